This is an optimization exercise on Yosys and OpenROAD, whose aim is small area, not a production implementation. Function was checked by simulation only, so behaviour that the tests miss may differ from the original. Runs are listed by start time; runs that overlapped did not see each other's results, and the first one shown may already differ from the original design. The series may have gaps, and a smaller design here may also do less where the tests do not look. Power figures rest on the tool's default switching activity, not on a simulated workload.

==> flow/design.v <==
module register_file_sb_entry #(
    parameter int DATA_WIDTH = 32,
    parameter bit HARD_ZERO  = 1'b0
) (
    input  logic                  CLK,
    input  logic                  RST,
    input  logic                  wr_en,
    input  logic                  clr_en,
    input  logic [DATA_WIDTH-1:0] wd,
    input  logic                  busy_flush,
    input  logic                  busy_set,
    input  logic                  busy_drop,
    output logic [DATA_WIDTH-1:0] q,
    output logic                  busy
);
    always_ff @(posedge CLK) begin
        if (RST || HARD_ZERO)
            q <= '0;
        else if (clr_en)
            q <= '0;
        else if (wr_en)
            q <= wd;
    end
    always_ff @(posedge CLK) begin
        if (RST || HARD_ZERO || busy_flush)
            busy <= 1'b0;
        else if (busy_set)
            busy <= 1'b1;
        else if (busy_drop)
            busy <= 1'b0;
    end
endmodule
module register_file_sb #(
    parameter int DATA_WIDTH = 32,
    parameter int ADDR_WIDTH = 5,
    parameter int ZERO_REG   = 1,
    parameter int BYPASS     = 1
) (
    input  logic                  CLK,
    input  logic                  RST,
    input  logic [ADDR_WIDTH-1:0] A1,
    input  logic [ADDR_WIDTH-1:0] A2,
    output logic [DATA_WIDTH-1:0] RD1,
    output logic [DATA_WIDTH-1:0] RD2,
    input  logic                  WE3,
    input  logic [ADDR_WIDTH-1:0] A3,
    input  logic [DATA_WIDTH-1:0] WD3,
    input  logic                  RSV_EN,
    input  logic [ADDR_WIDTH-1:0] RSV_ADDR,
    output logic                  BUSY1,
    output logic                  BUSY2,
    input  logic                  CLR_REQ,
    output logic                  CLR_BUSY
);
    localparam int                    DEPTH = 2 ** ADDR_WIDTH;
    localparam logic [ADDR_WIDTH-1:0] LAST  = '1;
    typedef enum logic {IDLE = 1'b0, CLEAR = 1'b1} state_t;
    state_t                               state;
    logic [ADDR_WIDTH-1:0]                cnt;
    logic                                 clr_busy_q;
    logic [DEPTH-1:0][DATA_WIDTH-1:0]     mem_q;
    logic [DEPTH-1:0]                     busy_q;
    logic idle, wr_ok, rsv_ok, flush;
    logic zero1, zero2, byp1, byp2;
    assign idle   = (state == IDLE);
    assign wr_ok  = idle && WE3;
    assign rsv_ok = idle && RSV_EN;
    assign flush  = idle && CLR_REQ;
    always_ff @(posedge CLK) begin
        if (RST) begin
            state      <= IDLE;
            cnt        <= '0;
            clr_busy_q <= 1'b0;
        end else begin
            case (state)
                IDLE: begin
                    if (CLR_REQ) begin
                        state      <= CLEAR;
                        cnt        <= '0;
                        clr_busy_q <= 1'b1;
                    end
                end
                CLEAR: begin
                    if (cnt == LAST) begin
                        state      <= IDLE;
                        cnt        <= '0;
                        clr_busy_q <= 1'b0;
                    end else begin
                        cnt <= cnt + ADDR_WIDTH'(1);
                    end
                end
            endcase
        end
    end
    assign CLR_BUSY = clr_busy_q;
    genvar i;
    generate
        for (i = 0; i < DEPTH; i++) begin : g_ent
            register_file_sb_entry #(
                .DATA_WIDTH (DATA_WIDTH),
                .HARD_ZERO  ((ZERO_REG != 0) && (i == 0))
            ) u_ent (
                .CLK        (CLK),
                .RST        (RST),
                .wr_en      (wr_ok && (A3 == ADDR_WIDTH'(i))),
                .clr_en     (!idle && (cnt == ADDR_WIDTH'(i))),
                .wd         (WD3),
                .busy_flush (flush),
                .busy_set   (rsv_ok && (RSV_ADDR == ADDR_WIDTH'(i))),
                .busy_drop  (wr_ok && (A3 == ADDR_WIDTH'(i))),
                .q          (mem_q[i]),
                .busy       (busy_q[i])
            );
        end
    endgenerate
    always_comb begin
        zero1 = (ZERO_REG != 0) && (A1 == '0);
        zero2 = (ZERO_REG != 0) && (A2 == '0);
        byp1  = (BYPASS != 0) && wr_ok && (A3 == A1) && !zero1;
        byp2  = (BYPASS != 0) && wr_ok && (A3 == A2) && !zero2;
    end
    assign RD1   = zero1 ? '0 : (byp1 ? WD3 : mem_q[A1]);
    assign RD2   = zero2 ? '0 : (byp2 ? WD3 : mem_q[A2]);
    assign BUSY1 = idle && !byp1 && busy_q[A1];
    assign BUSY2 = idle && !byp2 && busy_q[A2];
endmodule
==> flow/run.sh <==
#!/bin/bash
# synth_recipe.tcl (not shown) runs the flow's synth.tcl, then flattens the netlist and writes it again
# the make line also repeats each setting of config.mk as NAME=value (left out here)
make -C /OpenROAD-flow-scripts/flow DESIGN_CONFIG=/design/flow/config.mk WORK_HOME=/design/flow/orfs CLKGATE_MAP_FILE= SYNTH_SCRIPT=/design/flow/synth_recipe.tcl finish
==> flow/config.mk <==
export PLATFORM = sky130hd
export DESIGN_NAME = register_file_sb
export DESIGN_NICKNAME = register_file_sb
export VERILOG_FILES = /design/flow/design.v
export SDC_FILE = /design/flow/constraint.sdc
export NUM_CORES = 4
export LEC_CHECK = 0
export CAP_MARGIN = 20
export CORE_MARGIN = 2
export CORE_UTILIZATION = 40
export PLACE_DENSITY = 0.6
export SLEW_MARGIN = 20
==> flow/constraint.sdc <==
create_clock -name core_clock -period 7.0 [get_ports {CLK}]
set_input_delay 1.4000 -clock core_clock [delete_from_list [all_inputs] [get_ports {CLK}]]
set_output_delay 1.4000 -clock core_clock [all_outputs]
set_load 0.01 [all_outputs]
==> results of run 1 <==
## report_power, final
| part | internal (mW) | switching [mW] | leakage (nW) |
|---|---|---|---|
| sequential | 5.90 | 0.0262 | 8.30 |
| clock | 3.82 | 2.66 | 1.97 |
| combinational | 0.417 | 0.981 | 8.99 |
| total | 10.1 | 3.67 | 19.3 |
## path summary, 6_finish.rpt
kind,start,to,slack (ns),depth (start not counted)
hold reg to reg,g_ent[26].u_ent.q[6]$_SDFFE_PP0P_,g_ent[26].u_ent.q[6]$_SDFFE_PP0P_,0.46,2
setup / recovery,A2[0],RD2[3],0.68,8
hold / removal,g_ent[26].u_ent.q[6]$_SDFFE_PP0P_,g_ent[26].u_ent.q[6]$_SDFFE_PP0P_,0.46,2
setup reg to reg,state$_SDFF_PP0_,g_ent[12].u_ent.q[23]$_SDFFE_PP0P_,3.65,7
## per-layer routing
layer,vias up,GRT usage,part of all wire
met3,1050,0.108,0.15
met2,4194,0.503,0.42
met5,-,0,0.00026
li1,21100,-,-
met1,24400,0.436,0.36
met4,10,0.207,0.070
## cell usage in the layout (no fill, tap or decap), types with 65 or more instances in the layout
cell,Yosys,routed
sky130_fd_sc_hd__mux2_2,74,74
sky130_fd_sc_hd__a21oi_1,1009,1009
sky130_fd_sc_hd__buf_4,21,200
sky130_fd_sc_hd__nand2_1,2077,2060
sky130_fd_sc_hd__clkbuf_16,0,114
sky130_fd_sc_hd__nor2b_1,101,98
sky130_fd_sc_hd__mux4_2,463,463
sky130_fd_sc_hd__a221oi_1,65,65
sky130_fd_sc_hd__nor2_1,120,98
sky130_fd_sc_hd__clkdlybuf4s50_1,0,110
sky130_fd_sc_hd__dfxtp_1,1030,1030
## state kept, by name (all words and copies together), names as in the netlist
register / flops
g_ent.u_ent.q: 992
clr_busy_q: 1
cnt: 5
state: 1
g_ent.u_ent.busy: 31
## layout make-up
type / count / share of cell area
well taps: 1755 / 0.0366
diodes: 3 / 0.000125
clock inverters: 45 / 0.0104
clock buffers: 168 / 0.0564
inverters: 7 / 0.000437
multi-input cells: 4463 / 0.505
repair buffers: 331 / 0.0483
flip-flops and latches: 1030 / 0.343
## synth_stat cells (11+ instances only)
cell / n / share of area
sky130_fd_sc_hd__buf_6: 11 / 0.0023
sky130_fd_sc_hd__mux4_2: 463 / 0.20
sky130_fd_sc_hd__dfxtp_1: 1030 / 0.39
sky130_fd_sc_hd__nor2_1: 120 / 0.0085
sky130_fd_sc_hd__mux2_2: 74 / 0.016
sky130_fd_sc_hd__buf_4: 21 / 0.0030
sky130_fd_sc_hd__o31ai_1: 11 / 0.0016
sky130_fd_sc_hd__o21ai_0: 40 / 0.0038
sky130_fd_sc_hd__a22oi_1: 52 / 0.0073
sky130_fd_sc_hd__nand2_1: 2077 / 0.15
sky130_fd_sc_hd__a21o_1: 22 / 0.0031
sky130_fd_sc_hd__a21oi_1: 1009 / 0.095
sky130_fd_sc_hd__nand3_1: 30 / 0.0028
sky130_fd_sc_hd__a221oi_1: 65 / 0.011
sky130_fd_sc_hd__nor3_1: 56 / 0.0053
sky130_fd_sc_hd__a32o_1: 39 / 0.0073
sky130_fd_sc_hd__clkbuf_1: 515 / 0.036
sky130_fd_sc_hd__buf_1: 19 / 0.0013
sky130_fd_sc_hd__nor2b_1: 101 / 0.012
sky130_fd_sc_hd__nand2b_1: 45 / 0.0053
sky130_fd_sc_hd__o22ai_1: 52 / 0.0061
sky130_fd_sc_hd__mux2i_1: 55 / 0.010
sky130_fd_sc_hd__buf_2: 72 / 0.0068
sky130_fd_sc_hd__a22o_1: 26 / 0.0043
sky130_fd_sc_hd__a211oi_1: 23 / 0.0032
sky130_fd_sc_hd__o41ai_1: 21 / 0.0035
## kinds of logic (layout without fill, tap and decap cells)
family / after synthesis / after routing / synth area share
multiplexers: 595 / 595 / 0.223
AO/OA/AOI/OAI: 1391 / 1391 / 0.151
XOR/XNOR: 10 / 10 / 0.00165
adder cells (fa/ha/maj): 6 / 6 / 0.00141
other: 0 / 3 / 0
AND/OR/NAND/NOR: 2461 / 2461 / 0.185
flip-flops: 1030 / 1030 / 0.388
buffers and inverters: 649 / 551 / 0.0507
## through the flow
step | total power, mW | util | std cells | hold WS, ns
after global routing | 14.1 | 0.456 | 7801 | 0.484
final | 13.8 | 0.456 | 7802 | 0.463
after CTS | 13.7 | 0.456 | 7798 | 0.465
after global placement | 7.38 | 0.426 | 7585 | 0.448
after detailed placement | 7.38 | 0.426 | 7585 | 0.457
after floorplan | 6.78 | - | 6142 | 0.442
## worst min-delay path: stages (launching register included)
cell,delay (ns)
sky130_fd_sc_hd__dfxtp_1,0.31
sky130_fd_sc_hd__nand2_1,0.05
sky130_fd_sc_hd__a21oi_1,0.05
==> flow_results.org, run 1 <==
** Run status
- The flow ran to the end and the layout has no timing, DRC or antenna violations.

** STA
- Final period util :: 0.903
- The number of pins with negative max-slew slack in the final report came to 0.
- Setup repair after global routing left no endpoint under its margin.
- For the final routed database, the setup TNS stands at 0 ns.
- Min setup slack post-route :: a little under 0.7 ns
- Transition time at the pin with the least slew margin :: roughly 1.3 ns
- Worst max-slew margin expressed relative to the limit :: 0.154
- Highest Clock Rate :: 158 MHz
- The worst path needs approximately 6.3 ns of the cycle, external delays included.
- Setup violations remaining at the end of the flow were counted as 0.
- Hold Vio Cnt, Final :: 0
- Worst clock skew :: about 0.055 ns

** Die
- The die is roughly 370 µm wide.
- The total area inside the core boundary comes to ~130000 µm².
- The floorplan step set the die height to about 370 µm.
- Count of standard-cell rows :: about 130
- The floorplan step defined a die boundary enclosing 136000 µm².
- The initial utilization of the core area, before any placement, comes to 0.404.
- I/O pins :: around 120

** Synth
- Cell variety after synth :: 54
- Part of the Yosys area used for sequential elements :: 0.388
- Summing every instance area after synthesis gives 53100 µm².
- Synthesized instance count :: around 6000
- Average size of a mapped cell :: about 8.7 µm²
- Number of enable-type register cells in the synthesized netlist :: 0
- Synthesized flop and latch total :: a little over 1000
- Among all flip-flop cells after synthesis, the most frequent one is sky130_fd_sc_hd__dfxtp_1.
- Share of flip-flops with an asynchronous set or reset after synthesis :: 0
- Synth warnings :: 3

** Route
- Number of iterations in the first detailed-routing pass :: 8
- DRC violations left :: 0
- In this run the remaining antenna-violating nets after routing total 0.
- First-iteration detailed-routing DRC count :: around 7700
- Final routed wire length divided by cell count :: 30.5 µm
- DR vias :: between 50000 and 60000
- DR vias/cell :: roughly 6.5
- The final layout contains routed wiring with a total length of roughly 240000 µm.

** Clock tree
- Clock tree from TritonCTS :: done
- Number of H-tree branching levels :: 3
- Total setup buffers inserted after CTS :: 0
- The number of hold buffers added after CTS was 0.
- CTS clock-pin slew for the worst setup and hold paths :: around 0.060 ns
- The longest clock path from root to sink contains 3 buffers.
- After clock tree synthesis, the repair step resized 0 gates.
- Root buffer cell :: sky130_fd_sc_hd__clkbuf_16
- TritonCTS created 112 clock buffers.
- Counting every sink on the clock net gives between 1000 and 1500.
- For the worst-skew pair, the clock arrives at the later sink with an insertion delay of about 0.8 ns.

** Critical path
- Along the worst path, the maximum fanout reaches 26.
- For this run, the slowest stage of the critical path takes 1.03 ns.
- Crit path arrival time :: about 5 ns
- Start-to-end type of the worst setup path :: input port to output pin
- Data on the critical path is required at its endpoint by approximately 5.6 ns.
- Worst Path Buf+Inv :: 3
- The most numerous cell type found on the critical path is sky130_fd_sc_hd__nor3_1.
- CP max-delay cell :: sky130_fd_sc_hd__o41ai_1
- Nature of the critical path endpoint :: output pin
- Startpoint type of the worst setup path :: input port
- Top cell family by delay on the critical path :: buffers and inverters
- Critical path, cell by cell :: buf_8 -> nor2b_4 -> buf_4 -> a221oi_1 -> nor3_1 -> nor3_1 -> o41ai_1 -> clkdlybuf4s50_1

** Global routing
- Largest net degree at the start of global routing :: 84
- The initial antenna violation count came to 9.
- Global routing finished with a remaining overflow of 0.
- First-pass GRT wire length :: ~340000 µm
- The via count of the first global-routing pass was about 48000.
- Overall track demand over capacity in global routing :: 0.341

** Job
- The tool flagged a number of max-cap violations equal to 0.

** Final layout
- Area of all sequential standard cells :: around 21000 µm²
- The net count of the finished layout is between 6000 and 7000.
- From synthesis to final layout, the design area changed by 13.0%.
- In the final layout, the share of cells above drive strength 1 is 0.172.
- Fill cell total of the finished layout :: ~12000
- Area used by multi-input combinational logic :: approximately 30000 µm²
- Final std cell area, no fill :: between 60000 and 70000 µm²

** Placed design
- The HPWL after detailed placement is about 140000 µm.
- After detailed placement, the total cell area comes to 56000 µm².
- Before CTS, the worst setup slack after placement is around 0.9 ns.
- Total of buffers placed on input and output ports :: approximately 120
- Routability-driven placement finished with a final weighted congestion of around 0.94.

** Pwr
- Summed over all cells, the static leakage comes to ~19 nW.
- The worst-case IR drop observed on VDD is 0.000231 V.
- PwrDens :: between 200 and 250 nW/µm²

** Hold path
- Type of the tightest min-delay check :: register to register
==> run 2: changes to the inputs <==
==> flow/design.v (replaced) <==
module rf_aoi3 (
    input  logic [2:0] a,
    input  logic [2:0] b,
    output logic       y
);
    assign y = ~|(a & b);
endmodule
module rf_aoi2 (
    input  logic [1:0] a,
    input  logic [1:0] b,
    output logic       y
);
    assign y = ~|(a & b);
endmodule
module rf_nand #(
    parameter int N = 2
) (
    input  logic [N-1:0] x,
    output logic         y
);
    assign y = ~&x;
endmodule
module rf_ld (
    input  logic ld,
    input  logic ld_n,
    input  logic d,
    input  logic q,
    output logic y
);
    assign y = (ld & d) | (ld_n & q);
endmodule
module rf_sel #(
    parameter int N = 32
) (
    input  logic [N-1:0] d,
    input  logic [N-1:0] s,
    output logic         y
);
    localparam int G3 = N / 3;
    localparam int R  = N % 3;
    localparam int NG = G3 + ((R != 0) ? 1 : 0);
    logic [NG-1:0] g_n;
    genvar g;
    generate
        for (g = 0; g < G3; g++) begin : g_a3
            rf_aoi3 u (.a(d[3*g +: 3]), .b(s[3*g +: 3]), .y(g_n[g]));
        end
        if (R == 2) begin : g_r2
            rf_aoi2 u (.a(d[3*G3 +: 2]), .b(s[3*G3 +: 2]), .y(g_n[G3]));
        end else if (R == 1) begin : g_r1
            assign g_n[G3] = ~(d[3*G3] & s[3*G3]);
        end
    endgenerate
    rf_nand #(.N(NG)) u_or (.x(g_n), .y(y));
endmodule
module register_file_sb #(
    parameter int DATA_WIDTH = 32,
    parameter int ADDR_WIDTH = 5,
    parameter int ZERO_REG   = 1,
    parameter int BYPASS     = 1
) (
    input  logic                  CLK,
    input  logic                  RST,
    input  logic [ADDR_WIDTH-1:0] A1,
    input  logic [ADDR_WIDTH-1:0] A2,
    output logic [DATA_WIDTH-1:0] RD1,
    output logic [DATA_WIDTH-1:0] RD2,
    input  logic                  WE3,
    input  logic [ADDR_WIDTH-1:0] A3,
    input  logic [DATA_WIDTH-1:0] WD3,
    input  logic                  RSV_EN,
    input  logic [ADDR_WIDTH-1:0] RSV_ADDR,
    output logic                  BUSY1,
    output logic                  BUSY2,
    input  logic                  CLR_REQ,
    output logic                  CLR_BUSY
);
    localparam int                    DEPTH = 2 ** ADDR_WIDTH;
    localparam int                    FIRST = (ZERO_REG != 0) ? 1 : 0;
    localparam int                    NENT  = DEPTH - FIRST;            
    localparam int                    NTERM = NENT + ((BYPASS != 0) ? 1 : 0);
    localparam logic [ADDR_WIDTH-1:0] LAST  = '1;
    logic                             clr_q;    
    logic [ADDR_WIDTH-1:0]            cnt;      
    logic [DEPTH-1:0][DATA_WIDTH-1:0] mem_q;
    logic [DEPTH-1:0]                 busy_q;
    logic idle, wr_ok, rsv_ok, flush, load_zero;
    logic [DATA_WIDTH-1:0] wd_next;
    logic byp1, byp2;
    logic [DEPTH-1:0] sel1, sel2;
    assign idle   = !clr_q;
    assign wr_ok  = idle && WE3;
    assign rsv_ok = idle && RSV_EN;
    assign flush  = idle && CLR_REQ;
    always_ff @(posedge CLK) begin
        if (RST) begin
            clr_q <= 1'b0;
            cnt   <= '0;
        end else if (clr_q) begin
            cnt <= cnt + ADDR_WIDTH'(1);
            if (cnt == LAST)
                clr_q <= 1'b0;
        end else if (CLR_REQ) begin
            clr_q <= 1'b1;
        end
    end
    assign CLR_BUSY = clr_q;
    assign load_zero = RST || clr_q;
    assign wd_next   = load_zero ? '0 : WD3;
    genvar i, b;
    generate
        for (i = 0; i < DEPTH; i++) begin : g_ent
            if (i < FIRST) begin : g_zero
                assign mem_q[i]  = '0;
                assign busy_q[i] = 1'b0;
            end else begin : g_reg
                logic wr_i, ld_i, ld_n_i;
                logic [DATA_WIDTH-1:0] nxt_i;
                assign wr_i   = wr_ok && (A3 == ADDR_WIDTH'(i));
                assign ld_i   = RST || (clr_q && (cnt == ADDR_WIDTH'(i))) || wr_i;
                assign ld_n_i = !ld_i;
                for (b = 0; b < DATA_WIDTH; b++) begin : g_bit
                    rf_ld u_ld (.ld(ld_i), .ld_n(ld_n_i), .d(wd_next[b]), .q(mem_q[i][b]),
                                .y(nxt_i[b]));
                end
                always_ff @(posedge CLK)
                    mem_q[i] <= nxt_i;
                always_ff @(posedge CLK) begin
                    if (RST || flush)
                        busy_q[i] <= 1'b0;
                    else if (rsv_ok && (RSV_ADDR == ADDR_WIDTH'(i)))
                        busy_q[i] <= 1'b1;
                    else if (wr_i)
                        busy_q[i] <= 1'b0;
                end
            end
        end
    endgenerate
    assign byp1 = (BYPASS != 0) && wr_ok && (A3 == A1) && !((ZERO_REG != 0) && (A1 == '0));
    assign byp2 = (BYPASS != 0) && wr_ok && (A3 == A2) && !((ZERO_REG != 0) && (A2 == '0));
    always_comb begin
        for (int k = 0; k < DEPTH; k++) begin
            sel1[k] = !byp1 && (A1 == ADDR_WIDTH'(k));
            sel2[k] = !byp2 && (A2 == ADDR_WIDTH'(k));
        end
    end
    logic [NTERM-1:0] s1, s2;
    generate
        if (BYPASS != 0) begin : g_bs
            assign s1 = {sel1[DEPTH-1:FIRST], byp1};
            assign s2 = {sel2[DEPTH-1:FIRST], byp2};
        end else begin : g_nbs
            assign s1 = sel1[DEPTH-1:FIRST];
            assign s2 = sel2[DEPTH-1:FIRST];
        end
        for (b = 0; b < DATA_WIDTH; b++) begin : g_rd
            logic [NTERM-1:0] d;
            always_comb begin
                for (int k = FIRST; k < DEPTH; k++)
                    d[NTERM - DEPTH + k] = mem_q[k][b];
                if (BYPASS != 0)
                    d[0] = WD3[b];
            end
            rf_sel #(.N(NTERM)) u_rd1 (.d(d), .s(s1), .y(RD1[b]));
            rf_sel #(.N(NTERM)) u_rd2 (.d(d), .s(s2), .y(RD2[b]));
        end
    endgenerate
    assign BUSY1 = idle && |(busy_q[DEPTH-1:FIRST] & sel1[DEPTH-1:FIRST]);
    assign BUSY2 = idle && |(busy_q[DEPTH-1:FIRST] & sel2[DEPTH-1:FIRST]);
endmodule
--- a/flow/config.mk
+++ b/flow/config.mk
@@ -10,3 +10,5 @@
 export CORE_UTILIZATION = 40
 export PLACE_DENSITY = 0.6
 export SLEW_MARGIN = 20
+export SYNTH_HIERARCHICAL = 1
+export SYNTH_MINIMUM_KEEP_SIZE = 0
==> flow_results.org, run 2 <==
** Global routing
- The largest net degree at the start of global routing is 40 (-52%).
- The initial antenna violation count was 12 (+3).
- The met1 global-route usage was 0.489 (+0.0529).
- Met2 Use GR :: 0.524 (+0.0206)
- Overall track demand over capacity in global routing :: 0.375 (+0.0332)
- Vias in the first global route :: 38800 (-19%)
- Total congestion overflow after global routing :: 0 (unchanged)
- Met3 usage in global routing :: 0.124 (+0.0160)
- First-pass GRT wire length :: 287000 µm (-16%)
- Routing layer with the top usage in global route :: met2

** Critical path
- Critical-path maximum fanout :: 32 (+23%)
- Endpoint of the most critical setup path :: RD1[17]
- In this run the critical register-to-register path is captured at mem_q[469]$_DFF_P_.
- Count of cell instances traversed by the critical path :: 11 (+3)
- Worst Path Buf+Inv :: 2 (-1)
- Startpoint type of the worst setup path :: input port
- Worst stage delay on the critical path :: 1.04 ns (about the same)
- CP max-delay cell :: sky130_fd_sc_hd__nor2_4
- Top cell family by delay on the critical path :: simple AND/OR/NAND/NOR gates
- The most critical setup path has its startpoint at A3[1].
- The worst setup path is of the input port to output pin kind.
- R2r setup slk :: 3.19 ns (-0.46 ns)
- Crit path arrival time :: 5.64 ns (+0.72 ns)
- The cell that appears most often on the critical path is sky130_fd_sc_hd__clkdlybuf4s50_1.
- The endpoint required time on the critical path came to 5.60 ns (about the same).
- Launching point of the worst reg2reg path :: clr_q$_SDFF_PP0_
- The depth of the worst register-to-register path is 7 (unchanged).
- Walking the worst path, the cells encountered are clkdlybuf4s50_1 -> xnor2_2 -> nand3_1 -> nor4_4 -> a21boi_4 -> nand2_1 -> nor2_4 -> a222oi_1 -> nand4_1 -> or3_1 -> clkdlybuf4s50_1.
- STA classifies the critical path endpoint as an output pin.

** Clock tree
- The maximum root-to-sink buffer count is 3 (unchanged).
- Clock tree from TritonCTS :: done
- The clock latency on the worst-skew pair is 0.73 ns (-0.05 ns).
- Clock tree synthesis selected as its root buffer the cell sky130_fd_sc_hd__clkbuf_16.
- The H-tree depth was 3 (unchanged).
- The number of buffers inserted during clock tree synthesis came to 107 (-4.5%).
- The count of clock tree sinks was 1029 (-0.097%).
- CTS clock-pin slew for the worst setup and hold paths :: 0.06 ns (about the same)

** Route
- The initial detailed-routing violation count was 10300 (+35%).
- The average wire per standard cell is 38.9 µm (+27%).
- Detail Route Antenna Nets :: 0 (unchanged)
- DR vias :: 42400 (-16%)
- DRC violations left :: 0 (unchanged)
- Number of iterations in the first detailed-routing pass :: 15 (+7)
- DR vias/cell :: 7.83 (+20%)
- Drt total wl :: 211000 µm (-11%)

** Synth
- The combined area of all synthesized cells was 41000 µm² (-23%).
- Number of enable-type register cells in the synthesized netlist :: 0 (unchanged)
- Largest cells by area after synthesis :: sky130_fd_sc_hd__dfxtp_1 (50%), sky130_fd_sc_hd__a22o_1 (21%), sky130_fd_sc_hd__a222oi_1 (16%), sky130_fd_sc_hd__nand4_1 (2.0%), sky130_fd_sc_hd__a22oi_2 (2.0%)
- The post-synthesis cell count is 3517 (-43%).
- Cell variety after synth :: 54 (unchanged)
- Share of Yosys cell area claimed by the top area cell type :: 0.503 (+0.115)
- Cell with the most instances after synthesis :: sky130_fd_sc_hd__dfxtp_1
- The register bit count reported by yosys is 1029 (-0.097%).
- Synth area leader :: sky130_fd_sc_hd__dfxtp_1
- The number of warnings printed during yosys synthesis is 7 (+4).
- Average size of a mapped cell :: 11.6 µm² (+35%)
- Share of flip-flops with an asynchronous set or reset after synthesis :: 0 (unchanged)
- Primary FF master, synth :: sky130_fd_sc_hd__dfxtp_1
- Part of the Yosys area used for sequential elements :: 0.503 (+0.115)
- Counting instances in the post-synthesis netlist gives the leading cell types as sky130_fd_sc_hd__dfxtp_1 (1029), sky130_fd_sc_hd__a22o_1 (992), sky130_fd_sc_hd__a222oi_1 (640), sky130_fd_sc_hd__nand4_1 (130), sky130_fd_sc_hd__nor2_1 (84).

** Die
- The placement row count is 117 (-12%).
- Full die area :: 105000 µm² (-23%)
- Initial standard-cell utilization of the core :: 0.403 (-0.000629)
- The core region area came to 102000 µm² (-23%).
- Horizontal die dimension :: 324 µm (-12%)
- The number of primary I/O pins came to 124 (unchanged).
- Vertical extent of the die :: 324 µm (-12%)

** Placed design
- DP Wirelength :: 122000 µm (-15%)
- Placement Cell Area :: 46000 µm² (-18%)
- RD Place Congestion :: 0.935 (-0.91%)
- The count of buffers inserted at the top-level ports is 123 (unchanged).
- Inst Count DP :: 5168 (-32%)
- Pre-CTS setup slack :: -0.0558 ns (-0.980 ns)

** Job
- Max cap viols :: 0 (unchanged)

** Final layout
- The largest registers in the layout are mem_q (992), busy_q (31), cnt (5).
- Ratio of cells with drive above 1 in the final layout :: 0.152 (-0.0204)
- The flip-flop count of the largest register after layout was 992 (unchanged).
- The layout net count is 4022 (-33%).
- mem_q holds more flip-flops than any other register.
- Post-Layout Cell Count :: 5423 (-30%)
- Most frequent standard cell in the layout excluding fill and tap cells :: sky130_fd_sc_hd__dfxtp_1
- Final std cell area, no fill :: 50400 µm² (-16%)
- P&R area growth vs syn :: 23.2%
- Leading cell types in the layout, fill and taps excluded :: sky130_fd_sc_hd__dfxtp_1 (1029), sky130_fd_sc_hd__a22o_1 (992), sky130_fd_sc_hd__a222oi_1 (640)

** Pwr
- The power density over cell area came to 289 nW/µm² (+26%).
- The internal power is 10.5 mW (+4.1%).
- The share of power burned in combinational logic is 0.120 (+0.019).
- The static leakage is 18.9 nW (-2.1%).
- Max VDD drop :: 0.000211 V (-8.9%)
- The net switching share of the total power was 0.278 (+0.0116).
- Sw Pwr :: 4.05 mW (+10%)
- Sum of internal, switching and leakage power :: 14.6 mW (+5.8%)
- The portion of total power attributed to the clock network came to 0.417 (-0.053).
- Flop pwr share :: 0.463 (+0.034)

** STA
- WHS :: 0.496 ns (+0.0334 ns)
- Final setup violating endpoints :: 7 (+7)
- The number of pins with negative max-slew slack in the final report was 0 (unchanged).
- The total count of hold-check failures in the final report came to 0 (unchanged).
- Setup repair after global routing could not meet its margin everywhere.
- Worst max-slew margin expressed relative to the limit :: 0.126 (-0.0286)
- The maximum clock skew at final layout is 0.0287 ns (-0.0262 ns).
- Final period util :: 1.01 (+0.102)
- Highest Clock Rate :: 142 MHz (-10%)
- Min setup slack post-route :: -0.0355 ns (-0.712 ns)
- Final min period :: 7.04 ns (+0.712 ns)
- Transition time at the pin with the least slew margin :: 1.31 ns (+0.0398 ns)

** Hold path
- Type of the tightest min-delay check :: register to register

** Run status
- Layout Check Failures :: negative setup slack
- The flow ran to the end, but the layout failed its checks.
[run 2: changes by cell type after synthesis, sizes merged, moves of 65 or more]
| cell | before | now |
|---|---|---|
| nand2 | 2077 | 74 |
| a22o | 26 | 992 |
| a21oi | 1009 | 47 |
| a222oi | 0 | 640 |
| clkbuf | 519 | 21 |
| mux4 | 463 | 1 |
| nand4 | 4 | 130 |
| buf | 123 | 20 |
| nor2b | 101 | 16 |
| mux2 | 77 | 4 |
| or3 | 1 | 68 |
| a221oi | 65 | 0 |
[run 2: kinds of logic (layout without fill, tap and decap cells)]
kind of cell / count (synthesis) / after routing / share of synthesized area
AOI/OAI and AO/OA: 1819 / 1819 / 0.407
xor gates and xnor gates: 11 / 11 / 0.00254
muxes: 15 / 15 / 0.00409
DFF: 1029 / 1029 / 0.503
adders and majority gates: 6 / 6 / 0.00183
buffers and inverters: 81 / 593 / 0.00816
and+or+nand+nor: 556 / 576 / 0.0733
other: 0 / 6 / 0
[run 2: layout make-up]
type                       count  area, µm²
fill                        9073      51200
multi-input combinational   2427      20900
sequential                  1029      20600
timing repair buffer         354       3370
clock buffer                 154       3100
tap                         1368       1710
clock inverter                45        597
inverter                      40        150
antenna                        6       15.0
[run 2: worst min path at each step]
stage / startpoint / to / depth (start not counted)
finish: mem_q[45]$_DFF_P_ / mem_q[45]$_DFF_P_ / 1
global placement: mem_q[120]$_DFF_P_ / mem_q[120]$_DFF_P_ / 1
floorplan: mem_q[100]$_DFF_P_ / mem_q[100]$_DFF_P_ / 1
detailed placement: mem_q[768]$_DFF_P_ / mem_q[768]$_DFF_P_ / 1
CTS: mem_q[725]$_DFF_P_ / mem_q[725]$_DFF_P_ / 1
global route: mem_q[739]$_DFF_P_ / mem_q[739]$_DFF_P_ / 1
[run 2: through the flow]
| stage | util | TNS (ns) |
|---|---|---|
| after floorplan | - | 0 |
| after global placement | 0.453 | -1.78 |
| after detailed placement | 0.453 | -0.442 |
| after CTS | 0.490 | -0.187 |
| after global routing | 0.496 | -0.128 |
| final | 0.497 | -0.0831 |
[run 2: power groups by stage]
stage / logic (mW) / clock network (mW) / registers, mW
after floorplan: 0.856 / 0 / 6.76
after global placement: 1.61 / 0 / 6.85
after detailed placement: 1.64 / 0 / 6.85
after CTS: 1.64 / 6.09 / 6.74
after global routing: 1.79 / 6.33 / 6.81
final: 1.76 / 6.08 / 6.76
[run 2: per-module statistics from Yosys (local to each module, per instance), a selection]
module            flops+latches  area [µm²]  cells inside
rf_ld                         0        8.76             1
register_file_sb           1029       23500          1565
rf_aoi3                       0        10.0             1
rf_aoi2                       0        12.5             1
[run 2: layer usage]
layer	vias to the layer above	wire length, µm	share of wire
met4	12	16400	0.078
met3	813	32700	0.15
met5	-	226	0.0011
li1	17000	-	-
met2	3956	84500	0.40
met1	20700	77100	0.37
[run 2: repair_timing]
item,in CTS,in global routing
pin swaps,7,20
hold buffers,0,0
setup buffers,0,27
setup endpoints to repair,18,53
resized for setup,5,33
gates cloned,5,15
==> run 3: changes to the inputs <==
==> flow/design.v (replaced) <==
module rf_aoi3 (
    input  logic [2:0] a,
    input  logic [2:0] b,
    output logic       y
);
    assign y = ~|(a & b);
endmodule
module rf_aoi2 (
    input  logic [1:0] a,
    input  logic [1:0] b,
    output logic       y
);
    assign y = ~|(a & b);
endmodule
module rf_nand #(
    parameter int N = 4
) (
    input  logic [N-1:0] x,
    output logic         y
);
    assign y = ~&x;
endmodule
module rf_fin #(
    parameter int N = 3
) (
    input  logic [N-1:0] x,
    input  logic         byp,
    input  logic         byp_n,
    input  logic         wd,
    output logic         y
);
    assign y = (|x & byp_n) | (wd & byp);
endmodule
module rf_ld (
    input  logic ld,
    input  logic ld_n,
    input  logic d,
    input  logic q,
    output logic y
);
    assign y = (ld & d) | (ld_n & q);
endmodule
module rf_sel #(
    parameter int N = 31
) (
    input  logic [N-1:0] d,
    input  logic [N-1:0] s,
    input  logic         byp,
    input  logic         byp_n,
    input  logic         wd,
    output logic         y
);
    localparam int G3 = N / 3;                       
    localparam int R  = N % 3;                       
    localparam int NG = G3 + ((R != 0) ? 1 : 0);     
    localparam int NC = (NG + 3) / 4;                
    logic [NG-1:0] g_n;
    logic [NC-1:0] c;
    genvar g;
    generate
        for (g = 0; g < G3; g++) begin : g_a3
            rf_aoi3 u (.a(d[3*g +: 3]), .b(s[3*g +: 3]), .y(g_n[g]));
        end
        if (R == 2) begin : g_r2
            rf_aoi2 u (.a(d[3*G3 +: 2]), .b(s[3*G3 +: 2]), .y(g_n[G3]));
        end else if (R == 1) begin : g_r1
            rf_nand #(.N(2)) u (.x({d[3*G3], s[3*G3]}), .y(g_n[G3]));
        end
        for (g = 0; g < NC; g++) begin : g_c
            localparam int W = ((NG - 4*g) < 4) ? (NG - 4*g) : 4;
            rf_nand #(.N(W)) u (.x(g_n[4*g +: W]), .y(c[g]));
        end
    endgenerate
    rf_fin #(.N(NC)) u_fin (.x(c), .byp(byp), .byp_n(byp_n), .wd(wd), .y(y));
endmodule
module register_file_sb #(
    parameter int DATA_WIDTH = 32,
    parameter int ADDR_WIDTH = 5,
    parameter int ZERO_REG   = 1,
    parameter int BYPASS     = 1
) (
    input  logic                  CLK,
    input  logic                  RST,
    input  logic [ADDR_WIDTH-1:0] A1,
    input  logic [ADDR_WIDTH-1:0] A2,
    output logic [DATA_WIDTH-1:0] RD1,
    output logic [DATA_WIDTH-1:0] RD2,
    input  logic                  WE3,
    input  logic [ADDR_WIDTH-1:0] A3,
    input  logic [DATA_WIDTH-1:0] WD3,
    input  logic                  RSV_EN,
    input  logic [ADDR_WIDTH-1:0] RSV_ADDR,
    output logic                  BUSY1,
    output logic                  BUSY2,
    input  logic                  CLR_REQ,
    output logic                  CLR_BUSY
);
    localparam int                    DEPTH = 2 ** ADDR_WIDTH;
    localparam int                    FIRST = (ZERO_REG != 0) ? 1 : 0;
    localparam int                    NENT  = DEPTH - FIRST;            
    localparam logic [ADDR_WIDTH-1:0] LAST  = '1;
    localparam int                    LOW   = (ADDR_WIDTH + 1) / 2;
    localparam int                    NLO   = 2 ** LOW;
    localparam int                    NHI   = DEPTH / NLO;
    logic                             clr_q;    
    logic [ADDR_WIDTH-1:0]            cnt;      
    logic [DEPTH-1:0][DATA_WIDTH-1:0] mem_q;
    logic [DEPTH-1:0]                 busy_q;
    logic idle, wr_ok, keep, rsv_go, wa_go;
    logic [ADDR_WIDTH-1:0] wa;
    logic [DATA_WIDTH-1:0] wd_next;
    logic byp1, byp2;
    logic [NLO-1:0] ld_lo, rs_lo, s1_lo, s2_lo;
    logic [NHI-1:0] ld_hi, rs_hi, s1_hi, s2_hi;
    logic [DEPTH-1:0] sel1, sel2;
    assign idle  = !clr_q;
    assign wr_ok = idle && WE3;
    always_ff @(posedge CLK) begin
        if (RST) begin
            clr_q <= 1'b0;
            cnt   <= '0;
        end else if (clr_q) begin
            cnt <= cnt + ADDR_WIDTH'(1);
            if (cnt == LAST)
                clr_q <= 1'b0;
        end else if (CLR_REQ) begin
            clr_q <= 1'b1;
        end
    end
    assign CLR_BUSY = clr_q;
    assign wa      = clr_q ? cnt : A3;
    assign wa_go   = clr_q || WE3;
    assign wd_next = (RST || clr_q) ? '0 : WD3;
    assign keep   = !RST && !(idle && CLR_REQ);
    assign rsv_go = idle && RSV_EN && keep;
    assign byp1 = (BYPASS != 0) && wr_ok && (A3 == A1) && !((ZERO_REG != 0) && (A1 == '0));
    assign byp2 = (BYPASS != 0) && wr_ok && (A3 == A2) && !((ZERO_REG != 0) && (A2 == '0));
    always_comb begin
        for (int j = 0; j < NLO; j++) begin
            ld_lo[j] = RST || (wa_go && (wa[LOW-1:0] == LOW'(j)));
            rs_lo[j] = rsv_go && (RSV_ADDR[LOW-1:0] == LOW'(j));
            s1_lo[j] = (A1[LOW-1:0] == LOW'(j));
            s2_lo[j] = (A2[LOW-1:0] == LOW'(j));
        end
        for (int j = 0; j < NHI; j++) begin
            ld_hi[j] = RST || ((wa >> LOW) == ADDR_WIDTH'(j));
            rs_hi[j] = ((RSV_ADDR >> LOW) == ADDR_WIDTH'(j));
            s1_hi[j] = ((A1 >> LOW) == ADDR_WIDTH'(j));
            s2_hi[j] = ((A2 >> LOW) == ADDR_WIDTH'(j));
        end
        for (int k = 0; k < DEPTH; k++) begin
            sel1[k] = s1_lo[k % NLO] && s1_hi[k / NLO];
            sel2[k] = s2_lo[k % NLO] && s2_hi[k / NLO];
        end
    end
    genvar i, b;
    generate
        for (i = 0; i < DEPTH; i++) begin : g_ent
            if (i < FIRST) begin : g_zero
                assign mem_q[i]  = '0;
                assign busy_q[i] = 1'b0;
            end else begin : g_reg
                logic ld_i, ld_n_i;
                logic [DATA_WIDTH-1:0] nxt_i;
                assign ld_i   = ld_lo[i % NLO] && ld_hi[i / NLO];
                assign ld_n_i = !ld_i;
                for (b = 0; b < DATA_WIDTH; b++) begin : g_bit
                    rf_ld u_ld (.ld(ld_i), .ld_n(ld_n_i), .d(wd_next[b]), .q(mem_q[i][b]),
                                .y(nxt_i[b]));
                end
                always_ff @(posedge CLK)
                    mem_q[i] <= nxt_i;
                always_ff @(posedge CLK)
                    busy_q[i] <= (busy_q[i] && ld_n_i && keep) ||
                                 (rs_lo[i % NLO] && rs_hi[i / NLO]);
            end
        end
    endgenerate
    logic byp1_n, byp2_n;
    assign byp1_n = !byp1;
    assign byp2_n = !byp2;
    generate
        for (b = 0; b < DATA_WIDTH; b++) begin : g_rd
            logic [NENT-1:0] d;
            for (i = FIRST; i < DEPTH; i++) begin : g_d
                assign d[i - FIRST] = mem_q[i][b];
            end
            rf_sel #(.N(NENT)) u_rd1 (.d(d), .s(sel1[DEPTH-1:FIRST]), .byp(byp1), .byp_n(byp1_n),
                                      .wd(WD3[b]), .y(RD1[b]));
            rf_sel #(.N(NENT)) u_rd2 (.d(d), .s(sel2[DEPTH-1:FIRST]), .byp(byp2), .byp_n(byp2_n),
                                      .wd(WD3[b]), .y(RD2[b]));
        end
    endgenerate
    rf_sel #(.N(NENT)) u_bz1 (.d(busy_q[DEPTH-1:FIRST]), .s(sel1[DEPTH-1:FIRST]), .byp(byp1),
                              .byp_n(byp1_n), .wd(1'b0), .y(BUSY1));
    rf_sel #(.N(NENT)) u_bz2 (.d(busy_q[DEPTH-1:FIRST]), .s(sel2[DEPTH-1:FIRST]), .byp(byp2),
                              .byp_n(byp2_n), .wd(1'b0), .y(BUSY2));
endmodule
==> flow/flow/run.sh (new file) <==
#!/bin/bash
# The standard layout (standard.sh, standard synthesis included), with two knobs set:
#  * port buffers use the smallest buffer cell instead of the flow's default pick;
#  * clock tree synthesis uses clkbuf_16 with larger sink clusters and no dummy loads.
# The full make output goes to flow_make.log here; ORFS keeps each step's log under orfs/logs.
set -euo pipefail
export BUFFER_PORTS_ARGS="-buffer_cell sky130_fd_sc_hd__buf_1"
export CTS_ARGS="-sink_clustering_enable -repair_clock_nets -dont_use_dummy_load -buf_list sky130_fd_sc_hd__clkbuf_16 -sink_clustering_size 25 -sink_clustering_max_diameter 90"
bash standard.sh "BUFFER_PORTS_ARGS=$BUFFER_PORTS_ARGS" "CTS_ARGS=$CTS_ARGS" finish > flow_make.log 2>&1
==> flow/standard.sh (new file) <==
#!/bin/bash
# synth_recipe.tcl (not shown) runs the flow's synth.tcl, then flattens the netlist and writes it again
# the make line also repeats each setting of config.mk as NAME=value (left out here)
make -C /OpenROAD-flow-scripts/flow DESIGN_CONFIG=/design/flow/config.mk WORK_HOME=/design/flow/orfs CLKGATE_MAP_FILE= SYNTH_SCRIPT=/design/flow/synth_recipe.tcl "${@:-finish}"
removed: flow/run.sh
==> flow_results.org, run 3 <==
** Synth
- Largest cells by area after synthesis :: sky130_fd_sc_hd__dfxtp_1 (51%), sky130_fd_sc_hd__a22o_1 (22%), sky130_fd_sc_hd__a222oi_1 (16%), sky130_fd_sc_hd__nand2_1 (2.3%), sky130_fd_sc_hd__nand4_1 (2.1%)
- Yosys instantiated no cell more often than sky130_fd_sc_hd__dfxtp_1.
- Synthesized instance count :: 3508 (-0.26%)
- The register bit count reported by yosys came to 1029 (unchanged).
- The combined area of all synthesized cells was 40300 µm² (-1.7%).
- The average footprint of a synthesized cell is 11.5 µm² (-1.5%).
- The fraction of registers with async set or reset after synthesis came to 0 (unchanged).
- Number of enable-type register cells in the synthesized netlist :: 0 (unchanged)
- Share of Yosys cell area claimed by the top area cell type :: 0.512 (+0.00874)
- The sequential area share after synthesis came to 0.512 (+0.00874).
- Synth area leader :: sky130_fd_sc_hd__dfxtp_1
- Cell variety after synth :: 43 (-20%)
- Top cells by instance count after synthesis :: sky130_fd_sc_hd__dfxtp_1 (1029), sky130_fd_sc_hd__a22o_1 (992), sky130_fd_sc_hd__a222oi_1 (660), sky130_fd_sc_hd__nand2_1 (247), sky130_fd_sc_hd__nand4_1 (133)
- The number of warnings printed during yosys synthesis is 7 (unchanged).
- Primary FF master, synth :: sky130_fd_sc_hd__dfxtp_1

** STA
- Worst max-slew margin expressed relative to the limit :: 0.115 (-0.0113)
- The final clock period utilization by the worst path came to 0.869 (-0.136).
- Final setup violating endpoints :: 0 (-7)
- Setup repair after global routing left no endpoint under its margin.
- Worst clock skew :: 0.0578 ns (+0.0291 ns)
- The summed negative setup slack over all endpoints is 0 ns (+0.0831 ns).
- Highest Clock Rate :: 164 MHz (+16%)
- Hold Vio Cnt, Final :: 0 (unchanged)
- Transition time at the pin with the least slew margin :: 1.32 ns (+0.0169 ns)
- The number of pins with negative max-slew slack in the final report was 0 (unchanged).
- The final critical delay including setup and external delays came to 6.08 ns (-0.951 ns).

** Final layout
- The flip-flop count of the largest register after layout is 992 (unchanged).
- Fin util :: 0.455 (-0.0410)
- P&R area growth vs syn :: 13.0%
- Largest registers :: mem_q (992), busy_q (31), cnt (5)
- Most frequent standard cell in the layout excluding fill and tap cells :: sky130_fd_sc_hd__dfxtp_1
- Fill cell total of the finished layout :: 9317 (+2.7%)
- The layout net count came to 3885 (-3.4%).
- Ratio of cells with drive above 1 in the final layout :: 0.0889 (-0.0627)
- Leading cell types in the layout, fill and taps excluded :: sky130_fd_sc_hd__dfxtp_1 (1029), sky130_fd_sc_hd__a22o_1 (992), sky130_fd_sc_hd__a222oi_1 (660)
- More flip-flops sit in one register than any other, and that register is mem_q.

** Route
- The antenna violation net count after detailed routing is 0 (unchanged).
- The DRC violation count after routing is 0 (unchanged).
- The aggregate routed wire length is 194000 µm (-8.2%).
- Final routed wire length divided by cell count :: 37.8 µm (-2.8%)
- The average via count per standard cell is 7.89 (+0.80%).
- The detailed-routing iteration count for the pre-antenna-repair pass was 14 (-1).
- The total number of vias came to 40400 (-4.8%).
- First-iteration detailed-routing DRC count :: 10100 (-2.0%)

** Die
- The die area was 103000 µm² (-1.7%).
- The number of primary I/O pins is 124 (unchanged).
- Vertical extent of the die :: 321 µm (-0.85%)
- Horizontal die dimension :: 321 µm (-0.85%)
- The starting density of the core is 0.403 (about the same).
- The placement row count came to 116 (-0.85%).
- Core area :: 99900 µm² (-1.7%)

** Global routing
- First-pass GRT wire length :: 273000 µm (-5.1%)
- Vias in the first global route :: 36700 (-5.6%)
- The initial antenna violation count is 1 (-11).
- The global routing usage summed across all routing layers came to 0.356 (-0.0192).
- The largest net degree at the start of global routing is 35 (-13%).
- Total congestion overflow after global routing :: 0 (unchanged)

** Critical path
- Critical-path maximum fanout :: 21 (-34%)
- Nature of the critical path endpoint :: output pin
- CP Data Required Time :: 5.60 ns (about the same)
- Crit path arrival time :: 4.68 ns (-0.96 ns)
- By startpoint and endpoint, the worst setup path is classified as input port to output pin.
- Startpoint type of the worst setup path :: input port

** Clock tree
- Total clock sinks :: 1029 (unchanged)
- The clock latency on the worst-skew pair is 0.65 ns (-0.08 ns).
- Total CTS buffers :: 48 (-55%)
- Number of gates given a new drive strength after cts :: 0 (-5)
- Clock tree from TritonCTS :: done
- Number of H-tree branching levels :: 2 (-1)
- CTS clock-pin slew for the worst setup and hold paths :: 0.10 ns (+0.04 ns)
- Cts hold-fix bufs :: 0 (unchanged)
- The tree is rooted in a sky130_fd_sc_hd__clkbuf_16.
- The number of buffers inserted by post-CTS setup repair is 0 (unchanged).
- Largest buffer count on any clock path :: 3 (unchanged)

** Placed design
- The placed wire-length estimate came to 117000 µm (-4.1%).
- RD Place Congestion :: 0.959 (+2.6%)
- The count of buffers inserted at the top-level ports is 123 (unchanged).

** Run status
- Run status :: no timing/DRC/antenna violations

** Pwr
- Portion of total power attributed to combinational logic :: 0.154 (+0.034)
- Net Sw Frac :: 0.305 (+0.0273)
- The sequential group share of total power is 0.583 (+0.120).
- The worst ir drop on vdd was 0.000192 V (-9.1%).
- The net load switching power was 3.66 mW (-9.6%).
- Portion of total power attributed to the clock network :: 0.263 (-0.154)
- The static leakage came to 16.8 nW (-11%).
- The power density over cell area is 264 nW/µm² (-8.8%).
- The internal power came to 8.35 mW (-21%).

** Hold path
- The min-delay analysis places its worst path in the category register to register.

** Job
- Max cap viols :: 0 (unchanged)
==> run 3: changes by cell type in the layout (fill, tap and decap cells not counted), moves of 46 or more <==
| cell | previous run | this run |
|---|---|---|
| sky130_fd_sc_hd__buf_1 | 0 | 123 |
| sky130_fd_sc_hd__or3_1 | 64 | 4 |
| sky130_fd_sc_hd__clkbuf_16 | 110 | 48 |
| sky130_fd_sc_hd__a22oi_2 | 64 | 0 |
| sky130_fd_sc_hd__clkdlybuf4s50_1 | 122 | 0 |
| sky130_fd_sc_hd__a21oi_1 | 46 | 0 |
| sky130_fd_sc_hd__o31ai_1 | 2 | 66 |
| sky130_fd_sc_hd__nand2_1 | 53 | 247 |
==> run 3: final timing paths <==
kind / from / endpoint / slack, ns / cells past startpoint
hold reg to reg: busy_q[23]$_DFF_P_ / busy_q[23]$_DFF_P_ / 0.50 / 2
hold / removal: busy_q[23]$_DFF_P_ / busy_q[23]$_DFF_P_ / 0.50 / 2
setup / recovery: A2[3] / RD2[25] / 0.92 / 9
setup reg to reg: clr_q$_SDFF_PP0_ / mem_q[181]$_DFF_P_ / 2.96 / 7
==> run 3: cell families after synthesis <==
logic type | count (synthesis) | share of synthesized area
compound gates | 1765 | 0.402
xor+xnor | 12 | 0.00261
fa+ha+maj | 2 | 0.000622
buf+inv | 64 | 0.00643
flops | 1029 | 0.512
mux | 2 | 0.000497
other cells | 1 | 0.0000932
simple gates | 633 | 0.0755
==> run 3: area by class of cell <==
type | count | area [µm²] | area share
flip-flops and latches | 1029 | 20600 | 0.453
multi-input cells | 2416 | 20100 | 0.441
repair buffers | 296 | 1860 | 0.0409
well taps | 1298 | 1620 | 0.0357
clock buffers | 48 | 1200 | 0.0264
inverters | 35 | 131 | 0.00289
diodes | 1 | 2.50 | 0.0000550
==> run 3: power groups by stage <==
stage | combinational [mW] | clock (mW) | sequential [mW]
after CTS | 1.77 | 3.15 | 6.97
after global routing | 1.90 | 3.35 | 7.07
final | 1.85 | 3.16 | 7.00
after detailed placement | 1.77 | 0 | 7.09
after floorplan | 1.01 | 0 | 6.96
after global placement | 1.74 | 0 | 7.09
==> run 3: modules after synthesis (local to each module, per instance), excerpt <==
module,copies in the design,flip-flops and latches
rf_aoi3,660,0
register_file_sb,1,1029
rf_ld,992,0
==> run 3: per-stage QoR <==
stage | cells | hold WS (ns) | area [µm²] | setup slack, ns | total power [mW]
finish | 5123 | 0.496 | 45500 | 0.915 | 12.0
CTS | 5120 | 0.493 | 45400 | 1.04 | 11.9
global placement | 5069 | 0.473 | 44100 | 1.05 | 8.83
detailed placement | 5072 | 0.475 | 44200 | 1.05 | 8.86
global route | 5122 | 0.514 | 45500 | 0.901 | 12.3
floorplan | 3509 | 0.460 | 40300 | 1.43 | 7.97
==> run 3: worst max-delay path, stage by stage <==
cell	delay, ns
sky130_fd_sc_hd__buf_1	0.23
sky130_fd_sc_hd__nand2b_1	0.66
sky130_fd_sc_hd__nor2_4	0.34
sky130_fd_sc_hd__buf_4	0.33
sky130_fd_sc_hd__a222oi_1	0.34
sky130_fd_sc_hd__nand4_1	0.23
sky130_fd_sc_hd__o31ai_1	0.78
sky130_fd_sc_hd__nand2_1	0.17
sky130_fd_sc_hd__buf_1	0.18
==> run 3: per-layer routing <==
| metal | vias up | track usage | routed length (µm) | part of all wire |
|---|---|---|---|---|
| met5 | - | 0 | 0 | 0 |
| met4 | 0 | 0.180 | 11600 | 0.060 |
| met3 | 616 | 0.0977 | 28600 | 0.15 |
| met2 | 3646 | 0.510 | 79000 | 0.41 |
| met1 | 19700 | 0.487 | 74500 | 0.38 |
| li1 | 16500 | - | - | - |
==> run 4: changes to the inputs <==
==> flow/run.sh (new file) <==
#!/bin/bash
# synth_recipe.tcl (not shown) runs the flow's synth.tcl, then flattens the netlist and writes it again
# the make line also repeats each setting of config.mk as NAME=value (left out here)
make -C /OpenROAD-flow-scripts/flow DESIGN_CONFIG=/design/flow/config.mk WORK_HOME=/design/flow/orfs CLKGATE_MAP_FILE= SYNTH_SCRIPT=/design/flow/synth_recipe.tcl finish
--- a/flow/config.mk
+++ b/flow/config.mk
@@ -8,6 +8,9 @@
 export CAP_MARGIN = 20
 export CORE_MARGIN = 2
 export CORE_UTILIZATION = 40
+export CTS_BUF_LIST = sky130_fd_sc_hd__clkbuf_16
+export CTS_CLUSTER_DIAMETER = 90
+export CTS_CLUSTER_SIZE = 25
 export PLACE_DENSITY = 0.6
 export SLEW_MARGIN = 20
 export SYNTH_HIERARCHICAL = 1
removed: flow/flow/run.sh
removed: flow/standard.sh
==> flow_results.org, run 4 <==
** Run status
- Run status :: no timing/DRC/antenna violations

** Clock tree
- The post-cts sizing count is 0 (unchanged).
- Total clock sinks :: 1029 (unchanged)
- Total CTS buffers :: 48 (unchanged)
- Cts hold-fix bufs :: 0 (unchanged)
- Clock Latency Late Sink :: 0.67 ns (+0.02 ns)
- CTS placed an instance of sky130_fd_sc_hd__clkbuf_16 at the clock tree root.
- The H-tree depth came to 2 (unchanged).
- The clock-pin transition on the worst setup and hold timing paths came to 0.10 ns (about the same).
- Largest buffer count on any clock path :: 3 (unchanged)
- The number of buffers inserted by post-CTS setup repair was 0 (unchanged).
- Clock tree from TritonCTS :: done

** Synth
- Number of enable-type register cells in the synthesized netlist :: 0 (unchanged)
- Cell variety after synth :: 43 (unchanged)
- The register bit count reported by yosys was 1029 (unchanged).
- Average size of a mapped cell :: 11.5 µm² (unchanged)
- Synthesized instance count :: 3508 (unchanged)
- The share of Yosys cell area claimed by the top area cell type came to 0.512 (unchanged).
- The fraction of registers with async set or reset after synthesis is 0 (unchanged).
- Part of the Yosys area used for sequential elements :: 0.512 (unchanged)
- Cell with the most instances after synthesis :: sky130_fd_sc_hd__dfxtp_1
- By area the synthesized netlist is led by sky130_fd_sc_hd__dfxtp_1 (51%), sky130_fd_sc_hd__a22o_1 (22%), sky130_fd_sc_hd__a222oi_1 (16%), sky130_fd_sc_hd__nand2_1 (2.3%), sky130_fd_sc_hd__nand4_1 (2.1%).
- Top cells by instance count after synthesis :: sky130_fd_sc_hd__dfxtp_1 (1029), sky130_fd_sc_hd__a22o_1 (992), sky130_fd_sc_hd__a222oi_1 (660), sky130_fd_sc_hd__nand2_1 (247), sky130_fd_sc_hd__nand4_1 (133)
- For this run, the leading register cell type out of synthesis is sky130_fd_sc_hd__dfxtp_1.
- Of all cell types, the one taking the most synthesized area is sky130_fd_sc_hd__dfxtp_1.
- Synth warnings :: 7 (unchanged)
- The combined area of all synthesized cells was 40300 µm² (unchanged).

** Final layout
- Most frequent standard cell in the layout excluding fill and tap cells :: sky130_fd_sc_hd__dfxtp_1
- Fill cell total of the finished layout :: 9158 (-1.7%)
- P&R area growth vs syn :: 16.2%
- The final non-filler cell area is 46800 µm² (+2.8%).
- Register ranked first by flip-flop count :: mem_q
- In the layout the commonest cells are sky130_fd_sc_hd__dfxtp_1 (1029), sky130_fd_sc_hd__a22o_1 (992), sky130_fd_sc_hd__a222oi_1 (660).
- The flip-flop count of the largest register after layout is 992 (unchanged).
- The layout net count was 3920 (+0.90%).
- The number of inserted diodes was 0 (-1).
- Ratio of cells with drive above 1 in the final layout :: 0.0975 (+0.00855)
- Largest registers :: mem_q (992), busy_q (31), cnt (5)

** Pwr
- The static leakage came to 17.4 nW (+3.4%).
- The worst ir drop on vdd was 0.000213 V (+11%).
- The total power consumption of the routed design was 12.2 mW (+1.5%).
- The power density over cell area was 261 nW/µm² (-1.3%).

** Global routing
- The total overflow reported by the global router is 0 (unchanged).
- The global routing usage summed across all routing layers was 0.353 (-0.00283).
- The via count of the first global-routing pass is 37400 (+2.0%).
- The initial antenna violation count is 0 (-1).
- First-pass GRT wire length :: 271000 µm (-0.64%)
- Largest net degree at the start of global routing :: 35 (unchanged)

** STA
- Hold Vio Cnt, Final :: 0 (unchanged)
- The number of pins with negative max-slew slack in the final report is 0 (unchanged).
- The final number of setup-violating endpoints was 0 (unchanged).
- The summed negative setup slack over all endpoints came to 0 ns (unchanged).
- The final clock period utilization by the worst path is 0.951 (+0.0819).
- The peak clock frequency supported by timing was 150 MHz (-8.6%).
- The final critical delay including setup and external delays came to 6.66 ns (+0.573 ns).
- The worst-case setup margin in the final layout was 0.342 ns (-0.573 ns).
- Setup repair after global routing left no endpoint under its margin.
- The maximum clock skew at final layout is 0.0516 ns (-0.00621 ns).
- Transition time at the pin with the least slew margin :: 1.23 ns (-0.0928 ns)
- The relative slew slack is 0.177 (+0.0620).

** Die
- I/O pins :: 124 (unchanged)
- The die span in y came to 321 µm (unchanged).
- The core region area is 99900 µm² (unchanged).
- The placement row count came to 116 (unchanged).
- The die span in x is 321 µm (unchanged).
- Full die area :: 103000 µm² (unchanged)
- Initial standard-cell utilization of the core :: 0.403 (unchanged)

** Placed design
- RD Place Congestion :: 0.937 (-2.3%)
- DP Wirelength :: 115000 µm (-2.0%)
- Pre-CTS setup slack :: 0.511 ns (-0.534 ns)
- Placement Cell Area :: 45500 µm² (+2.8%)
- Total of buffers placed on input and output ports :: 123 (unchanged)

** Route
- The total number of vias came to 40500 (+0.24%).
- Drt total wl :: 191000 µm (-1.2%)
- The average wire per standard cell came to 37.0 µm (-2.0%).
- The initial detailed-routing violation count is 10000 (-1.0%).
- The average via count per standard cell came to 7.84 (-0.59%).
- DRC violations left :: 0 (unchanged)
- The detailed-routing iteration count for the pre-antenna-repair pass came to 15 (+1).
- The antenna violation net count after detailed routing was 0 (unchanged).

** Critical path
- By startpoint and endpoint, the worst setup path is classified as input port to output pin.
- The internal reg-to-reg setup slack was 2.85 ns (-0.11 ns).
- The largest fanout on the critical path came to 26 (+24%).
- The worst setup path is captured at an output pin.
- Crit path arrival time :: 5.26 ns (+0.58 ns)
- STA classifies the critical path startpoint as an input port.
- The endpoint required time on the critical path is 5.60 ns (about the same).

** Hold path
- Type of the tightest min-delay check :: register to register

** Job
- Max cap viols :: 0 (unchanged)
-- run 4: cell counts after synthesis --
No cell type changed its count.
-- run 4: routing by layer --
| metal | part of all wire | track usage | vias up |
|---|---|---|---|
| li1 | - | - | 16500 |
| met1 | 0.39 | 0.482 | 19700 |
| met2 | 0.40 | 0.489 | 3724 |
| met3 | 0.15 | 0.113 | 579 |
| met4 | 0.062 | 0.194 | 0 |
| met5 | 0 | 0 | - |
-- run 4: worst max-delay path, stage by stage --
cell                              delay [ns]
sky130_fd_sc_hd__clkdlybuf4s50_1        0.61
sky130_fd_sc_hd__or3_1                  0.62
sky130_fd_sc_hd__nor2_4                 0.94
sky130_fd_sc_hd__buf_4                  0.35
sky130_fd_sc_hd__a222oi_1               0.12
sky130_fd_sc_hd__nand4_1                0.33
sky130_fd_sc_hd__o31ai_1                0.21
sky130_fd_sc_hd__nand2_1                0.12
sky130_fd_sc_hd__clkdlybuf4s50_1        0.54
-- run 4: final cells by class --
type	instances	area (µm²)	area share
repair buffers	331	3060	0.0653
flip-flops and latches	1029	20600	0.440
clock inverters	8	73.8	0.00158
multi-input cells	2416	20100	0.429
inverters	35	131	0.00281
clock buffers	49	1230	0.0262
well taps	1298	1620	0.0347
-- run 4: Yosys stat by module, one instance, submodules excluded, excerpt --
module            cells  cell area (µm²)
register_file_sb   1394            22600
rf_aoi3               1             10.0
rf_ld                 1             8.76
-- run 4: worst paths after layout --
kind                                            to  cells past startpoint         startpoint
worst max register to register  mem_q[906]$_DFF_P_                      8   clr_q$_SDFF_PP0_
worst min register to register   busy_q[9]$_DFF_P_                      2  busy_q[9]$_DFF_P_
worst max-delay path                        RD1[6]                      9              A1[0]
worst min-delay path             busy_q[9]$_DFF_P_                      2  busy_q[9]$_DFF_P_
-- run 4: stage by stage --
| step | util | instances | hold WS [ns] |
|---|---|---|---|
| 3_3_place_gp | 0.455 | 5109 | 0.472 |
| 3_5_place_dp | 0.455 | 5109 | 0.477 |
| 2_1_floorplan | - | 3509 | 0.460 |
| 4_1_cts | 0.468 | 5166 | 0.495 |
| 6_report | 0.468 | 5166 | 0.501 |
| 5_1_grt | 0.468 | 5166 | 0.515 |
-- run 4: cells by family after synthesis --
group | Yosys count | share of synthesized area
buf+inv | 64 | 0.00643
compound gates | 1765 | 0.402
other cells | 1 | 0.0000932
flops | 1029 | 0.512
mux | 2 | 0.000497
xor+xnor | 12 | 0.00261
simple gates | 633 | 0.0755
fa+ha+maj | 2 | 0.000622
-- run 4: power by group --
part           leakage, nW  total [mW]  internal (mW)  switching [mW]
Combinational         8.25        1.94          0.738            1.20
Clock                0.647        3.26           1.28            1.98
Sequential            8.48        6.99           6.48           0.512
Total                 17.4        12.2           8.50            3.69
==> run 5: changes to the inputs <==
==> flow/flow/run.sh (new file) <==
#!/bin/bash
# The standard layout (standard.sh, standard synthesis included), with three knobs set:
#  * port buffers use the smallest buffer cell instead of the flow's default pick;
#  * clock tree synthesis uses clkbuf_16 with larger sink clusters and no dummy loads;
#  * after global routing, gates on paths with positive slack are downsized (RECOVER_POWER).
# The full make output goes to flow_make.log here; ORFS keeps each step's log under orfs/logs.
set -euo pipefail
export BUFFER_PORTS_ARGS="-buffer_cell sky130_fd_sc_hd__buf_1"
export CTS_ARGS="-sink_clustering_enable -repair_clock_nets -dont_use_dummy_load -buf_list sky130_fd_sc_hd__clkbuf_16 -sink_clustering_size 27 -sink_clustering_max_diameter 95"
export RECOVER_POWER=100
bash standard.sh "BUFFER_PORTS_ARGS=$BUFFER_PORTS_ARGS" "CTS_ARGS=$CTS_ARGS" "RECOVER_POWER=$RECOVER_POWER" finish > flow_make.log 2>&1
==> flow/standard.sh (new file) <==
#!/bin/bash
# synth_recipe.tcl (not shown) runs the flow's synth.tcl, then flattens the netlist and writes it again
# the make line also repeats each setting of config.mk as NAME=value (left out here)
make -C /OpenROAD-flow-scripts/flow DESIGN_CONFIG=/design/flow/config.mk WORK_HOME=/design/flow/orfs CLKGATE_MAP_FILE= SYNTH_SCRIPT=/design/flow/synth_recipe.tcl "${@:-finish}"
--- a/flow/config.mk
+++ b/flow/config.mk
@@ -8,9 +8,6 @@
 export CAP_MARGIN = 20
 export CORE_MARGIN = 2
 export CORE_UTILIZATION = 40
-export CTS_BUF_LIST = sky130_fd_sc_hd__clkbuf_16
-export CTS_CLUSTER_DIAMETER = 90
-export CTS_CLUSTER_SIZE = 25
 export PLACE_DENSITY = 0.6
 export SLEW_MARGIN = 20
 export SYNTH_HIERARCHICAL = 1
removed: flow/run.sh
==> flow_results.org, run 5 <==
** Final layout
- The area of the multi-input gates is 20000 µm² (-0.26%).
- Register ranked first by flip-flop count :: mem_q
- Post-Layout Cell Count :: 5125 (-0.79%)
- Compared with the post-synthesis result, the final layout area differs by 12.4%.
- The flip-flop count of the largest register after layout is 992 (unchanged).
- Fill cell total of the finished layout :: 9340 (+2.0%)
- The layout net count was 3883 (-0.94%).
- Ratio of cells with drive above 1 in the final layout :: 0.0769 (-0.0205)
- Leading cell types in the layout, fill and taps excluded :: sky130_fd_sc_hd__dfxtp_1 (1029), sky130_fd_sc_hd__a22o_1 (992), sky130_fd_sc_hd__a222oi_1 (660)
- Leaving out fill and tap cells, the most frequent cell in the layout is sky130_fd_sc_hd__dfxtp_1.
- Largest registers :: mem_q (992), busy_q (31), cnt (5)
- Area of all sequential standard cells :: 20600 µm² (unchanged)

** Synth
- The post-synthesis cell count is 3508 (unchanged).
- For this run, the leading register cell type out of synthesis is sky130_fd_sc_hd__dfxtp_1.
- The adder-cell share of the synthesized area came to 0.000622 (unchanged).
- The number of enable flip-flop cells after synthesis is 0 (unchanged).
- Synthesized flop and latch total :: 1029 (unchanged)
- The combined area of all synthesized cells was 40300 µm² (unchanged).
- The average footprint of a synthesized cell came to 11.5 µm² (unchanged).
- Ranked by total cell area, the synthesized netlist is headed by sky130_fd_sc_hd__dfxtp_1 (51%), sky130_fd_sc_hd__a22o_1 (22%), sky130_fd_sc_hd__a222oi_1 (16%), sky130_fd_sc_hd__nand2_1 (2.3%), sky130_fd_sc_hd__nand4_1 (2.1%).
- The commonest cells after synthesis are sky130_fd_sc_hd__dfxtp_1 (1029), sky130_fd_sc_hd__a22o_1 (992), sky130_fd_sc_hd__a222oi_1 (660), sky130_fd_sc_hd__nand2_1 (247), sky130_fd_sc_hd__nand4_1 (133).
- The share of Yosys cell area claimed by the top area cell type was 0.512 (unchanged).
- The xor/xnor cell area share of the yosys netlist came to 0.00261 (unchanged).
- Cell with the most instances after synthesis :: sky130_fd_sc_hd__dfxtp_1
- Cell variety after synth :: 43 (unchanged)
- Share of flip-flops with an asynchronous set or reset after synthesis :: 0 (unchanged)
- Part of the Yosys area used for sequential elements :: 0.512 (unchanged)
- The simple-gate share of the synthesized area came to 0.0755 (unchanged).
- Synth warnings :: 7 (unchanged)
- Mux share of post-synthesis cell area :: 0.000497 (unchanged)
- Largest family of logic cells by synthesized area :: compound AO/OA/AOI/OAI gates
- The biggest area contributor in the post-synthesis netlist is sky130_fd_sc_hd__dfxtp_1.
- The share of the synthesized area in compound gates (AO/OA/AOI/OAI) was 0.402 (unchanged).

** Critical path
- The endpoint required time on the critical path is 7.52 ns (+1.92 ns).
- Crit path arrival time :: 7.03 ns (+1.77 ns)
- Critical-path maximum fanout :: 34 (+31%)
- Among the stages of the critical path, the cell type that occurs most often is sky130_fd_sc_hd__clkbuf_1.
- The worst setup path is captured at a register.
- Worst stage delay on the critical path :: 1.89 ns (+0.95 ns)
- Startpoint type of the worst setup path :: input port
- CP max-delay cell :: sky130_fd_sc_hd__clkbuf_1
- The critical path is of the input port to register type.
- Critical path, cell by cell :: clkbuf_1 -> clkbuf_1 -> a311oi_1 -> buf_4 -> nor2_4 -> clkbuf_1 -> inv_1 -> clkbuf_2 -> a22o_1

** Die
- Initial standard-cell utilization of the core :: 0.403 (unchanged)
- The die span in y came to 321 µm (unchanged).
- I/O pins :: 124 (unchanged)
- The die span in x was 321 µm (unchanged).
- The placement row count came to 116 (unchanged).
- Core area :: 99900 µm² (unchanged)
- Full die area :: 103000 µm² (unchanged)

** Route
- Final routed wire length divided by cell count :: 37.8 µm (+2.1%)
- Detail Route Antenna Nets :: 0 (unchanged)
- The aggregate routed wire length was 194000 µm (+1.3%).
- Number of iterations in the first detailed-routing pass :: 14 (-1)
- The detailed-route wire length on metal 1 is 74100 µm (about the same).
- First-iteration detailed-routing DRC count :: 10600 (+5.5%)
- Top sig layer :: met4
- The detailed route wirelength on metal2 was 78800 µm (+3.2%).
- The amount of wire on met3 after detailed routing came to 29300 µm (+1.1%).
- The DRC violation count after routing is 0 (unchanged).
- DR vias/cell :: 7.88 (+0.42%)
- DR vias :: 40400 (-0.38%)

** Clock tree
- The root buffer cell chosen for the clock tree is sky130_fd_sc_hd__clkbuf_16.
- The H-tree depth was 2 (unchanged).
- CTS clock-pin slew for the worst setup and hold paths :: 0.11 ns (about the same)
- Total CTS buffers :: 45 (-6.3%)
- Cts hold-fix bufs :: 0 (unchanged)
- TritonCTS built the clock tree.
- The clock latency on the worst-skew pair was 0.67 ns (about the same).
- The post-cts sizing count was 0 (unchanged).
- Total setup buffers inserted after CTS :: 0 (unchanged)
- The count of clock tree sinks is 1029 (unchanged).
- Largest buffer count on any clock path :: 3 (unchanged)

** Run status
- Run status :: complete, but fails checks
- Layout Check Failures :: max-capacitance violations, max-slew violations

** Global routing
- Overall track demand over capacity in global routing :: 0.357 (+0.00383)
- Initial antenna violation count :: 2 (+2)
- Largest net degree at the start of global routing :: 35 (unchanged)
- The first-pass GRT wire length was 273000 µm (+0.71%).
- Vias in the first global route :: 36700 (-1.9%)
- Total congestion overflow after global routing :: 0 (unchanged)

** STA
- The transition time at the pin with the least slew margin came to 2.88 ns (+1.65 ns).
- The maximum clock skew at final layout came to 0.0364 ns (-0.0153 ns).
- Worst max-slew margin expressed relative to the limit :: -0.923 (-1.10)
- The final critical delay including setup and external delays came to 6.51 ns (-0.146 ns).
- Setup repair after global routing left no endpoint under its margin.
- The final clock period utilization by the worst path is 0.930 (-0.0209).
- The final number of setup-violating endpoints is 0 (unchanged).
- Hold Vio Cnt, Final :: 0 (unchanged)
- Count of pins over their slew limit :: 964 (+964)
- The summed negative setup slack over all endpoints was 0 ns (unchanged).
- The peak clock frequency supported by timing came to 154 MHz (+2.2%).
- The worst hold-check slack is 0.496 ns (-0.00470 ns).

** Hold path
- The path class of the tightest hold or removal check is register to register.

** Pwr
- The worst ir drop on vdd is 0.000164 V (-23%).
- The power density over cell area is 263 nW/µm² (+0.91%).
- Leakage power figure :: 16.6 nW (-4.4%)

** Placed design
- The total placed cells including tap cells came to 5072 (-0.72%).
- DP Wirelength :: 117000 µm (+2.0%)
- The count of buffers inserted at the top-level ports came to 123 (unchanged).
- RD Place Congestion :: 0.959 (+2.4%)

** Job
- The count of max-cap constraint violations came to 30 (+30).
## run 5: layer usage
| metal | vias to the layer above | track usage |
|---|---|---|
| met2 | 3703 | 0.508 |
| met1 | 19600 | 0.486 |
| li1 | 16400 | - |
| met5 | - | 0 |
| met3 | 592 | 0.101 |
| met4 | 0 | 0.191 |
## run 5: final cells by class
cell class                      count  share of cell area
Clock buffer                       45              0.0249
Timing Repair Buffer              297              0.0388
Multi-Input combinational cell   2416               0.442
Sequential cell                  1029               0.455
Antenna cell                        5            0.000276
Tap cell                         1298              0.0359
Inverter                           35             0.00290
## run 5: per-stage QoR
stage          cell area [µm²]  utilization  total power, mW  setup WS (ns)
3_3_place_gp             44100        0.442             8.83           1.05
4_1_cts                  45400        0.454             11.8           1.04
6_report                 45300        0.453             11.9          0.488
5_1_grt                  45200        0.453             12.2          0.492
2_1_floorplan            40300            -             7.97           1.43
3_5_place_dp             44200        0.443             8.86           1.05
## run 5: Yosys stat by module (local to each module, per instance), a selection
module	cell area (µm²)	flip-flops and latches	times used
rf_aoi3	10.0	0	660
register_file_sb	22600	1029	1
rf_ld	8.76	0	992
## run 5: cell families after synthesis
logic type	count (synthesis)
buffers and inverters	64
muxes	2
adders and majority gates	2
and+or+nand+nor	633
DFF	1029
other	1
xor gates and xnor gates	12
AOI/OAI and AO/OA	1765
## run 5: critical path, delay by kind of cell
kind,cells,cell delay [ns]
buf+inv,6,5.02
compound gates,2,0.45
simple gates,1,0.11
## run 5: final timing paths
path                       from  slack, ns                 end  cells after the start
max                         RST       0.49   mem_q[48]$_DFF_P_                      9
min          busy_q[23]$_DFF_P_       0.50  busy_q[23]$_DFF_P_                      2
max reg2reg    clr_q$_SDFF_PP0_       1.18  mem_q[522]$_DFF_P_                      8
min reg2reg  busy_q[23]$_DFF_P_       0.50  busy_q[23]$_DFF_P_                      2
## run 5: report_power, final
part	internal (mW)	leakage (nW)	switching, mW	total [mW]
clock	1.16	0.555	1.91	3.07
sequential	6.48	8.48	0.516	7.00
combinational	0.630	7.58	1.21	1.84
total	8.27	16.6	3.64	11.9
==> run 6: changes to the inputs <==
==> flow/flow/run.sh (replaced) <==
#!/bin/bash
# The standard layout (standard.sh, standard synthesis included), with two knobs set:
#  * port buffers use the smallest buffer cell instead of the flow's default pick;
#  * clock tree synthesis uses clkbuf_16 with larger sink clusters and no dummy loads.
# The full make output goes to flow_make.log here; ORFS keeps each step's log under orfs/logs.
set -euo pipefail
export BUFFER_PORTS_ARGS="-buffer_cell sky130_fd_sc_hd__buf_1"
export CTS_ARGS="-sink_clustering_enable -repair_clock_nets -dont_use_dummy_load -buf_list sky130_fd_sc_hd__clkbuf_16 -sink_clustering_size 27 -sink_clustering_max_diameter 95"
bash standard.sh "BUFFER_PORTS_ARGS=$BUFFER_PORTS_ARGS" "CTS_ARGS=$CTS_ARGS" finish > flow_make.log 2>&1
==> flow_results.org, run 6 <==
** Final layout
- Register ranked first by flip-flop count :: mem_q
- The largest registers in the layout are mem_q (992), busy_q (31), cnt (5).
- The flip-flop count of the largest register after layout is 992 (unchanged).
- Relative to the synthesized area, the layout overhead comes to 12.9%.
- The utilization after layout is 0.455 (+0.00174).
- The non-filler instance count after layout was 5124 (-0.020%).
- Most frequent standard cell in the layout excluding fill and tap cells :: sky130_fd_sc_hd__dfxtp_1
- Leading cell types in the layout, fill and taps excluded :: sky130_fd_sc_hd__dfxtp_1 (1029), sky130_fd_sc_hd__a22o_1 (992), sky130_fd_sc_hd__a222oi_1 (660)
- Ratio of cells with drive above 1 in the final layout :: 0.0884 (+0.0115)
- The final non-filler cell area came to 45400 µm² (+0.38%).
- Nets :: 3883 (unchanged)

** Clock tree
- Number of gates given a new drive strength after cts :: 0 (unchanged)
- The clock-pin transition on the worst setup and hold timing paths is 0.11 ns (about the same).
- The number of buffers inserted during clock tree synthesis was 45 (unchanged).
- Clock Latency Late Sink :: 0.67 ns (about the same)
- Largest buffer count on any clock path :: 3 (unchanged)
- TritonCTS built the clock tree.
- Root buffer cell :: sky130_fd_sc_hd__clkbuf_16
- The H-tree depth came to 2 (unchanged).
- Total setup buffers inserted after CTS :: 0 (unchanged)
- The count of clock tree sinks came to 1029 (unchanged).
- The number of buffers added to fix hold violations after cts was 0 (unchanged).

** Synth
- The fraction of registers with async set or reset after synthesis was 0 (unchanged).
- Post-synthesis simple-gate area fraction :: 0.0755 (unchanged)
- Fraction of the mapped netlist area in compound gates :: 0.402 (unchanged)
- Number of enable-type register cells in the synthesized netlist :: 0 (unchanged)
- Synth warnings :: 7 (unchanged)
- The average footprint of a synthesized cell is 11.5 µm² (unchanged).
- After synthesis, the largest family of logic cells by area is compound AO/OA/AOI/OAI gates.
- sky130_fd_sc_hd__dfxtp_1 is the most common cell in the netlist.
- The biggest area contributor in the post-synthesis netlist is sky130_fd_sc_hd__dfxtp_1.
- The commonest cells after synthesis are sky130_fd_sc_hd__dfxtp_1 (1029), sky130_fd_sc_hd__a22o_1 (992), sky130_fd_sc_hd__a222oi_1 (660), sky130_fd_sc_hd__nand2_1 (247), sky130_fd_sc_hd__nand4_1 (133).
- The combined area of all synthesized cells was 40300 µm² (unchanged).
- Fraction of synthesized cell area in xor and xnor cells :: 0.00261 (unchanged)
- The mux share of post-synthesis cell area is 0.000497 (unchanged).
- The sequential area share after synthesis came to 0.512 (unchanged).
- Fraction of the mapped netlist area in adder cells :: 0.000622 (unchanged)
- The number of distinct library cells after synthesis came to 43 (unchanged).
- In the post-synthesis netlist, the biggest area contributors are sky130_fd_sc_hd__dfxtp_1 (51%), sky130_fd_sc_hd__a22o_1 (22%), sky130_fd_sc_hd__a222oi_1 (16%), sky130_fd_sc_hd__nand2_1 (2.3%), sky130_fd_sc_hd__nand4_1 (2.1%).
- Share of Yosys cell area claimed by the top area cell type :: 0.512 (unchanged)
- The post-synthesis cell count was 3508 (unchanged).
- The register bit count reported by yosys came to 1029 (unchanged).
- In the synthesized netlist the dominant register cell turns out to be sky130_fd_sc_hd__dfxtp_1.

** STA
- WHS :: 0.496 ns (-0.000216 ns)
- Count of pins over their slew limit :: 0 (-100%)
- The summed negative setup slack over all endpoints is 0 ns (unchanged).
- The total count of hold-check failures in the final report came to 0 (unchanged).
- The relative slew slack was 0.122 (+1.04).
- Final min period :: 6.09 ns (-0.421 ns)
- The transition time at the pin with the least slew margin came to 1.31 ns (-1.57 ns).
- Final setup violating endpoints :: 0 (unchanged)
- Highest Clock Rate :: 164 MHz (+6.9%)
- Final period util :: 0.870 (-0.0601)
- Setup repair after global routing left no endpoint under its margin.
- The maximum clock skew at final layout is 0.0338 ns (-0.00254 ns).

** Pwr
- Flop pwr share :: 0.587 (about the same)
- Max VDD drop :: 0.000164 V (+0.22%)
- The net switching share of the total power was 0.306 (+0.000523).
- PwrDens :: 262 nW/µm² (-0.24%)
- Cell internal power dissipation :: 8.28 mW (about the same)
- The static leakage was 16.8 nW (+0.94%).
- The portion of total power attributed to the clock network was 0.258 (about the same).
- Portion of total power attributed to combinational logic :: 0.155 (about the same)
- Sw Pwr :: 3.65 mW (+0.32%)

** Global routing
- The largest net degree at the start of global routing is 35 (unchanged).
- Initial antenna violation count :: 2 (unchanged)
- Overall track demand over capacity in global routing :: 0.357 (unchanged)
- The first-pass GRT wire length came to 273000 µm (unchanged).
- Vias in the first global route :: 36700 (unchanged)
- The total overflow reported by the global router was 0 (unchanged).

** Route
- The detailed-routing iteration count for the pre-antenna-repair pass was 17 (+3).
- Final routed wire length divided by cell count :: 37.8 µm (about the same)
- The total number of vias was 40300 (-0.050%).
- The antenna violation net count after detailed routing was 0 (unchanged).
- The DRC violation count after routing was 0 (unchanged).
- First-iteration detailed-routing DRC count :: 10400 (-1.9%)
- The aggregate routed wire length was 194000 µm (about the same).
- The average via count per standard cell was 7.87 (about the same).

** Placed design
- Inst Count DP :: 5072 (unchanged)
- RD Place Congestion :: 0.959 (unchanged)
- The placed wire-length estimate is 117000 µm (unchanged).
- Total of buffers placed on input and output ports :: 123 (unchanged)
- Placement Cell Area :: 44200 µm² (unchanged)

** Critical path
- Nature of the critical path endpoint :: output pin
- Crit path arrival time :: 4.69 ns (-2.34 ns)
- Start-to-end type of the worst setup path :: input port to output pin
- The endpoint required time on the critical path came to 5.60 ns (-1.92 ns).
- Startpoint type of the worst setup path :: input port
- The largest fanout on the critical path came to 33 (-2.9%).

** Die
- Initial standard-cell utilization of the core :: 0.403 (unchanged)
- The core region area is 99900 µm² (unchanged).
- The die span in y came to 321 µm (unchanged).
- Count of standard-cell rows :: 116 (unchanged)
- Horizontal die dimension :: 321 µm (unchanged)
- I/O pins :: 124 (unchanged)
- The die area is 103000 µm² (unchanged).

** Job
- Max cap viols :: 0 (-100%)

** Hold path
- The path class of the tightest hold or removal check is register to register.

** Run status
- The run finished with no timing, DRC or antenna violations.
-- run 6: cell types whose count changed in the layout (fill, tap and decap cells not counted), moves of 5 or more --
cell                       before  now
sky130_fd_sc_hd__clkbuf_1      37    0
sky130_fd_sc_hd__buf_4        134  168
sky130_fd_sc_hd__and2_1        14   28
sky130_fd_sc_hd__and2_2         0    5
sky130_fd_sc_hd__and2_0        19    0
-- run 6: final cells by class --
cell class	count	area, µm²
well taps	1298	1620
inverters	35	131
clock buffers	45	1130
fillers	9312	54400
repair buffers	297	1880
diodes	4	10.0
flip-flops and latches	1029	20600
multi-input cells	2416	20100
-- run 6: kinds of logic (layout without fill, tap and decap cells) --
kind of cell / Yosys count / after routing
and+or+nand+nor: 633 / 633
other: 1 / 6
adders and majority gates: 2 / 2
AOI/OAI and AO/OA: 1765 / 1765
xor gates and xnor gates: 12 / 12
DFF: 1029 / 1029
muxes: 2 / 2
buffers and inverters: 64 / 377
-- run 6: critical path, cell delays in order --
cell	delay [ns]
sky130_fd_sc_hd__buf_1	0.53
sky130_fd_sc_hd__buf_4	0.29
sky130_fd_sc_hd__nand3b_1	0.26
sky130_fd_sc_hd__nor2_4	0.97
sky130_fd_sc_hd__a222oi_1	0.41
sky130_fd_sc_hd__nand4_1	0.36
sky130_fd_sc_hd__o31ai_1	0.16
sky130_fd_sc_hd__nand2_1	0.11
sky130_fd_sc_hd__buf_1	0.15
-- run 6: power by group through the flow --
stage | Sequential (mW) | Clock, mW | Combinational (mW)
6_report | 7.00 | 3.07 | 1.85
2_1_floorplan | 6.96 | 0 | 1.01
5_1_grt | 7.07 | 3.27 | 1.90
3_5_place_dp | 7.09 | 0 | 1.77
3_3_place_gp | 7.09 | 0 | 1.74
4_1_cts | 6.97 | 3.06 | 1.77
-- run 6: path summary, 6_finish.rpt --
| path | startpoint | to | slack [ns] | cells past startpoint |
|---|---|---|---|---|
| worst max register to register | clr_q$_SDFF_PP0_ | mem_q[180]$_DFF_P_ | 2.91 | 7 |
| worst min register to register | busy_q[2]$_DFF_P_ | busy_q[2]$_DFF_P_ | 0.50 | 2 |
| worst min-delay path | busy_q[2]$_DFF_P_ | busy_q[2]$_DFF_P_ | 0.50 | 2 |
| worst max-delay path | A1[2] | RD1[11] | 0.91 | 9 |
-- run 6: per-stage QoR --
step / worst slack (ns) / power, mW
6_report: 0.909 / 11.9
5_1_grt: 0.942 / 12.2
4_1_cts: 1.04 / 11.8
3_5_place_dp: 1.05 / 8.86
3_3_place_gp: 1.05 / 8.83
2_1_floorplan: 1.43 / 7.97
-- run 6: per-module statistics from Yosys, one instance, submodules excluded, excerpt --
| module | times used | cells | area (µm²) |
|---|---|---|---|
| rf_ld | 992 | 1 | 8.76 |
| rf_aoi3 | 660 | 1 | 10.0 |
| register_file_sb | 1 | 1394 | 22600 |
-- run 6: per-layer routing --
layer / track usage / up-vias / share of wire / wire (µm)
met3: 0.101 / 582 / 0.15 / 28700
met1: 0.486 / 19700 / 0.39 / 74700
li1: - / 16500 / - / -
met4: 0.191 / 0 / 0.059 / 11500
met2: 0.508 / 3652 / 0.41 / 79000
met5: 0 / - / 0 / 0

what the ideal ports hide:
In the flow no input, the clock included, has a driving cell. The finished layouts below were timed again as built, in two steps. Step 1, drivers: a clkbuf_16 drives CLK and a buf_2 each remaining input, both assumed. Step 2 adds t to the input delays and takes it off the output delays; t is the mean of the earliest and latest rising clock arrival at the registers after step 1. Input paths then give back, and output paths get back, about the clock's delay inside the block. Slacks: ideal ports / drivers / drivers and shift; pairs: ideal ports / drivers.
run	t, ns	setup slack, ns	hold slack, ns	worst setup path at the end	latest minus earliest clock arrival (ns)
run 1	0.834	0.676 / 0.596 / 0.596	0.463 / 0.463 / 0.463	input to output	0.055 / 0.056
run 2	0.779	-0.036 / -0.061 / -0.061	0.496 / 0.496 / 0.496	input to output	0.037 / 0.036
run 3	0.695	0.915 / 0.893 / 0.893	0.496 / 0.496 / 0.496	input to output	0.072 / 0.072
run 4	0.726	0.342 / 0.315 / 0.315	0.501 / 0.501 / 0.501	input to output	0.052 / 0.052
run 5	0.726	0.488 / 0.541 / -0.185	0.496 / 0.496 / 0.496	input to register	0.049 / 0.049
run 6	0.724	0.909 / 0.874 / 0.874	0.496 / 0.496 / 0.496	input to output	0.047 / 0.047
The setup slack of run 5, which loses most, moves by +0.053 ns with the drivers and by -0.673 ns with both steps.
